This design comes from an exercise in tuning for small area, a short achievable clock period and few clock cycles on the open sky130 flow, not from production work.
Function was checked by simulation only, so behaviour that the tests miss may differ from the original.
The runs stand in the order in which they began. Some may have run side by side, so a run need not build on the results above it, and the first need not be the original design.
Not every run is shown, and edits may drop behaviour that the tests do not exercise.

===== run.sh =====
#!/bin/bash
# synth_recipe.tcl (not shown) runs the flow's synth.tcl, then flattens the netlist and writes it again
# the make line also repeats each setting of config.mk as NAME=value (left out here)
make -C /OpenROAD-flow-scripts/flow DESIGN_CONFIG=/design/flow/config.mk WORK_HOME=/design/flow/orfs CLKGATE_MAP_FILE= SYNTH_SCRIPT=/design/flow/synth_recipe.tcl finish

===== config.mk =====
export PLATFORM = sky130hd
export DESIGN_NAME = bitmap_range_allocator_core
export DESIGN_NICKNAME = bitmap_range_allocator_core
export VERILOG_FILES = /design/flow/design.v
export SDC_FILE = /design/flow/constraint.sdc
export NUM_CORES = 4
export LEC_CHECK = 0
export CAP_MARGIN = 20
export CORE_MARGIN = 2
export CORE_UTILIZATION = 40
export SLEW_MARGIN = 20

===== constraint.sdc =====
create_clock -name core_clock -period 9.0 [get_ports {clk}]
set_input_delay 1.8000 -clock core_clock [delete_from_list [all_inputs] [get_ports {clk}]]
set_output_delay 1.8000 -clock core_clock [all_outputs]
set_load 0.01 [all_outputs]

===== design.v =====
`timescale 1ns / 1ps
package bra_pkg;
	localparam int IDX_W  = 11;
	localparam int MODE_W = 4;
	localparam int STAT_W = 2;
	localparam logic [MODE_W-1:0] MODE_SET_BIT   = 4'd0;
	localparam logic [MODE_W-1:0] MODE_FLIP_BIT  = 4'd1;
	localparam logic [MODE_W-1:0] MODE_TEST_BIT  = 4'd2;
	localparam logic [MODE_W-1:0] MODE_SET_RANGE = 4'd3;
	localparam logic [MODE_W-1:0] MODE_COUNT     = 4'd4;
	localparam logic [MODE_W-1:0] MODE_CONTAINS  = 4'd5;
	localparam logic [MODE_W-1:0] MODE_FIRST_FIT = 4'd6;
	localparam logic [MODE_W-1:0] MODE_BEST_FIT  = 4'd7;
	localparam logic [MODE_W-1:0] MODE_ALLOC     = 4'd8;
	localparam logic [STAT_W-1:0] ST_OK     = 2'd0;
	localparam logic [STAT_W-1:0] ST_NONE   = 2'd1;
	localparam logic [STAT_W-1:0] ST_BOUNDS = 2'd2;
	localparam logic [IDX_W-1:0] SIZE_RESET = 11'd1024;
	localparam logic [2:0] OP_IMM  = 3'd0;   
	localparam logic [2:0] OP_WR   = 3'd1;   
	localparam logic [2:0] OP_FLIP = 3'd2;   
	localparam logic [2:0] OP_CNT  = 3'd3;   
	localparam logic [2:0] OP_ANY  = 3'd4;   
	localparam logic [2:0] OP_FF   = 3'd5;   
	localparam logic [2:0] OP_AL   = 3'd6;   
	localparam logic [2:0] OP_BF   = 3'd7;   
endpackage
`timescale 1ns / 1ps
module bra_store #(
	parameter int W  = 64,
	parameter int K  = 16,
	parameter int KW = 4
) (
	input  logic          clk,
	input  logic          clr,
	input  logic          we,
	input  logic [KW-1:0] waddr,
	input  logic [W-1:0]  wdata,
	input  logic [KW-1:0] raddr,
	output logic [W-1:0]  rdata
);
	logic [W-1:0] mem [K];
	assign rdata = mem[raddr];
	always_ff @(posedge clk) begin
		for (int k = 0; k < K; k++) begin
			if (clr || (we && waddr == KW'(k))) mem[k] <= clr ? '0 : wdata;
		end
	end
endmodule
`timescale 1ns / 1ps
module bitmap_range_allocator_core #(
	parameter int WORD_W = 64
) (
	input  logic                       clk,
	input  logic                       arst_n,
	input  logic                       cfg_we,
	input  logic [bra_pkg::IDX_W-1:0]  cfg_wdata,
	input  logic                       req_valid,
	output logic                       req_ready,
	input  logic [bra_pkg::MODE_W-1:0] req_mode,
	input  logic [bra_pkg::IDX_W-1:0]  req_position,
	input  logic [bra_pkg::IDX_W-1:0]  req_length,
	input  logic                       req_bit_value,
	output logic                       rsp_valid,
	input  logic                       rsp_ready,
	output logic [bra_pkg::IDX_W-1:0]  rsp_found_index,
	output logic [bra_pkg::IDX_W-1:0]  rsp_tally,
	output logic                       rsp_flag,
	output logic [bra_pkg::STAT_W-1:0] rsp_status
);
	localparam int W  = WORD_W;
	localparam int LW = $clog2(W);
	localparam int K  = 1024 / W;
	localparam int KW = $clog2(K);
	localparam logic [LW:0] W_NONE = W;
	function automatic logic [LW:0] lo_idx(input logic [W-1:0] x);
		logic [W-1:0]  v;
		logic [LW-1:0] ix [W];
		logic [LW-1:0] a, b;
		for (int i = 0; i < W; i++) begin
			v[i]  = x[i];
			ix[i] = '0;
		end
		for (int l = 0; l < LW; l++) begin
			for (int i = 0; i < (W >> (l + 1)); i++) begin
				a = ix[2*i];
				b = ix[2*i+1];
				b[l] = 1'b1;
				ix[i] = v[2*i] ? a : b;
				v[i]  = v[2*i] | v[2*i+1];
			end
		end
		lo_idx = v[0] ? {1'b0, ix[0]} : W_NONE;
	endfunction
	function automatic logic [LW-1:0] hi_idx(input logic [W-1:0] x);
		logic [W-1:0]  v;
		logic [LW-1:0] ix [W];
		logic [LW-1:0] a, b;
		for (int i = 0; i < W; i++) begin
			v[i]  = x[i];
			ix[i] = '0;
		end
		for (int l = 0; l < LW; l++) begin
			for (int i = 0; i < (W >> (l + 1)); i++) begin
				a = ix[2*i];
				b = ix[2*i+1];
				b[l] = 1'b1;
				ix[i] = v[2*i+1] ? b : a;
				v[i]  = v[2*i] | v[2*i+1];
			end
		end
		hi_idx = ix[0];
	endfunction
	function automatic logic [W-1:0] pre_or(input logic [W-1:0] x);
		logic [W-1:0] p;
		p = x;
		for (int s = 1; s < W; s = s * 2) p = p | (p << s);
		pre_or = p;
	endfunction
	function automatic logic [LW:0] popc(input logic [W-1:0] x);
		logic [LW:0] t [2*W];
		for (int i = 0; i < W; i++) t[W+i] = (LW+1)'(x[i]);
		for (int i = W - 1; i >= 1; i--) t[i] = t[2*i] + t[2*i+1];
		popc = t[1];
	endfunction
	function automatic logic [W-1:0] win(input logic [W-1:0] x, input logic [LW-1:0] n,
	                                     input logic big);
		logic [W-1:0] xx, y, yn, xn;
		logic         low0, yp;
		xx = x;
		y  = '1;
		for (int k = 0; k < LW; k++) begin
			low0 = (k == 0) ? 1'b1 : ((n & LW'((1 << k) - 1)) == '0);
			for (int e = 0; e < W; e++) begin
				yp    = (e >= (1 << k)) ? y[e - (1 << k)] : low0;
				yn[e] = n[k] ? (xx[e] & yp) : y[e];
				xn[e] = (e >= (1 << k)) ? (xx[e] & xx[e - (1 << k)]) : 1'b0;
			end
			y  = yn;
			xx = xn;
		end
		win = big ? '0 : y;
	endfunction
	logic                clr_q;
	logic [10:0]         s_q;           
	logic [1:0]          fc;
	logic [3:0]          f_mode [2];
	logic [10:0]         f_pos [2], f_len [2];
	logic                f_v [2];
	logic                busy, wvalid;
	logic [2:0]          op_q;
	logic                nores_q;       
	logic                v_q;
	logic [10:0]         n_q;           
	logic [KW-1:0]       wp_q, fw_q, lw_q;
	logic [LW-1:0]       fo_q, lo_q;
	logic [10:0]         c_q;           
	logic [10:0]         tally_q;
	logic                have_q;
	logic [10:0]         b_q;           
	logic [10:0]         at_q;          
	logic [1:0]          st_q;
	logic [W-1:0]        wbuf, wprev;
	logic [W-1:0]        mask_q;        
	logic [10:0]         ps_q;          
	logic [10:0]         nb_q;          
	logic [10:0]         o_found, o_tally;
	logic                o_flag;
	logic [1:0]          o_status;
	logic        take;
	logic [3:0]  q_mode;
	logic [10:0] q_pos, q_len;
	logic        q_v;
	logic [11:0] q_end;
	logic        q_pge, q_pgt, q_ngt, q_oob, q_n0, q_bfno;
	logic [2:0]  d_op;
	logic [1:0]  d_st;
	logic [10:0] d_found, d_last, d_n;
	logic        d_v;
	assign req_ready = fc != 2'd2;
	always_comb begin
		q_mode = f_mode[0];
		q_pos  = f_pos[0];
		q_len  = f_len[0];
		q_v    = f_v[0];
		q_end  = {1'b0, q_pos} + {1'b0, q_len};
		q_pge  = q_pos >= s_q;
		q_pgt  = q_pos > s_q;
		q_ngt  = q_len > s_q;
		q_oob  = q_end > {1'b0, s_q};
		q_n0   = q_len == '0;
		q_bfno = ({1'b0, q_pos} + (q_n0 ? 12'd1 : {1'b0, q_len})) > {1'b0, s_q};
		d_op    = bra_pkg::OP_IMM;
		d_st    = bra_pkg::ST_OK;
		d_found = '0;
		d_last  = q_pos;
		d_n     = q_len;
		d_v     = q_v;
		unique case (q_mode)
			bra_pkg::MODE_SET_BIT, bra_pkg::MODE_FLIP_BIT, bra_pkg::MODE_TEST_BIT: begin
				if (q_pge) d_st = bra_pkg::ST_BOUNDS;
				else if (q_mode == bra_pkg::MODE_SET_BIT) d_op = bra_pkg::OP_WR;
				else if (q_mode == bra_pkg::MODE_FLIP_BIT) d_op = bra_pkg::OP_FLIP;
				else begin
					d_op = bra_pkg::OP_ANY;
					d_v  = 1'b1;
				end
			end
			bra_pkg::MODE_SET_RANGE, bra_pkg::MODE_COUNT, bra_pkg::MODE_CONTAINS: begin
				d_last = q_end[10:0] - 11'd1;
				if (q_oob) d_st = bra_pkg::ST_BOUNDS;
				else if (!q_n0) begin
					d_op = (q_mode == bra_pkg::MODE_SET_RANGE) ? bra_pkg::OP_WR
					     : (q_mode == bra_pkg::MODE_COUNT) ? bra_pkg::OP_CNT : bra_pkg::OP_ANY;
				end
			end
			bra_pkg::MODE_FIRST_FIT, bra_pkg::MODE_ALLOC: begin
				d_last = s_q - 11'd1;
				if (q_pgt) d_st = bra_pkg::ST_BOUNDS;
				else if (q_ngt) d_st = bra_pkg::ST_NONE;
				else if (q_n0) d_found = q_pos;
				else if (q_oob) d_st = bra_pkg::ST_NONE;
				else d_op = (q_mode == bra_pkg::MODE_ALLOC) ? bra_pkg::OP_AL : bra_pkg::OP_FF;
			end
			bra_pkg::MODE_BEST_FIT: begin
				d_last = s_q - 11'd1;
				d_n    = q_n0 ? 11'd1 : q_len;
				if (q_pgt) d_st = bra_pkg::ST_BOUNDS;
				else if (q_ngt || q_bfno) d_st = bra_pkg::ST_NONE;
				else d_op = bra_pkg::OP_BF;
			end
			default: ;
		endcase
	end
	logic          m_we, cont;
	logic [KW-1:0] raddr;
	logic [W-1:0]  m_wdata, rword, fword;
	assign cont  = busy && wvalid && (op_q != bra_pkg::OP_IMM) && (wp_q != lw_q);
	assign raddr = (busy && !wvalid) ? wp_q : cont ? wp_q + 1'b1 : q_pos[LW+KW-1:LW];
	bra_store #(.W(W), .K(K), .KW(KW)) u_store (
		.clk   (clk),
		.clr   (clr_q),
		.we    (m_we),
		.waddr (wp_q),
		.wdata (m_wdata),
		.raddr (raddr),
		.rdata (rword)
	);
	assign fword = (m_we && raddr == wp_q) ? m_wdata : rword;
	logic          is_first, is_last;
	logic [W-1:0]  mask, xm;
	logic [10:0]   base;
	logic [LW:0]   lead, pc;
	logic [LW-1:0] tz_pos;
	logic [10:0]   tz, c_next;
	logic [11:0]   pr;
	logic          all1;
	logic [W-1:0]  dn, db, pz, runend, cand, cpre, zb;
	logic [LW:0]   e1, ec;
	logic [LW-1:0] zi;
	logic          ff_pre, ff_int, ff_hit;
	logic [10:0]   ff_j, ff_last;
	logic [KW-1:0] ff_jw;
	logic          bf_pre, bf_int, bf_more, bf_exact;
	logic [10:0]   tally_n;
	logic          any_now;
	logic          emit, fin, adv, stay, al_hit;
	logic [10:0]   r_found, r_tally;
	logic          r_flag;
	logic [1:0]    r_status;
	logic          have_n;
	logic [10:0]   b_n, at_n;
	always_comb begin
		is_first = wp_q == fw_q;
		is_last  = wp_q == lw_q;
		for (int i = 0; i < W; i++)
			mask[i] = (!is_first || LW'(i) >= fo_q) && (!is_last || LW'(i) <= lo_q);
		xm     = (v_q ? wbuf : ~wbuf) & mask_q;
		base   = 11'({wp_q, {LW{1'b0}}});
		m_wdata = (op_q == bra_pkg::OP_FLIP) ? (wbuf ^ mask)
		        : ((wbuf & ~mask) | ({W{v_q}} & mask));
		lead   = lo_idx(~xm);
		all1   = lead[LW];
		tz_pos = hi_idx(~xm);
		tz     = 11'(W - 1) - 11'(tz_pos);
		c_next = all1 ? c_q + 11'(W) : tz;
		pr     = {1'b0, c_q} + 12'(lead);
		pc     = popc(xm);
		tally_n = tally_q + 11'(pc);
		any_now = |xm;
		dn      = win(xm, n_q[LW-1:0], n_q >= 11'(W));
		e1      = lo_idx(dn);
		ff_pre  = pr >= {1'b0, n_q};
		ff_int  = |dn;
		ff_hit  = ff_pre || ff_int;
		ff_j    = ff_pre ? ps_q : nb_q + 11'(e1);
		ff_last = ff_pre ? ps_q + n_q - 11'd1 : (base | 11'(e1[LW-1:0]));
		ff_jw   = ff_j[LW+KW-1:LW];
		db      = win(xm, b_q[LW-1:0], b_q >= 11'(W));
		pz      = pre_or(~xm);
		for (int i = 0; i < W - 1; i++) runend[i] = xm[i] & !xm[i+1];
		runend[W-1] = xm[W-1] & is_last;
		cand    = runend & pz & dn & (have_q ? ~db : '1);
		cpre    = pre_or(cand);
		bf_int  = |cand;
		bf_more = |(cand & (cpre << 1));
		zb      = ~xm & ~cpre;
		zi      = hi_idx(zb);
		ec      = lo_idx(cand);
		bf_pre  = (!all1 || is_last) && (pr >= {1'b0, n_q}) && (!have_q || pr < {1'b0, b_q});
		bf_exact = have_q && (b_q == n_q);
	end
	always_comb begin
		emit     = 1'b0;
		fin      = 1'b0;
		stay     = 1'b0;
		al_hit   = 1'b0;
		r_found  = '0;
		r_tally  = '0;
		r_flag   = 1'b0;
		r_status = bra_pkg::ST_OK;
		have_n   = have_q;
		b_n      = b_q;
		at_n     = at_q;
		unique case (op_q)
			bra_pkg::OP_IMM: begin
				emit     = 1'b1;
				fin      = 1'b1;
				r_found  = at_q;
				r_status = st_q;
			end
			bra_pkg::OP_WR, bra_pkg::OP_FLIP: begin
				fin  = is_last;
				emit = is_last && !nores_q;
			end
			bra_pkg::OP_CNT: begin
				fin     = is_last;
				emit    = is_last;
				r_tally = tally_n;
			end
			bra_pkg::OP_ANY: begin
				fin    = is_last || any_now;
				emit   = fin;
				r_flag = any_now;
			end
			bra_pkg::OP_FF, bra_pkg::OP_AL: begin
				emit     = ff_hit || is_last;
				al_hit   = ff_hit && op_q == bra_pkg::OP_AL;
				fin      = emit && !al_hit;
				r_found  = ff_hit ? ff_j : '0;
				r_status = ff_hit ? bra_pkg::ST_OK : bra_pkg::ST_NONE;
			end
			default: begin  
				if (bf_exact) begin
					fin = 1'b1;
				end else if (bf_pre) begin
					have_n = 1'b1;
					b_n    = pr[10:0];
					at_n   = ps_q;
					stay   = bf_int;
					fin    = is_last && !bf_int;
				end else if (bf_int) begin
					have_n = 1'b1;
					b_n    = 11'(ec) - 11'(zi);
					at_n   = base | 11'(zi + 1'b1);
					stay   = bf_more;
					fin    = is_last && !bf_more;
				end else begin
					fin = is_last;
				end
				emit     = fin;
				r_found  = have_n ? at_n : '0;
				r_status = have_n ? bra_pkg::ST_OK : bra_pkg::ST_NONE;
			end
		endcase
		adv  = busy && wvalid && !(rsp_valid && !rsp_ready);
	end
	assign m_we = busy && wvalid && (op_q == bra_pkg::OP_WR || op_q == bra_pkg::OP_FLIP)
	           && !(rsp_valid && !rsp_ready);
	assign take = (!busy || (adv && fin)) && (fc != 2'd0);
	logic [W-1:0]  q_mask, n_mask;
	logic [KW-1:0] wp_inc;
	logic [10:0]   ps_next;
	always_comb begin
		wp_inc = wp_q + 1'b1;
		for (int i = 0; i < W; i++) begin
			q_mask[i] = (LW'(i) >= q_pos[LW-1:0])
			         && ((q_pos[LW+KW-1:LW] != d_last[LW+KW-1:LW]) || (LW'(i) <= d_last[LW-1:0]));
			n_mask[i] = (wp_inc != lw_q) || (LW'(i) <= lo_q);
		end
		ps_next = (tz_pos == LW'(W - 1)) ? 11'({wp_inc, {LW{1'b0}}})
		        : (base | 11'(tz_pos + 1'b1));
	end
	logic push;
	assign push = req_valid && req_ready;
	always_ff @(posedge clk or negedge arst_n) begin
		if (!arst_n) begin
			clr_q     <= 1'b1;
			s_q       <= bra_pkg::SIZE_RESET;
			fc        <= 2'd0;
			busy      <= 1'b0;
			rsp_valid <= 1'b0;
		end else begin
			clr_q <= 1'b0;
			if (cfg_we) s_q <= (cfg_wdata > 11'd1024) ? 11'd1024 : cfg_wdata;
			fc <= fc + {1'b0, push} - {1'b0, take};
			if (take) busy <= 1'b1;
			else if (adv && fin) busy <= 1'b0;
			if (adv && emit) rsp_valid <= 1'b1;
			else if (rsp_ready) rsp_valid <= 1'b0;
		end
	end
	always_ff @(posedge clk) begin
		if (take) begin
			f_mode[0] <= (fc == 2'd2) ? f_mode[1] : req_mode;
			f_pos[0]  <= (fc == 2'd2) ? f_pos[1]  : req_position;
			f_len[0]  <= (fc == 2'd2) ? f_len[1]  : req_length;
			f_v[0]    <= (fc == 2'd2) ? f_v[1]    : req_bit_value;
		end else if (fc == 2'd0) begin
			f_mode[0] <= req_mode;
			f_pos[0]  <= req_position;
			f_len[0]  <= req_length;
			f_v[0]    <= req_bit_value;
		end
		if (push) begin
			f_mode[1] <= req_mode;
			f_pos[1]  <= req_position;
			f_len[1]  <= req_length;
			f_v[1]    <= req_bit_value;
		end
	end
	always_ff @(posedge clk) begin
		if (adv && emit) begin
			o_found  <= r_found;
			o_tally  <= r_tally;
			o_flag   <= r_flag;
			o_status <= r_status;
		end
		if (take) begin
			op_q    <= d_op;
			nores_q <= 1'b0;
			v_q     <= d_v;
			n_q     <= d_n;
			wp_q    <= q_pos[LW+KW-1:LW];
			fw_q    <= q_pos[LW+KW-1:LW];
			fo_q    <= q_pos[LW-1:0];
			lw_q    <= d_last[LW+KW-1:LW];
			lo_q    <= d_last[LW-1:0];
			c_q     <= '0;
			tally_q <= '0;
			have_q  <= 1'b0;
			at_q    <= d_found;
			st_q    <= d_st;
			wvalid  <= !cont;
			wbuf    <= fword;
			mask_q  <= q_mask;
			ps_q    <= 11'({q_pos[LW+KW-1:LW], {LW{1'b0}}});
			nb_q    <= 11'({q_pos[LW+KW-1:LW], {LW{1'b0}}}) + 11'd1 - d_n;
		end else if (busy && !wvalid) begin
			wvalid  <= 1'b1;
			wbuf    <= fword;
		end else if (adv) begin
			if (al_hit) begin
				op_q    <= bra_pkg::OP_WR;
				nores_q <= 1'b1;
				v_q     <= !v_q;
				wp_q    <= ff_jw;
				fw_q    <= ff_jw;
				fo_q    <= ff_j[LW-1:0];
				lw_q    <= ff_last[LW+KW-1:LW];
				lo_q    <= ff_last[LW-1:0];
				if (ff_jw == wp_q - 1'b1) wbuf <= wprev;
				else if (ff_jw != wp_q) wvalid <= 1'b0;
			end else if (!stay) begin
				wp_q    <= wp_inc;
				c_q     <= c_next;
				mask_q  <= n_mask;
				nb_q    <= nb_q + 11'(W);
				if (!all1) ps_q <= ps_next;
				tally_q <= tally_n;
				wbuf    <= fword;
				wprev   <= wbuf;
			end
			have_q <= have_n;
			b_q    <= b_n;
			at_q   <= at_n;
		end
	end
	assign rsp_found_index = o_found;
	assign rsp_tally       = o_tally;
	assign rsp_flag        = o_flag;
	assign rsp_status      = o_status;
endmodule

==> flow_metrics.tcl, run 1 <==
set metrics [dict create \
    placementRows 169 \
    clock_sink_count 1420 \
    gr_usage_total_pct 47.72 \
    end_kind "flop" \
    rrSetupSlack_ns -0.04 \
    number_of_maximum_capacitance_constraint_violations 0 \
    asyncSetResetFlopFracSynth_pct 1.127 \
    synth.net_count 8506 \
    maximum_number_of_pins_on_one_net_before_global_route_repair 65 \
    tightest_slew_ns 1.276 \
    via_count 87210 \
    dieHeight_um 464.5 \
    critical-path-slowest-cell "sky130_fd_sc_hd__a2bb2oi_1" \
    cp_top_family "compound AO/OA/AOI/OAI gates" \
    result_of_the_run "failed layout checks" \
    clockBufferDepth 3 \
    firstDrtPassIters 9 \
    ios 70 \
    cp_common_cell "sky130_fd_sc_hd__buf_4" \
    post_synth_inst_count 8228 \
    numPortBuffers 69 \
    antenna_left 0 \
    synth_edf_count 1374 \
    synth_flop_cell "sky130_fd_sc_hd__edfxtp_1" \
    synth_cell_types 112 \
    worst_setup_slack_post_dpl_ns -0.4536 \
    route.detailed.vias_per_inst 6.933 \
    yosys_register_bits 1420 \
    syn-mean-instance-area_um2 10.31 \
    critical_path_cell_count 25 \
    wl_per_cell_um 42.21 \
    placeableCoreArea_um2 211500 \
    layout.nets 9886 \
    die_w_um 464.5 \
    design.die.area_um2 215800 \
    cp_slowest_stage_delay_ns 0.97 \
    path_class "reg -> reg" \
    reg2reg_to "wprev[29]$_DFFE_PP_" \
    synth_area_um2 84840 \
    globalRoute.totalOverflow 0 \
    drt_wl_total_um 530900 \
    worstRegToRegCells 25 \
    path_clk_slew_ns 0.06 \
    critical_path_peak_fanout 22 \
    check.faults "negative setup slack" \
    setup_ws_ns -0.03590 \
    first_global_vias 80680 \
    number_of_drc_violations_after_detailed_routing_iteration_0 14870 \
    timing.clock.skew_ns 0.07671 \
    min_path_cells 2 \
    arrival_ns 9.54 \
    hold_viol 0 \
    cts-buffers-inserted 147 \
    worst_setup_path_start_kind "flop" \
    period_share_pct 100.4 \
    dp.final_hpwl_um 408700 \
    relSlewSlack_pct 14.65 \
    tritoncts "built" \
    cp-endpoint "wprev[29]$_DFFE_PP_" \
    setup.worst_path.start "b_q[0]$_DFFE_PP_" \
    mostFrequentLayoutCell "sky130_fd_sc_hd__buf_4" \
    required_ns 9.51 \
    drive_gt1_share_pct 23.51 \
    gpl.final_weighted_congestion 1.152 \
    starting_density_pct 40.12 \
    synth_seq_area_share_pct 49.81 \
    critical_path.reg2reg.startpoint "b_q[0]$_DFFE_PP_" \
    setup_viol 18 \
    clkLatencyLatePin_ns 0.85 \
    maximum_achievable_frequency_mhz 110.7 \
    min_path_type "reg -> reg" \
    grt_first_pass_wirelength_um 706700 \
    syn_to_final_growth_pct 26.05 \
    drc 0 \
    cts-root-buf "sky130_fd_sc_hd__clkbuf_16" \
    cts-htree-levels 4 \
    layout_min_cycle_time_ns 9.036 \
    mostFrequentLayoutCells "1651 x sky130_fd_sc_hd__buf_4, 1374 x sky130_fd_sc_hd__edfxtp_1, 607 x sky130_fd_sc_hd__nor2_1, 605 x sky130_fd_sc_hd__a21oi_1, 491 x sky130_fd_sc_hd__nand2_1" \
    worstPathBufferInverterCount 7 \
    synthesis.yosys.warnings 13 \
    antenna_found_initial 60 \
    slew_violations 0 \
    cts_hold_buffers 0 \
]
[worst min path at each step]
| stage | startpoint | endpoint | slack [ns] |
|---|---|---|---|
| 2_1_floorplan | wbuf[7]$_DFFE_PP_ | wprev[7]$_DFFE_PP_ | 0.42 |
| 3_3_place_gp | ps_q[4]$_SDFFE_PN0P_ | ps_q[4]$_SDFFE_PN0P_ | 0.47 |
| 3_5_place_dp | ps_q[4]$_SDFFE_PN0P_ | ps_q[4]$_SDFFE_PN0P_ | 0.49 |
| 4_1_cts | ps_q[4]$_SDFFE_PN0P_ | ps_q[4]$_SDFFE_PN0P_ | 0.50 |
| 5_1_grt | c_q[5]$_SDFFE_PN0P_ | c_q[5]$_SDFFE_PN0P_ | 0.53 |
| 6_report | c_q[5]$_SDFFE_PN0P_ | c_q[5]$_SDFFE_PN0P_ | 0.51 |
[sequential cells by signal (all words and copies together), names as in the netlist, 22 cells and up]
register     count
u_store.mem   1024
mask_q          64
wbuf            64
wprev           64
f_len           22
f_pos           22
[logic make-up (layout without fill, tap and decap cells)]
group                      Yosys count  count (layout)  share of synthesized area (%)
DFF                               1420            1420                          49.81
other                                1              29                       0.004420
xor gates and xnor gates           184             184                          1.908
and+or+nand+nor                   2592            2592                          15.46
muxes                              216             216                          2.734
buffers and inverters              854            2355                          4.026
AOI/OAI and AO/OA                 2723            2723                          22.01
adders and majority gates          238             238                          4.050
[cells in the mapped netlist (all sizes together), types with 32 or more instances]
cell type | count | area (um2)
nor2b | 56 | 350.3
o211a | 40 | 400.4
a211oi | 74 | 555.5
o22ai | 164 | 1026
a21oi | 619 | 3105
inv | 256 | 960.9
nor2 | 636 | 2390
fa | 62 | 1241
nor3 | 304 | 1536
xnor2 | 151 | 1330
edfxtp | 1374 | 41260
a32oi | 32 | 280.3
nand2 | 495 | 1858
a21o | 56 | 420.4
buf | 120 | 658.1
o21bai | 34 | 255.2
nand2b | 70 | 437.9
and3 | 109 | 681.9
a31oi | 132 | 825.8
nand4 | 219 | 1376
nor4 | 114 | 845.8
a22oi | 422 | 3168
a222oi | 32 | 320.3
o32ai | 38 | 332.8
a2111oi | 32 | 286.5
o221ai | 35 | 306.5
mux2i | 108 | 1081
or3 | 54 | 337.8
xor2 | 33 | 289.0
mux2 | 106 | 1194
clkbuf | 465 | 1747
o31ai | 38 | 285.3
or2 | 42 | 262.8
and2 | 88 | 550.5
a22o | 55 | 481.7
nand3 | 272 | 1374
o211ai | 102 | 780.8
ha | 173 | 2165
a221oi | 84 | 735.7
o21ai | 381 | 1907
[worst reg2reg max path, cell delays in order (launching register included)]
cell	delay [ns]
sky130_fd_sc_hd__edfxtp_1	0.64
sky130_fd_sc_hd__clkinv_1	0.70
sky130_fd_sc_hd__nor2_1	0.41
sky130_fd_sc_hd__buf_12	0.27
sky130_fd_sc_hd__a221o_1	0.41
sky130_fd_sc_hd__a2bb2oi_1	0.97
sky130_fd_sc_hd__o32ai_1	0.23
sky130_fd_sc_hd__or3_1	0.45
sky130_fd_sc_hd__buf_4	0.20
sky130_fd_sc_hd__a22oi_1	0.50
sky130_fd_sc_hd__o31ai_1	0.22
sky130_fd_sc_hd__or4_1	0.55
sky130_fd_sc_hd__nor4b_1	0.22
sky130_fd_sc_hd__o211ai_1	0.18
sky130_fd_sc_hd__a2111oi_0	0.12
sky130_fd_sc_hd__nand4_1	0.18
sky130_fd_sc_hd__a2111oi_4	0.07
sky130_fd_sc_hd__buf_4	0.15
sky130_fd_sc_hd__o21ai_1	0.12
sky130_fd_sc_hd__and3b_1	0.29
sky130_fd_sc_hd__o31a_1	0.24
sky130_fd_sc_hd__or2_4	0.28
sky130_fd_sc_hd__clkinv_4	0.09
sky130_fd_sc_hd__buf_4	0.20
sky130_fd_sc_hd__nor3_4	0.67
sky130_fd_sc_hd__buf_4	0.33
[area by class of cell]
class | count | area (um2)
clock buffers | 174 | 3790
diodes | 28 | 70.07
repair buffers | 1816 | 14990
fillers | 19160 | 104500
well taps | 2821 | 3530
flip-flops and latches | 1420 | 42270
clock inverters | 96 | 925.9
inverters | 269 | 1016
multi-input cells | 5954 | 40360
[routing by layer]
metal	vias up	part of all wire (%)	GRT usage, %
li1	35220	-	-
met1	43150	37	60.61
met2	7130	42	69.01
met3	1682	12	14.14
met4	26	9.5	34.46
met5	-	0.043	0
[what timing repair did]
action / CTS / global route
endpoints found under the setup margin: 371 / 511
cloned: 0 / 2
pin swaps: 0 / 21
setup buffers: 0 / 25
hold endpoints to repair: 0 / 0
gates resized for setup: 9 / 111
[through the flow]
stage / hold WS [ns] / cells / TNS, ns / utilization (%) / cell area (um2)
2_1_floorplan: 0.4206 / 8228 / -1.463 / - / 84980
3_3_place_gp: 0.4723 / 12250 / -61.23 / 47.81 / 101100
3_5_place_dp: 0.4877 / 12250 / -72.53 / 47.81 / 101100
4_1_cts: 0.5015 / 12520 / 0 / 50.07 / 105900
5_1_grt: 0.5349 / 12550 / -0.06121 / 50.55 / 106900
6_report: 0.5081 / 12580 / -0.1837 / 50.58 / 106900
Testbench counts, summed over its fixed seeds: cycles 18,579.
Power of run 1 is left out: the tool's default activity adds up to more than one toggle a clock period on the data nets, which glitch-free logic cannot reach.
==> run 2, diff against run 1 <==
--- a/design.v
+++ b/design.v
@@ -163,5 +163,10 @@
 	logic [W-1:0]        wbuf, wprev;
-	logic [W-1:0]        mask_q;        
+	logic [W-1:0]        xm_q;          
+	logic [11:0]         rn_q;          
+	logic                lead_ge;
 	logic [10:0]         ps_q;          
-	logic [10:0]         nb_q;          
+	logic                ps_here, ps_prev;
+	logic [2:0]          s_ld [K], s_tr [K], s_mx [K];
+	logic                sk_q;          
+	logic [2:0]          fl_q;          
 	logic [10:0]         o_found, o_tally;
@@ -237,4 +242,8 @@
 	logic [W-1:0]  m_wdata, rword, fword;
-	assign cont  = busy && wvalid && (op_q != bra_pkg::OP_IMM) && (wp_q != lw_q);
-	assign raddr = (busy && !wvalid) ? wp_q : cont ? wp_q + 1'b1 : q_pos[LW+KW-1:LW];
+	logic          skip_on;
+	logic [KW-1:0] wp_nx;
+	assign skip_on = sk_q && (op_q == bra_pkg::OP_FF || op_q == bra_pkg::OP_AL);
+	assign wp_nx   = skip_on ? nxt : wp_q + 1'b1;
+	assign cont  = busy && wvalid && (op_q != bra_pkg::OP_IMM) && (skip_on ? has_nxt : (wp_q != lw_q));
+	assign raddr = (busy && !wvalid) ? wp_q : cont ? wp_nx : q_pos[LW+KW-1:LW];
 	bra_store #(.W(W), .K(K), .KW(KW)) u_store (
@@ -263,3 +272,3 @@
 	logic [KW-1:0] ff_jw;
-	logic          bf_pre, bf_int, bf_more, bf_exact;
+	logic          bf_pre, bf_int, bf_more, bf_exact, pre_may;
 	logic [10:0]   tally_n;
@@ -277,3 +286,3 @@
 			mask[i] = (!is_first || LW'(i) >= fo_q) && (!is_last || LW'(i) <= lo_q);
-		xm     = (v_q ? wbuf : ~wbuf) & mask_q;
+		xm     = xm_q;
 		base   = 11'({wp_q, {LW{1'b0}}});
@@ -292,6 +301,7 @@
 		e1      = lo_idx(dn);
-		ff_pre  = pr >= {1'b0, n_q};
+		lead_ge = rn_q[11] || (rn_q[10:0] <= 11'(lead));
+		ff_pre  = lead_ge;
 		ff_int  = |dn;
 		ff_hit  = ff_pre || ff_int;
-		ff_j    = ff_pre ? ps_q : nb_q + 11'(e1);
+		ff_j    = ff_pre ? ps_q : (base | 11'(LW'(e1[LW-1:0] + 1'b1 - n_q[LW-1:0])));
 		ff_last = ff_pre ? ps_q + n_q - 11'd1 : (base | 11'(e1[LW-1:0]));
@@ -309,4 +319,6 @@
 		ec      = lo_idx(cand);
-		bf_pre  = (!all1 || is_last) && (pr >= {1'b0, n_q}) && (!have_q || pr < {1'b0, b_q});
+		bf_pre  = (!all1 || is_last) && lead_ge
+		       && (!have_q || pr < {1'b0, b_q});
 		bf_exact = have_q && (b_q == n_q);
+		pre_may  = (c_q != '0) || xm_q[0];
 	end
@@ -346,3 +358,3 @@
 			bra_pkg::OP_FF, bra_pkg::OP_AL: begin
-				emit     = ff_hit || is_last;
+				emit     = ff_hit || (skip_on ? !has_nxt : is_last);
 				al_hit   = ff_hit && op_q == bra_pkg::OP_AL;
@@ -355,16 +367,14 @@
 					fin = 1'b1;
-				end else if (bf_pre) begin
-					have_n = 1'b1;
-					b_n    = pr[10:0];
-					at_n   = ps_q;
-					stay   = bf_int;
-					fin    = is_last && !bf_int;
-				end else if (bf_int) begin
-					have_n = 1'b1;
-					b_n    = 11'(ec) - 11'(zi);
-					at_n   = base | 11'(zi + 1'b1);
-					stay   = bf_more;
-					fin    = is_last && !bf_more;
 				end else begin
-					fin = is_last;
+					stay = bf_int && (bf_more || pre_may);
+					fin  = is_last && !stay;
+					if (bf_pre) begin
+						have_n = 1'b1;
+						b_n    = pr[10:0];
+						at_n   = ps_q;
+					end else if (bf_int) begin
+						have_n = 1'b1;
+						b_n    = 11'(ec) - 11'(zi);
+						at_n   = base | 11'(zi + 1'b1);
+					end
 				end
@@ -380,2 +390,52 @@
 	assign take = (!busy || (adv && fin)) && (fc != 2'd0);
+	function automatic logic [2:0] len_code(input logic [6:0] ge);
+		len_code = ge[6] ? 3'd7 : ge[5] ? 3'd6 : ge[4] ? 3'd5 : ge[3] ? 3'd4
+		         : ge[2] ? 3'd3 : ge[1] ? 3'd2 : ge[0] ? 3'd1 : 3'd0;
+	endfunction
+	logic [2:0]    w_ld, w_tr, w_mx;
+	logic [6:0]    ld_ge, tr_ge, mx_ge;
+	logic [W-1:0]  z, zz;
+	always_comb begin
+		z  = ~m_wdata;
+		zz = z;
+		ld_ge = '1;
+		tr_ge = '1;
+		for (int k = 0; k <= LW; k++) begin
+			for (int i = 0; i < (1 << k); i++) begin
+				ld_ge[k] = ld_ge[k] & z[i];
+				tr_ge[k] = tr_ge[k] & z[W-1-i];
+			end
+		end
+		for (int k = 0; k <= LW; k++) begin
+			mx_ge[k] = |zz;
+			if (k < LW) begin
+				for (int e = W - 1; e >= 0; e--)
+					zz[e] = (e >= (1 << k)) ? (zz[e] & zz[e - (1 << k)]) : 1'b0;
+			end
+		end
+		w_ld = len_code(ld_ge);
+		w_tr = len_code(tr_ge);
+		w_mx = len_code(mx_ge);
+	end
+	logic [K-1:0]  cw, xok;
+	logic [KW-1:0] nxt;
+	logic          has_nxt;
+	always_comb begin
+		for (int x = 0; x < K; x++) begin
+			if (x == 0) xok[x] = 1'b0;
+			else xok[x] = (s_tr[x-1] != 3'd0) && (s_ld[x] != 3'd0) && ((s_tr[x-1] >= fl_q) || (s_ld[x] >= fl_q));
+		end
+		for (int x = 0; x < K; x++) begin
+			cw[x] = (s_mx[x] > fl_q) || xok[x] || ((x < K - 1) && xok[(x < K - 1) ? x + 1 : x]);
+			cw[x] = cw[x] && (KW'(x) > wp_q) && (KW'(x) <= lw_q);
+		end
+		nxt     = '0;
+		has_nxt = 1'b0;
+		for (int x = K - 1; x >= 0; x--) begin
+			if (cw[x]) begin
+				nxt     = KW'(x);
+				has_nxt = 1'b1;
+			end
+		end
+	end
 	logic [W-1:0]  q_mask, n_mask;
@@ -385,2 +445,4 @@
 		wp_inc = wp_q + 1'b1;
+		ps_here = ps_q[LW+KW-1:LW] == wp_q;
+		ps_prev = ps_q[LW+KW-1:LW] == wp_q - 1'b1;
 		for (int i = 0; i < W; i++) begin
@@ -388,3 +450,3 @@
 			         && ((q_pos[LW+KW-1:LW] != d_last[LW+KW-1:LW]) || (LW'(i) <= d_last[LW-1:0]));
-			n_mask[i] = (wp_inc != lw_q) || (LW'(i) <= lo_q);
+			n_mask[i] = (wp_nx != lw_q) || (LW'(i) <= lo_q);
 		end
@@ -413,2 +475,11 @@
 	always_ff @(posedge clk) begin
+		for (int k = 0; k < K; k++) begin
+			if (clr_q || (m_we && wp_q == KW'(k))) begin
+				s_ld[k] <= clr_q ? 3'd7 : w_ld;
+				s_tr[k] <= clr_q ? 3'd7 : w_tr;
+				s_mx[k] <= clr_q ? 3'd7 : w_mx;
+			end
+		end
+	end
+	always_ff @(posedge clk) begin
 		if (take) begin
@@ -455,5 +526,8 @@
 			wbuf    <= fword;
-			mask_q  <= q_mask;
+			xm_q    <= (fword ^ {W{!d_v}}) & q_mask;
+			rn_q    <= {1'b0, d_n};
+			sk_q    <= (d_op == bra_pkg::OP_FF || d_op == bra_pkg::OP_AL) && !d_v && (d_n <= 11'(W));
+			fl_q    <= d_n[6] ? 3'd6 : d_n[5] ? 3'd5 : d_n[4] ? 3'd4 : d_n[3] ? 3'd3
+			         : d_n[2] ? 3'd2 : d_n[1] ? 3'd1 : 3'd0;
 			ps_q    <= 11'({q_pos[LW+KW-1:LW], {LW{1'b0}}});
-			nb_q    <= 11'({q_pos[LW+KW-1:LW], {LW{1'b0}}}) + 11'd1 - d_n;
 		end else if (busy && !wvalid) begin
@@ -461,2 +535,3 @@
 			wbuf    <= fword;
+			xm_q    <= (fword ^ {W{!v_q}}) & mask;
 		end else if (adv) begin
@@ -471,10 +546,16 @@
 				lo_q    <= ff_last[LW-1:0];
-				if (ff_jw == wp_q - 1'b1) wbuf <= wprev;
-				else if (ff_jw != wp_q) wvalid <= 1'b0;
+				if (ff_pre && ps_prev) wbuf <= wprev;
+				else if (ff_pre && !ps_here) wvalid <= 1'b0;
 			end else if (!stay) begin
-				wp_q    <= wp_inc;
-				c_q     <= c_next;
-				mask_q  <= n_mask;
-				nb_q    <= nb_q + 11'(W);
-				if (!all1) ps_q <= ps_next;
+				wp_q    <= wp_nx;
+				xm_q    <= (fword ^ {W{!v_q}}) & n_mask;
+				if (wp_nx != wp_inc) begin
+					c_q  <= '0;
+					rn_q <= {1'b0, n_q};
+					ps_q <= 11'({wp_nx, {LW{1'b0}}});
+				end else begin
+					c_q  <= c_next;
+					rn_q <= {1'b0, n_q} - {1'b0, c_next};
+					if (!all1) ps_q <= ps_next;
+				end
 				tally_q <= tally_n;
--- a/config.mk
+++ b/config.mk
@@ -9,3 +9,4 @@
 export CORE_MARGIN = 2
-export CORE_UTILIZATION = 40
+export CORE_UTILIZATION = 55
+export SETUP_SLACK_MARGIN = 2
 export SLEW_MARGIN = 20
==> run 2 against run 1 <==
Compared with the run above: area after synthesis rose by 13%; the flow now stops in global routing; synthesized cell count rose by 16%.
==> flow_metrics.tcl, run 2 <==
set metrics [dict create \
    post_synth_inst_count 9505 \
    muxShareOfSynthArea_pct 2.426 \
    area_leader_netlist "sky130_fd_sc_hd__edfxtp_1" \
    clock_sink_count 1560 \
    synth_cell_types 124 \
    worst_setup_slack_post_dpl_ns 0.4659 \
    synth_compound_gate_area_share_pct 20.93 \
    dpl.cell_count 12200 \
    first_global_vias 109400 \
    failed_at "global routing" \
    die_w_um 421.7 \
    placementRows 153 \
    synth_seq_area_share_pct 48.41 \
    cts-root-buf "sky130_fd_sc_hd__clkbuf_16" \
    dp.final_hpwl_um 400900 \
    error_line "[ERROR GRT-0116] Global routing finished with congestion. Check the congestion regions in the DRC Viewer." \
    starting_density_pct 55.28 \
    numPortBuffers 69 \
    yosys-top-cells-count "1513 x sky130_fd_sc_hd__edfxtp_1, 887 x sky130_fd_sc_hd__nand2_1, 817 x sky130_fd_sc_hd__nor2_1, 574 x sky130_fd_sc_hd__a21oi_1, 485 x sky130_fd_sc_hd__o21ai_0" \
    synth_flop_cell "sky130_fd_sc_hd__edfxtp_1" \
    synth.net_count 9918 \
    maximum_number_of_pins_on_one_net_before_global_route_repair 74 \
    cts-htree-levels 4 \
    synthesis.yosys.warnings 16 \
    dieHeight_um 421.7 \
    globalRoute.totalOverflow 3 \
    area_fraction_of_the_dominant_cell_type_after_synthesis_pct 47.34 \
    yosys.cell_count.top_type "sky130_fd_sc_hd__edfxtp_1" \
    post_synth_and_or_nand_nor_area_fraction_pct 16.23 \
    synth.area.top_cells "sky130_fd_sc_hd__edfxtp_1 47%, sky130_fd_sc_hd__ha_1 4.0%, sky130_fd_sc_hd__nand2_1 3.5%, sky130_fd_sc_hd__nor2_1 3.2%, sky130_fd_sc_hd__a21oi_1 3.0%" \
    synth_xor_area_share_pct 2.291 \
    clockBufferDepth 3 \
    synth_edf_count 1513 \
    cts-buffers-inserted 157 \
    synth_adder_area_share_pct 5.337 \
    grt_first_pass_wirelength_um 897400 \
    syn-mean-instance-area_um2 10.10 \
    synth_area_um2 95970 \
    gr_usage_total_pct 72.13 \
    yosys_register_bits 1560 \
    ios 70 \
    asyncSetResetFlopFracSynth_pct 1.026 \
    result_of_the_run "aborted with a tool error" \
    gpl.final_weighted_congestion 1.220 \
    synth_comb_area_leader "compound AO/OA/AOI/OAI gates" \
]
run 2: per-stage QoR:
stage	area [um2]	hold slack (ns)
4_1_cts	113200	0.4552
3_3_place_gp	104900	0.4520
3_5_place_dp	104900	0.4585
2_1_floorplan	96000	0.4383
run 2: logic make-up after synthesis:
group,Yosys count
xor+xnor,251
simple gates,3199
fa+ha+maj,372
compound gates,2901
buf+inv,1001
flops,1560
mux,220
other cells,1
run 2: worst max path at each step:
stage / from / endpoint / slack (ns) / cells past startpoint
global placement: fl_q[0]$_SDFFCE_PP0P_ / xm_q[11]$_DFFE_PP_ / -0.27 / 21
CTS: xm_q[22]$_DFFE_PP_ / o_tally[10]$_SDFFCE_PN0P_ / 1.79 / 25
floorplan: xm_q[36]$_DFFE_PP_ / o_tally[10]$_SDFFCE_PN0P_ / 2.01 / 26
detailed placement: fl_q[0]$_SDFFCE_PP0P_ / xm_q[12]$_DFFE_PP_ / 0.47 / 23
run 2: metal layers:
layer | overflow | GRT usage, %
met4 | 2 | 66.31
met3 | 0 | 57.73
met2 | 1 | 87.79
met5 | 0 | 23.74
met1 | 0 | 74.66
run 2: timing repair:
action / 4_1_cts
gates resized for setup: 274
hold buffers: 0
setup buffers: 194
pin swaps: 51
cloned: 9
endpoints found under the setup margin: 601
Testbench counts for the RTL of run 2, summed over its fixed seeds: cycles 13,665.
==> run 3, diff against run 2 <==
--- a/config.mk
+++ b/config.mk
@@ -9,4 +9,4 @@
 export CORE_MARGIN = 2
-export CORE_UTILIZATION = 55
-export SETUP_SLACK_MARGIN = 2
+export CORE_UTILIZATION = 40
+export SETUP_SLACK_MARGIN = 1.5
 export SLEW_MARGIN = 20
==> run 3 against run 2 <==
Compared with the run above: now clean on timing, DRC and antenna; area after synthesis is the same; synthesized cell count is the same.
==> flow_metrics.tcl, run 3 <==
set metrics [dict create \
    result_of_the_run "timing/DRC/antenna clean" \
    global_route.usage.met3_pct 14.70 \
    yosys.cell_count.top_type "sky130_fd_sc_hd__edfxtp_1" \
    synth.area.top_cells "sky130_fd_sc_hd__edfxtp_1 47%, sky130_fd_sc_hd__ha_1 4.0%, sky130_fd_sc_hd__nand2_1 3.5%, sky130_fd_sc_hd__nor2_1 3.2%, sky130_fd_sc_hd__a21oi_1 3.0%" \
    cts-buffers-inserted 166 \
    tightest_slew_ns 1.198 \
    timing.clock.skew_ns 0.08616 \
    tritoncts "built" \
    gpl.final_weighted_congestion 1.120 \
    detailed_place.area_um2 110200 \
    grt_first_pass_wirelength_um 800600 \
    sequential_cell_area_um2 46460 \
    syn-mean-instance-area_um2 10.10 \
    busiest_layer "met2" \
    relSlewSlack_pct 19.41 \
    regMostFlops "u_store.mem" \
    hold_viol 0 \
    path_class "reg -> reg" \
    required_ns 9.73 \
    layout.nets 11040 \
    drc 0 \
    synth_cell_types 124 \
    via_count 98380 \
    starting_density_pct 40.27 \
    area_of_all_placed_cells_without_fillers_um2 118200 \
    synthesis.yosys.warnings 16 \
    design.die.area_um2 243900 \
    setup_ws_ns 1.384 \
    antenna_found_initial 49 \
    yosys_register_bits 1560 \
    synth_area_um2 95970 \
    arrival_ns 8.35 \
    dpl.cell_count 13490 \
    worst_setup_slack_post_dpl_ns 0.1198 \
    cts-root-buf "sky130_fd_sc_hd__clkbuf_16" \
    number_of_flip_flops_under_the_largest_register_name 1024 \
    antenna_left 0 \
    syn_to_final_growth_pct 23.12 \
    clkLatencyLatePin_ns 0.88 \
    dp.final_hpwl_um 456700 \
    ios 70 \
    numPortBuffers 69 \
    post_synth_inst_count 9505 \
    critical_path_peak_fanout 15 \
    min_path_type "reg -> reg" \
    route.detailed.vias_per_inst 7.052 \
    setup_tns_ns 0 \
    multiInputGateArea_um2 46930 \
    cts-htree-levels 4 \
    clock_sink_count 1560 \
    maximum_achievable_frequency_mhz 131.3 \
    cts_hold_buffers 0 \
    drt_wl_total_um 602300 \
    gr_usage_total_pct 47.78 \
    globalRoute.totalOverflow 0 \
    drive_gt1_share_pct 21.24 \
    number_of_drc_violations_after_detailed_routing_iteration_0 17400 \
    period_share_pct 84.62 \
    global_route.usage.met1_pct 59.75 \
    clockBufferDepth 3 \
    firstDrtPassIters 9 \
    dieHeight_um 493.8 \
    finalNonFillerCells 13950 \
    synth_edf_count 1513 \
    synth_flop_cell "sky130_fd_sc_hd__edfxtp_1" \
    synth.net_count 9918 \
    path_clk_slew_ns 0.09 \
    synth_seq_area_share_pct 48.41 \
    end_kind "flop" \
    die_w_um 493.8 \
    mostFrequentLayoutCells "1513 x sky130_fd_sc_hd__edfxtp_1, 1375 x sky130_fd_sc_hd__buf_4, 873 x sky130_fd_sc_hd__nand2_1, 757 x sky130_fd_sc_hd__nor2_1, 551 x sky130_fd_sc_hd__a21oi_1" \
    mostFrequentLayoutCell "sky130_fd_sc_hd__edfxtp_1" \
    placementRows 179 \
    worst_setup_path_start_kind "flop" \
    slew_violations 0 \
    wl_per_cell_um 43.18 \
    maximum_number_of_pins_on_one_net_before_global_route_repair 74 \
    number_of_maximum_capacitance_constraint_violations 0 \
    area_leader_netlist "sky130_fd_sc_hd__edfxtp_1" \
    grt_util_met2_pct 69.77 \
    rsz_0062_raised_after_global_routing "yes" \
    first_global_vias 91630 \
    placeableCoreArea_um2 238300 \
    asyncSetResetFlopFracSynth_pct 1.026 \
    area_fraction_of_the_dominant_cell_type_after_synthesis_pct 47.34 \
    layout_min_cycle_time_ns 7.616 \
    yosys-top-cells-count "1513 x sky130_fd_sc_hd__edfxtp_1, 887 x sky130_fd_sc_hd__nand2_1, 817 x sky130_fd_sc_hd__nor2_1, 574 x sky130_fd_sc_hd__a21oi_1, 485 x sky130_fd_sc_hd__o21ai_0" \
    fillCellCount 21540 \
    setup_viol 0 \
]
[run 3: cell counts after synthesis]
No cell type changed its count.
[run 3: area by class of cell]
type | count | share of cell area [%]
antenna | 20 | 0.04235
clock buffer | 208 | 3.674
clock inverter | 95 | 0.9530
inverter | 361 | 1.177
multi-input combinational | 6946 | 39.72
sequential | 1560 | 39.32
tap | 3167 | 3.353
timing repair buffer | 1593 | 11.76
[run 3: per-layer routing]
metal,part of all wire (%),vias up,routed length [um]
met4,9.7,24,58460
met1,36,48150,216700
met5,0.041,-,245
met2,41,8848,248500
li1,-,39100,-
met3,13,2255,78310
[run 3: what timing repair did]
action	CTS	global route
setup buffers	80	45
setup endpoints to repair	545	487
pin swaps	12	29
cloned	3	3
gates resized for setup	90	147
[run 3: cells by family after synthesis]
| kind of cell | synth area share, % |
|---|---|
| XOR/XNOR | 2.291 |
| adder cells (fa/ha/maj) | 5.337 |
| multiplexers | 2.426 |
| other | 0.003907 |
| AO/OA/AOI/OAI | 20.93 |
| flip-flops | 48.41 |
| buffers and inverters | 4.374 |
| AND/OR/NAND/NOR | 16.23 |
[run 3: critical path: stages, from the launching register on]
cell,delay (ns)
sky130_fd_sc_hd__edfxtp_1,0.33
sky130_fd_sc_hd__buf_4,0.17
sky130_fd_sc_hd__buf_4,0.13
sky130_fd_sc_hd__buf_4,0.10
sky130_fd_sc_hd__inv_4,0.11
sky130_fd_sc_hd__buf_4,0.27
sky130_fd_sc_hd__a21oi_2,0.18
sky130_fd_sc_hd__nor3_1,0.11
sky130_fd_sc_hd__o21ai_0,0.57
sky130_fd_sc_hd__o31ai_1,0.29
sky130_fd_sc_hd__a221oi_2,0.58
sky130_fd_sc_hd__a2111o_1,0.28
sky130_fd_sc_hd__buf_4,0.20
sky130_fd_sc_hd__a41oi_1,0.24
sky130_fd_sc_hd__buf_4,0.24
sky130_fd_sc_hd__or4b_1,0.49
sky130_fd_sc_hd__a2111o_1,0.45
sky130_fd_sc_hd__nor3_1,0.29
sky130_fd_sc_hd__o2111ai_1,0.21
sky130_fd_sc_hd__nor3_2,0.25
sky130_fd_sc_hd__a41oi_2,0.24
sky130_fd_sc_hd__o21ai_2,0.26
sky130_fd_sc_hd__and2_4,0.35
sky130_fd_sc_hd__buf_12,0.23
sky130_fd_sc_hd__buf_12,0.17
sky130_fd_sc_hd__nor3_1,0.06
sky130_fd_sc_hd__a21oi_1,0.31
sky130_fd_sc_hd__buf_4,0.26
[run 3: stage by stage]
stage                     hold slack (ns)  util, %
after floorplan                    0.4383        -
after global placement             0.4549    46.21
after detailed placement           0.4589    46.25
after CTS                          0.4307    49.09
after global routing               0.4495    49.57
final                              0.4464    49.59
[run 3: path summary, 6_finish.rpt]
path	start	to	slack, ns	cells after the start
setup reg to reg	n_q[0]$_DFFE_PP_	xm_q[0]$_DFFE_PP_	1.38	27
hold / removal	wbuf[59]$_DFFE_PP_	wprev[59]$_DFFE_PP_	0.45	0
min in group asynchronous	arst_n	busy$_DFFE_PN0P_	1.32	2
setup / recovery	n_q[0]$_DFFE_PP_	xm_q[0]$_DFFE_PP_	1.38	27
hold reg to reg	wbuf[59]$_DFFE_PP_	wprev[59]$_DFFE_PP_	0.45	0
max in group asynchronous	arst_n	s_q[10]$_DFFE_PN1P_	7.37	2
Power of run 3 is left out for the same reason.
==> run 4, diff against run 3 <==
--- a/design.v
+++ b/design.v
@@ -170,3 +170,2 @@
 	logic                sk_q;          
-	logic [2:0]          fl_q;          
 	logic [10:0]         o_found, o_tally;
@@ -244,3 +243,3 @@
 	logic [KW-1:0] wp_nx;
-	assign skip_on = sk_q && (op_q == bra_pkg::OP_FF || op_q == bra_pkg::OP_AL);
+	assign skip_on = sk_q && (op_q == bra_pkg::OP_FF || op_q == bra_pkg::OP_AL || op_q == bra_pkg::OP_BF);
 	assign wp_nx   = skip_on ? nxt : wp_q + 1'b1;
@@ -369,3 +368,3 @@
 					stay = bf_int && (bf_more || pre_may);
-					fin  = is_last && !stay;
+					fin  = (skip_on ? !has_nxt : is_last) && !stay;
 					if (bf_pre) begin
@@ -419,14 +418,32 @@
 	end
-	logic [K-1:0]  cw, xok;
+	logic [K-1:0]  cw, xok, cw_q, xk;
 	logic [KW-1:0] nxt;
 	logic          has_nxt;
+	logic [2:0]    e_ld [K], e_tr [K], e_mx [K];
+	logic [2:0]    d_fl;
 	always_comb begin
+		d_fl = d_n[6] ? 3'd6 : d_n[5] ? 3'd5 : d_n[4] ? 3'd4 : d_n[3] ? 3'd3
+		     : d_n[2] ? 3'd2 : d_n[1] ? 3'd1 : 3'd0;
+		for (int x = 0; x < K; x++) begin
+			e_ld[x] = (m_we && wp_q == KW'(x)) ? w_ld : s_ld[x];
+			e_tr[x] = (m_we && wp_q == KW'(x)) ? w_tr : s_tr[x];
+			e_mx[x] = (m_we && wp_q == KW'(x)) ? w_mx : s_mx[x];
+		end
 		for (int x = 0; x < K; x++) begin
 			if (x == 0) xok[x] = 1'b0;
-			else xok[x] = (s_tr[x-1] != 3'd0) && (s_ld[x] != 3'd0) && ((s_tr[x-1] >= fl_q) || (s_ld[x] >= fl_q));
+			else xok[x] = (e_tr[x-1] != 3'd0) && (e_ld[x] != 3'd0) && ((e_tr[x-1] >= d_fl) || (e_ld[x] >= d_fl));
+		end
+		for (int x = 0; x < K; x++) begin
+			if (x == 0) xk[x] = 1'b0;
+			else xk[x] = (e_tr[x-1] != 3'd0) && (e_ld[x] != 3'd0);
 		end
 		for (int x = 0; x < K; x++) begin
-			cw[x] = (s_mx[x] > fl_q) || xok[x] || ((x < K - 1) && xok[(x < K - 1) ? x + 1 : x]);
-			cw[x] = cw[x] && (KW'(x) > wp_q) && (KW'(x) <= lw_q);
+			if (d_op == bra_pkg::OP_BF)
+				cw[x] = (e_mx[x] > d_fl) || xk[x] || ((x < K - 1) && xk[(x < K - 1) ? x + 1 : x])
+				     || ((x > 0) && (e_tr[(x > 0) ? x - 1 : x] > d_fl));
+			else
+				cw[x] = (e_mx[x] > d_fl) || xok[x] || ((x < K - 1) && xok[(x < K - 1) ? x + 1 : x]);
 		end
+	end
+	always_comb begin
 		nxt     = '0;
@@ -434,3 +451,3 @@
 		for (int x = K - 1; x >= 0; x--) begin
-			if (cw[x]) begin
+			if (cw_q[x] && (KW'(x) > wp_q) && (KW'(x) <= lw_q)) begin
 				nxt     = KW'(x);
@@ -528,5 +545,5 @@
 			rn_q    <= {1'b0, d_n};
-			sk_q    <= (d_op == bra_pkg::OP_FF || d_op == bra_pkg::OP_AL) && !d_v && (d_n <= 11'(W));
-			fl_q    <= d_n[6] ? 3'd6 : d_n[5] ? 3'd5 : d_n[4] ? 3'd4 : d_n[3] ? 3'd3
-			         : d_n[2] ? 3'd2 : d_n[1] ? 3'd1 : 3'd0;
+			sk_q    <= (d_op == bra_pkg::OP_FF || d_op == bra_pkg::OP_AL || d_op == bra_pkg::OP_BF)
+			        && !d_v && (d_n <= 11'(W));
+			cw_q    <= cw;
 			ps_q    <= 11'({q_pos[LW+KW-1:LW], {LW{1'b0}}});
@@ -565,3 +582,2 @@
 			have_q <= have_n;
-			b_q    <= b_n;
 			at_q   <= at_n;
@@ -569,2 +585,5 @@
 	end
+	always_ff @(posedge clk) begin
+		if (adv) b_q <= b_n;
+	end
 	assign rsp_found_index = o_found;
--- a/config.mk
+++ b/config.mk
@@ -10,3 +10,3 @@
 export CORE_UTILIZATION = 40
-export SETUP_SLACK_MARGIN = 1.5
+export SETUP_SLACK_MARGIN = 2
 export SLEW_MARGIN = 20
==> run 4 against run 3 <==
Compared with the run above: still clean on timing, DRC and antenna; synthesized cell count hardly changed; sequential share of layout area decreased by 0.82 points; critical path depth is 4 lower; wire length decreased by 2.1%; clock-buffer cell count is 12 lower; highest routed layer unchanged.
==> flow_metrics.tcl, run 4 <==
set metrics [dict create \
    setup_tns_ns 0 \
    cp_top_family "adder cells" \
    yosys-top-cells-count "1525 x sky130_fd_sc_hd__edfxtp_1, 835 x sky130_fd_sc_hd__nand2_1, 715 x sky130_fd_sc_hd__nor2_1, 559 x sky130_fd_sc_hd__o21ai_0, 535 x sky130_fd_sc_hd__a21oi_1" \
    rsz_0062_raised_after_global_routing "yes" \
    cts_hold_buffers 0 \
    worstPathBufferInverterCount 4 \
    firstDrtPassIters 9 \
    synth.net_count 9913 \
    tritoncts "built" \
    arrival_ns 7.88 \
    dp.final_hpwl_um 426100 \
    yosys_register_bits 1572 \
    route.detailed.vias_per_inst 6.923 \
    mostFrequentLayoutCell "sky130_fd_sc_hd__edfxtp_1" \
    slew_violations 0 \
    synth.area.top_cells "sky130_fd_sc_hd__edfxtp_1 47%, sky130_fd_sc_hd__ha_1 3.9%, sky130_fd_sc_hd__nand2_1 3.2%, sky130_fd_sc_hd__a22oi_1 3.0%, sky130_fd_sc_hd__o21ai_0 2.9%" \
    synth_edf_count 1525 \
    globalRoute.totalOverflow 0 \
    synth_area_um2 97120 \
    design.die.area_um2 246800 \
    syn-mean-instance-area_um2 10.22 \
    syn_to_final_growth_pct 25.22 \
    dieHeight_um 496.7 \
    layout.nets 11060 \
    gpl.final_weighted_congestion 1.106 \
    period_share_pct 80.64 \
    die_w_um 496.7 \
    clock_sink_count 1572 \
    synth_xor_area_share_pct 2.291 \
    area_leader_netlist "sky130_fd_sc_hd__edfxtp_1" \
    synth_compound_gate_area_share_pct 21.02 \
    cts-buffers-inserted 169 \
    synth_cell_types 133 \
    clockBufferDepth 3 \
    maximum_number_of_pins_on_one_net_before_global_route_repair 70 \
    gr_usage_total_pct 46.19 \
    first_global_vias 90750 \
    critical_path.reg2reg.startpoint "xm_q[53]$_DFFE_PP_" \
    muxShareOfSynthArea_pct 3.021 \
    clkLatencyLatePin_ns 0.90 \
    reg2reg_to "o_tally[10]$_SDFFCE_PN0P_" \
    rrSetupSlack_ns 1.74 \
    drt_wl_total_um 589600 \
    path_class "reg -> reg" \
    tightest_slew_ns 1.288 \
    cp_common_cell "sky130_fd_sc_hd__fa_1" \
    yosys.cell_count.top_type "sky130_fd_sc_hd__edfxtp_1" \
    min_path_type "reg -> reg" \
    synth_seq_area_share_pct 48.21 \
    synthesis.yosys.warnings 19 \
    asyncSetResetFlopFracSynth_pct 1.018 \
    end_kind "flop" \
    synth_flop_cell "sky130_fd_sc_hd__edfxtp_1" \
    hold-path-endpoint "wprev[60]$_DFFE_PP_" \
    area_fraction_of_the_dominant_cell_type_after_synthesis_pct 47.15 \
    worst_setup_path_start_kind "flop" \
    drive_gt1_share_pct 23.60 \
    via_count 97010 \
    antenna_left 0 \
    synth_adder_area_share_pct 5.282 \
    grt_first_pass_wirelength_um 783200 \
    setup_viol 0 \
    ios 70 \
    timing.clock.skew_ns 0.1137 \
    worstPathCellList "inv_1 -> fa_1 -> fa_1 -> inv_1 -> fa_1 -> inv_1 -> fa_1 -> fa_1 -> fa_1 -> fa_1 -> inv_2 -> fa_2 -> fa_2 -> a21o_1 -> a21oi_2 -> o21bai_1 -> a21oi_2 -> o21bai_1 -> a21oi_2 -> nor2b_2 -> o21ai_2 -> xor2_1 -> nor2_1" \
    mostFrequentLayoutCells "1525 x sky130_fd_sc_hd__edfxtp_1, 1341 x sky130_fd_sc_hd__buf_4, 813 x sky130_fd_sc_hd__nand2_1, 666 x sky130_fd_sc_hd__nor2_1, 510 x sky130_fd_sc_hd__o21ai_0" \
    worst_hold_startpoint "wbuf[60]$_DFFE_PP_" \
    cts-root-buf "sky130_fd_sc_hd__clkbuf_16" \
    drc 0 \
    worstRegToRegCells 23 \
    critical_path_peak_fanout 4 \
    number_of_flip_flops_under_the_largest_register_name 1024 \
    placementRows 180 \
    cp_slowest_stage_delay_ns 0.60 \
    result_of_the_run "timing/DRC/antenna clean" \
    min_path_cells 0 \
    path_clk_slew_ns 0.06 \
    post_synth_inst_count 9501 \
    number_of_drc_violations_after_detailed_routing_iteration_0 14200 \
    starting_density_pct 40.30 \
    maximum_achievable_frequency_mhz 137.8 \
    number_of_maximum_capacitance_constraint_violations 0 \
    regMostFlops "u_store.mem" \
    placeableCoreArea_um2 241000 \
    numPortBuffers 69 \
    synth_comb_area_leader "compound AO/OA/AOI/OAI gates" \
    relSlewSlack_pct 13.35 \
    layout_min_cycle_time_ns 7.258 \
    antenna_found_initial 53 \
    wl_per_cell_um 42.08 \
    hold_viol 0 \
    required_ns 9.62 \
    post_synth_and_or_nand_nor_area_fraction_pct 15.76 \
    cts-htree-levels 4 \
    critical-path-slowest-cell "sky130_fd_sc_hd__inv_1" \
]
==> run 4: worst max-delay path by stage <==
stage,startpoint,to,slack (ns),cells past startpoint
6_report,xm_q[53]$_DFFE_PP_,o_tally[10]$_SDFFCE_PN0P_,1.74,23
4_1_cts,xm_q[6]$_DFFE_PP_,o_found[3]$_DFFE_PP_,1.84,25
2_1_floorplan,b_q[6]$_DFFE_PP_,wbuf[0]$_DFFE_PP_,1.61,17
5_1_grt,xm_q[52]$_DFFE_PP_,o_tally[10]$_SDFFCE_PN0P_,1.60,26
3_3_place_gp,n_q[1]$_DFFE_PP_,xm_q[7]$_DFFE_PP_,0.21,23
3_5_place_dp,xm_q[17]$_DFFE_PP_,xm_q[5]$_DFFE_PP_,0.59,28
==> run 4: per-stage QoR <==
step	std cells	cell area [um2]	utilization (%)	worst slack (ns)	hold WS, ns
after floorplan	9501	97410	-	1.612	0.4407
after global placement	13370	110400	45.82	0.2106	0.4490
after detailed placement	13370	110500	45.83	0.5913	0.4597
after CTS	13820	118100	49.02	1.843	0.4384
after global routing	13980	121500	50.43	1.605	0.4360
final	14010	121600	50.46	1.742	0.4340
==> run 4: repair_timing <==
item                                    in CTS  in global routing
gates resized for setup                    192                413
setup buffers                              123                148
pin swaps                                   35                 98
endpoints found under the setup margin     625                578
gates cloned                                 5                 10
==> run 4: cell type report <==
| cell class | instances | area (um2) |
|---|---|---|
| diodes | 36 | 90.09 |
| inverters | 355 | 1405 |
| flip-flops and latches | 1572 | 46820 |
| clock inverters | 119 | 1271 |
| clock buffers | 196 | 4340 |
| fillers | 21860 | 119400 |
| well taps | 3185 | 3985 |
| repair buffers | 1619 | 14590 |
| multi-input cells | 6929 | 49110 |
==> run 4: kinds of logic (layout without fill, tap and decap cells) <==
group | count (synthesis) | in the layout
xor gates and xnor gates | 254 | 254
other | 1 | 37
and+or+nand+nor | 3067 | 3069
adders and majority gates | 373 | 373
muxes | 269 | 269
AOI/OAI and AO/OA | 2963 | 2963
buffers and inverters | 1002 | 2289
DFF | 1572 | 1572
==> run 4: layer usage <==
metal | global-route usage [%] | part of all wire, %
met3 | 12.43 | 11
met5 | 0 | 0.017
met4 | 40.06 | 11
met2 | 69.50 | 43
met1 | 54.56 | 35
Testbench counts for the RTL of run 4, summed over its fixed seeds: cycles 12,866.
Power of run 4 is left out for the same reason.
==> run 5, diff against run 4 <==
--- a/config.mk
+++ b/config.mk
@@ -10,3 +10,3 @@
 export CORE_UTILIZATION = 40
-export SETUP_SLACK_MARGIN = 2
+export SETUP_SLACK_MARGIN = 1.5
 export SLEW_MARGIN = 20
==> run 5 against run 4 <==
Compared with the run above: still clean on timing, DRC and antenna; first-iteration DRC count shrank 0.58%; critical path depth grew 8; worst hold slack gained 0.051 ns; via count shrank 2.0%; clock-buffer cell count grew 11; flip-flop and latch count is the same; utilization shrank 1.7 points; area after synthesis is the same; final area shrank 3.3%; critical path type unchanged; maximum frequency shrank 8.8%; wire length shrank 2.4%; critical endpoint is now b_q[8]$_DFFE_PP_.
==> flow_metrics.tcl, run 5 <==
set metrics [dict create \
    clkLatencyLatePin_ns 0.89 \
    first_global_vias 89560 \
    via_count 95020 \
    area_of_all_placed_cells_without_fillers_um2 117600 \
    setup_viol 0 \
    starting_density_pct 40.30 \
    yosys-top-cells-count "1525 x sky130_fd_sc_hd__edfxtp_1, 835 x sky130_fd_sc_hd__nand2_1, 715 x sky130_fd_sc_hd__nor2_1, 559 x sky130_fd_sc_hd__o21ai_0, 535 x sky130_fd_sc_hd__a21oi_1" \
    fillCellCount 22170 \
    end_kind "flop" \
    placeableCoreArea_um2 241000 \
    synth_comb_area_leader "compound AO/OA/AOI/OAI gates" \
    wl_per_cell_um 41.69 \
    required_ns 9.64 \
    antenna_found_initial 58 \
    mostFrequentLayoutCells "1525 x sky130_fd_sc_hd__edfxtp_1, 1224 x sky130_fd_sc_hd__buf_4, 830 x sky130_fd_sc_hd__nand2_1, 693 x sky130_fd_sc_hd__nor2_1, 531 x sky130_fd_sc_hd__o21ai_0" \
    area_leader_netlist "sky130_fd_sc_hd__edfxtp_1" \
    synth_area_um2 97120 \
    grt_first_pass_wirelength_um 773700 \
    syn_to_final_growth_pct 21.04 \
    synthesis.yosys.warnings 19 \
    critical_path_peak_fanout 10 \
    yosys_register_bits 1572 \
    layout_min_cycle_time_ns 7.956 \
    number_of_flip_flops_under_the_largest_register_name 1024 \
    number_of_drc_violations_after_detailed_routing_iteration_0 14120 \
    tightest_slew_ns 1.239 \
    min_path_type "reg -> reg" \
    synth_compound_gate_area_share_pct 21.02 \
    path_clk_slew_ns 0.06 \
    synth_cell_types 133 \
    asyncSetResetFlopFracSynth_pct 1.018 \
    drc 0 \
    post_synth_and_or_nand_nor_area_fraction_pct 15.76 \
    cp_top_family "compound AO/OA/AOI/OAI gates" \
    mostFrequentLayoutCell "sky130_fd_sc_hd__edfxtp_1" \
    worstPathBufferInverterCount 11 \
    synth_adder_area_share_pct 5.282 \
    maximum_achievable_frequency_mhz 125.7 \
    period_share_pct 88.40 \
    timing.clock.skew_ns 0.1124 \
    cp_common_cell "sky130_fd_sc_hd__buf_4" \
    relSlewSlack_pct 16.94 \
    ios 70 \
    critical-path-slowest-cell "sky130_fd_sc_hd__o211ai_1" \
    synth.net_count 9913 \
    post_synth_inst_count 9501 \
    synth_edf_count 1525 \
    synth.area.top_cells "sky130_fd_sc_hd__edfxtp_1 47%, sky130_fd_sc_hd__ha_1 3.9%, sky130_fd_sc_hd__nand2_1 3.2%, sky130_fd_sc_hd__a22oi_1 3.0%, sky130_fd_sc_hd__o21ai_0 2.9%" \
    clock_sink_count 1572 \
    cts_hold_buffers 0 \
    synth_flop_cell "sky130_fd_sc_hd__edfxtp_1" \
    cts-buffers-inserted 166 \
    worst_setup_slack_post_dpl_ns 0.1661 \
    cts-htree-levels 4 \
    tritoncts "built" \
    synth_seq_area_share_pct 48.21 \
    rsz_0062_raised_after_global_routing "yes" \
    design.die.area_um2 246800 \
    route.detailed.vias_per_inst 6.887 \
    die_w_um 496.7 \
    drive_gt1_share_pct 19.91 \
    number_of_maximum_capacitance_constraint_violations 0 \
    detailed_place.area_um2 110200 \
    result_of_the_run "timing/DRC/antenna clean" \
    placementRows 180 \
    muxShareOfSynthArea_pct 3.021 \
    maximum_number_of_pins_on_one_net_before_global_route_repair 83 \
    cts-root-buf "sky130_fd_sc_hd__clkbuf_16" \
    dieHeight_um 496.7 \
    arrival_ns 8.60 \
    drt_wl_total_um 575200 \
    area_fraction_of_the_dominant_cell_type_after_synthesis_pct 47.15 \
    numPortBuffers 69 \
    layout.nets 10860 \
    cp_slowest_stage_delay_ns 0.70 \
    globalRoute.totalOverflow 0 \
    clockBufferDepth 3 \
    gpl.final_weighted_congestion 1.105 \
    setup_ws_ns 1.044 \
    synth_xor_area_share_pct 2.291 \
    firstDrtPassIters 7 \
    path_class "reg -> reg" \
    worst_setup_path_start_kind "flop" \
    gr_usage_total_pct 45.55 \
    yosys.cell_count.top_type "sky130_fd_sc_hd__edfxtp_1" \
    syn-mean-instance-area_um2 10.22 \
    dp.final_hpwl_um 423800 \
    hold_viol 0 \
    antenna_left 0 \
    slew_violations 0 \
    regMostFlops "u_store.mem" \
]
==> run 5: changes by cell type in the layout (fill, tap and decap cells not counted), moves of 16 or more <==
cell,before,now
sky130_fd_sc_hd__buf_12,137,103
sky130_fd_sc_hd__inv_1,314,334
sky130_fd_sc_hd__nor2_1,666,693
sky130_fd_sc_hd__nand2_1,813,830
sky130_fd_sc_hd__o21ai_0,510,531
sky130_fd_sc_hd__nand2_2,21,5
sky130_fd_sc_hd__a21oi_1,496,523
sky130_fd_sc_hd__buf_4,1341,1224
sky130_fd_sc_hd__a21oi_2,36,13
sky130_fd_sc_hd__buf_6,43,21
==> run 5: layer usage <==
layer / GRT usage, % / wire length, um / vias to the layer above
li1: - / - / 38760
met4: 39.36 / 62460 / 30
met2: 68.28 / 247400 / 6956
met3: 12.21 / 59230 / 2226
met5: 0.1158 / 229 / -
met1: 54.11 / 205900 / 47040
==> run 5: final cells by class <==
cell class / instances / area (um2) / share of cell area (%)
clock buffers: 207 / 4359 / 3.708
well taps: 3185 / 3985 / 3.390
inverters: 355 / 1351 / 1.150
repair buffers: 1423 / 12260 / 10.43
multi-input cells: 6927 / 47530 / 40.43
diodes: 32 / 80.08 / 0.06812
flip-flops and latches: 1572 / 46820 / 39.83
clock inverters: 96 / 1162 / 0.9888
==> run 5: final timing paths <==
kind | start | end | slack [ns] | cells past startpoint
worst min-delay path | wbuf[29]$_DFFE_PP_ | wprev[29]$_DFFE_PP_ | 0.49 | 0
worst max-delay path | xm_q[7]$_DFFE_PP_ | b_q[8]$_DFFE_PP_ | 1.04 | 31
worst max register to register | xm_q[7]$_DFFE_PP_ | b_q[8]$_DFFE_PP_ | 1.04 | 31
min in group asynchronous | arst_n | s_q[9]$_DFFE_PN0P_ | 1.03 | 1
worst min register to register | wbuf[29]$_DFFE_PP_ | wprev[29]$_DFFE_PP_ | 0.49 | 0
max in group asynchronous | arst_n | rsp_valid$_DFFE_PN0P_ | 7.38 | 1
==> run 5: through the flow <==
stage | utilization, % | instances | setup TNS (ns) | hold WS (ns)
3_3_place_gp | 45.70 | 13370 | -0.2092 | 0.4505
4_1_cts | 48.35 | 13720 | 0 | 0.4652
6_report | 48.78 | 13800 | 0 | 0.4850
2_1_floorplan | - | 9501 | 0 | 0.4407
5_1_grt | 48.76 | 13780 | 0 | 0.4903
3_5_place_dp | 45.73 | 13370 | 0 | 0.4598
==> run 5: what timing repair did <==
action	in CTS	in global routing
setup buffers	49	38
endpoints found under the setup margin	607	594
pin swaps	9	13
cloned	0	2
resized for setup	72	137
==> run 5: logic make-up after synthesis <==
kind of cell / count (synthesis)
mux: 269
flops: 1572
simple gates: 3067
fa+ha+maj: 373
other cells: 1
xor+xnor: 254
buf+inv: 1002
compound gates: 2963
Power of run 5 is left out for the same reason.
==> run 6, diff against run 5 <==
--- a/config.mk
+++ b/config.mk
@@ -9,4 +9,4 @@
 export CORE_MARGIN = 2
-export CORE_UTILIZATION = 40
-export SETUP_SLACK_MARGIN = 1.5
+export CORE_UTILIZATION = 45
+export SETUP_SLACK_MARGIN = 2
 export SLEW_MARGIN = 20
==> run 6 against run 5 <==
Compared with the run above: final area is 0.20% lower; flip-flop and latch count stayed put; clock-buffer cell count is 3 lower; wire length is 1.7% lower; sequential share of layout area is 0.078 points higher; highest routed layer unchanged; first-iteration DRC count is 22% higher; clock skew is 0.015 ns lower; critical path type unchanged; critical path depth stayed put; critical endpoint is now b_q[9]$_DFFE_PP_; maximum frequency is 8.4% higher.
==> flow_metrics.tcl, run 6 <==
set metrics [dict create \
    result_of_the_run "timing/DRC/antenna clean" \
    globalRoute.totalOverflow 0 \
    dp.final_hpwl_um 400400 \
    synth_xor_area_share_pct 2.291 \
    ios 70 \
    first_global_vias 90640 \
    placeableCoreArea_um2 214600 \
    worst_setup_path_start_kind "flop" \
    synth_comb_area_leader "compound AO/OA/AOI/OAI gates" \
    synth_compound_gate_area_share_pct 21.02 \
    post_synth_inst_count 9501 \
    tritoncts "built" \
    synth_flop_cell "sky130_fd_sc_hd__edfxtp_1" \
    dieHeight_um 468.6 \
    critical-path-slowest-cell "sky130_fd_sc_hd__nand4_1" \
    maximum_achievable_frequency_mhz 136.2 \
    grt_first_pass_wirelength_um 767300 \
    gr_usage_total_pct 50.67 \
    hold_viol 0 \
    relSlewSlack_pct 11.49 \
    design.die.area_um2 219500 \
    syn-mean-instance-area_um2 10.22 \
    antenna_left 0 \
    synth_cell_types 133 \
    gpl.final_weighted_congestion 1.227 \
    synth_edf_count 1525 \
    synth.area.top_cells "sky130_fd_sc_hd__edfxtp_1 47%, sky130_fd_sc_hd__ha_1 3.9%, sky130_fd_sc_hd__nand2_1 3.2%, sky130_fd_sc_hd__a22oi_1 3.0%, sky130_fd_sc_hd__o21ai_0 2.9%" \
    cp_slowest_stage_delay_ns 0.51 \
    required_ns 9.62 \
    end_kind "flop" \
    cts-root-buf "sky130_fd_sc_hd__clkbuf_16" \
    worstRegToRegCells 31 \
    tightest_slew_ns 1.328 \
    setup.worst_path.start "xm_q[26]$_DFFE_PP_" \
    maximum_number_of_pins_on_one_net_before_global_route_repair 74 \
    asyncSetResetFlopFracSynth_pct 1.018 \
    area_fraction_of_the_dominant_cell_type_after_synthesis_pct 47.15 \
    critical_path.reg2reg.startpoint "xm_q[26]$_DFFE_PP_" \
    starting_density_pct 45.25 \
    cp_common_cell "sky130_fd_sc_hd__buf_4" \
    clkLatencyLatePin_ns 0.88 \
    wl_per_cell_um 42.40 \
    path_clk_slew_ns 0.06 \
    die_w_um 468.6 \
    min_path_type "reg -> reg" \
    layout_min_cycle_time_ns 7.340 \
    regMostFlops "u_store.mem" \
    numPortBuffers 69 \
    antenna_found_initial 67 \
    yosys_register_bits 1572 \
    muxShareOfSynthArea_pct 3.021 \
    rrSetupSlack_ns 1.66 \
    mostFrequentLayoutCells "1525 x sky130_fd_sc_hd__edfxtp_1, 1095 x sky130_fd_sc_hd__buf_4, 815 x sky130_fd_sc_hd__nand2_1, 673 x sky130_fd_sc_hd__nor2_1, 508 x sky130_fd_sc_hd__o21ai_0" \
    rsz_0062_raised_after_global_routing "yes" \
    syn_to_final_growth_pct 20.81 \
    cts-htree-levels 4 \
    synth_adder_area_share_pct 5.282 \
    drive_gt1_share_pct 20.33 \
    period_share_pct 81.55 \
    mostFrequentLayoutCell "sky130_fd_sc_hd__edfxtp_1" \
    route.detailed.vias_per_inst 7.333 \
    cts_hold_buffers 0 \
    clock_sink_count 1572 \
    cp-endpoint "b_q[9]$_DFFE_PP_" \
    area_leader_netlist "sky130_fd_sc_hd__edfxtp_1" \
    number_of_flip_flops_under_the_largest_register_name 1024 \
    clockBufferDepth 3 \
    reg2reg_to "b_q[9]$_DFFE_PP_" \
    drc 0 \
    drt_wl_total_um 565600 \
    timing.clock.skew_ns 0.09705 \
    layout.nets 10730 \
    placementRows 170 \
    yosys.cell_count.top_type "sky130_fd_sc_hd__edfxtp_1" \
    cts-buffers-inserted 163 \
    post_synth_and_or_nand_nor_area_fraction_pct 15.76 \
    synth.net_count 9913 \
    synthesis.yosys.warnings 19 \
    number_of_drc_violations_after_detailed_routing_iteration_0 17200 \
    setup_viol 0 \
    synth_area_um2 97120 \
    synth_seq_area_share_pct 48.21 \
    path_class "reg -> reg" \
    number_of_maximum_capacitance_constraint_violations 0 \
    critical_path_peak_fanout 16 \
    firstDrtPassIters 15 \
    via_count 97800 \
    slew_violations 0 \
    arrival_ns 7.96 \
    yosys-top-cells-count "1525 x sky130_fd_sc_hd__edfxtp_1, 835 x sky130_fd_sc_hd__nand2_1, 715 x sky130_fd_sc_hd__nor2_1, 559 x sky130_fd_sc_hd__o21ai_0, 535 x sky130_fd_sc_hd__a21oi_1" \
    setup_tns_ns 0 \
]
## run 6: cell counts after synthesis
Identical to the previous run, type by type.
## run 6: cell type report
class	instances	area, um2
Timing Repair Buffer	1302	11480
Fill cell	18680	97290
Clock buffer	204	4284
Antenna cell	47	117.6
Multi-Input combinational cell	6928	48570
Inverter	355	1379
Tap cell	2838	3551
Clock inverter	92	1130
Sequential cell	1572	46820
## run 6: through the flow
step	cells	worst slack (ns)	instance area, um2	util, %	hold slack, ns
4_1_cts	13200	1.690	115500	53.81	0.4367
6_report	13340	1.660	117300	54.67	0.4320
5_1_grt	13300	1.557	117200	54.62	0.4628
3_3_place_gp	12780	0.01909	107700	50.18	0.4515
3_5_place_dp	12780	0.7724	107800	50.24	0.4548
2_1_floorplan	9501	1.612	97410	-	0.4407
## run 6: worst min-delay path by stage
stage | from | end | slack [ns] | cells after the start
2_1_floorplan | nores_q$_SDFFE_PP0P_ | nores_q$_SDFFE_PP0P_ | 0.44 | 2
3_3_place_gp | wbuf[51]$_DFFE_PP_ | wprev[51]$_DFFE_PP_ | 0.45 | 0
3_5_place_dp | wbuf[6]$_DFFE_PP_ | wprev[6]$_DFFE_PP_ | 0.45 | 0
4_1_cts | wbuf[20]$_DFFE_PP_ | wprev[20]$_DFFE_PP_ | 0.44 | 0
5_1_grt | wbuf[20]$_DFFE_PP_ | wprev[20]$_DFFE_PP_ | 0.46 | 0
6_report | wbuf[20]$_DFFE_PP_ | wprev[20]$_DFFE_PP_ | 0.43 | 0
## run 6: kinds of logic after synthesis
| family | count (synthesis) |
|---|---|
| and+or+nand+nor | 3067 |
| AOI/OAI and AO/OA | 2963 |
| DFF | 1572 |
| buffers and inverters | 1002 |
| adders and majority gates | 373 |
| muxes | 269 |
| xor gates and xnor gates | 254 |
| other | 1 |
## run 6: critical path: cells and delay by family, from the launching register on
family | cells | cell delay [ns]
AOI/OAI and AO/OA | 15 | 3.18
adders and majority gates | 1 | 0.24
buffers and inverters | 10 | 1.72
DFF | 1 | 0.42
and+or+nand+nor | 5 | 1.41
## run 6: layer usage
metal,GRT usage [%],vias to the layer above,wire length [um]
met3,21.28,2926,78130
met5,1.883,-,523
met4,41.93,38,62820
met1,59.13,47490,192100
li1,-,38530,-
met2,72.19,8820,232000
## run 6: what timing repair did
item                                    4_1_cts  5_1_grt
endpoints found under the setup margin      626      618
setup buffers                               124       84
pin swaps                                    42       37
hold endpoints to repair                      0        0
resized for setup                           242      217
gates cloned                                  3        1
Power of run 6 is left out for the same reason.
==> run 7, diff against run 6 <==
--- a/config.mk
+++ b/config.mk
@@ -9,3 +9,3 @@
 export CORE_MARGIN = 2
-export CORE_UTILIZATION = 45
+export CORE_UTILIZATION = 50
 export SETUP_SLACK_MARGIN = 2
==> run 7 against run 6 <==
Compared with the run above: non-clock buffer count is 26 lower; clock-buffer cell count decreased by 10; sequential share of layout area is 0.13 points higher; die area shrank 9.9%; worst hold slack improved by 0.052 ns; global-route usage is 4.1 points higher; critical path type unchanged; clock skew decreased by 0.012 ns; register-to-register slack about the same; critical path depth down 6; flip-flop and latch count stayed put; first-iteration DRC count grew 15%; final area decreased by 0.33%.
==> flow_metrics.tcl, run 7 <==
set metrics [dict create \
    sequential_cell_area_um2 46820 \
    area_leader_netlist "sky130_fd_sc_hd__edfxtp_1" \
    clockBufferDepth 3 \
    critical-path-slowest-cell "sky130_fd_sc_hd__inv_1" \
    synth_cell_types 133 \
    yosys_register_bits 1572 \
    synth_area_um2 97120 \
    numPortBuffers 69 \
    cts_hold_buffers 0 \
    synth_comb_area_leader "compound AO/OA/AOI/OAI gates" \
    muxShareOfSynthArea_pct 3.021 \
    yosys.cell_count.top_type "sky130_fd_sc_hd__edfxtp_1" \
    cp_slowest_stage_delay_ns 0.93 \
    wl_per_cell_um 43.16 \
    drive_gt1_share_pct 20.63 \
    end_kind "flop" \
    min_path_type "reg -> reg" \
    synth_edf_count 1525 \
    placeableCoreArea_um2 192800 \
    regMostFlops "u_store.mem" \
    period_share_pct 81.41 \
    number_of_drc_violations_after_detailed_routing_iteration_0 19770 \
    firstDrtPassIters 12 \
    maximum_achievable_frequency_mhz 136.5 \
    grt_first_pass_wirelength_um 754800 \
    number_of_flip_flops_under_the_largest_register_name 1024 \
    clock_sink_count 1572 \
    setup_ws_ns 1.673 \
    synth_adder_area_share_pct 5.282 \
    tightest_slew_ns 1.404 \
    mostFrequentLayoutCell "sky130_fd_sc_hd__edfxtp_1" \
    multiInputGateArea_um2 48720 \
    post_synth_and_or_nand_nor_area_fraction_pct 15.76 \
    starting_density_pct 50.38 \
    synthesis.yosys.warnings 19 \
    route.detailed.vias_per_inst 7.709 \
    antenna_left 0 \
    yosys-top-cells-count "1525 x sky130_fd_sc_hd__edfxtp_1, 835 x sky130_fd_sc_hd__nand2_1, 715 x sky130_fd_sc_hd__nor2_1, 559 x sky130_fd_sc_hd__o21ai_0, 535 x sky130_fd_sc_hd__a21oi_1" \
    worst_setup_path_start_kind "flop" \
    synth.net_count 9913 \
    ios 70 \
    number_of_maximum_capacitance_constraint_violations 0 \
    critical_path_peak_fanout 6 \
    required_ns 9.70 \
    hold_viol 0 \
    dp.final_hpwl_um 392400 \
    syn-mean-instance-area_um2 10.22 \
    path_clk_slew_ns 0.07 \
    drt_wl_total_um 560300 \
    rsz_0062_raised_after_global_routing "yes" \
    placementRows 161 \
    synth.area.top_cells "sky130_fd_sc_hd__edfxtp_1 47%, sky130_fd_sc_hd__ha_1 3.9%, sky130_fd_sc_hd__nand2_1 3.2%, sky130_fd_sc_hd__a22oi_1 3.0%, sky130_fd_sc_hd__o21ai_0 2.9%" \
    setup_viol 0 \
    synth_compound_gate_area_share_pct 21.02 \
    synth_xor_area_share_pct 2.291 \
    rrSetupSlack_ns 1.67 \
    asyncSetResetFlopFracSynth_pct 1.018 \
    first_global_vias 92210 \
    layout.nets 10710 \
    die_w_um 444.7 \
    via_count 100100 \
    layout_min_cycle_time_ns 7.327 \
    syn_to_final_growth_pct 20.40 \
    path_class "reg -> reg" \
    worst_setup_slack_post_dpl_ns 0.5681 \
    cts-root-buf "sky130_fd_sc_hd__clkbuf_16" \
    relSlewSlack_pct 6.378 \
    drc 0 \
    clkLatencyLatePin_ns 0.87 \
    area_fraction_of_the_dominant_cell_type_after_synthesis_pct 47.15 \
    result_of_the_run "timing/DRC/antenna clean" \
    gr_usage_total_pct 54.78 \
    cts-htree-levels 4 \
    globalRoute.totalOverflow 0 \
    cp_common_cell "sky130_fd_sc_hd__fa_1" \
    timing.clock.skew_ns 0.08533 \
    synth_seq_area_share_pct 48.21 \
    maximum_number_of_pins_on_one_net_before_global_route_repair 68 \
    slew_violations 0 \
    post_synth_inst_count 9501 \
    synth_flop_cell "sky130_fd_sc_hd__edfxtp_1" \
    arrival_ns 8.02 \
    setup_tns_ns 0 \
    fillCellCount 15250 \
    dieHeight_um 444.7 \
    mostFrequentLayoutCells "1525 x sky130_fd_sc_hd__edfxtp_1, 1060 x sky130_fd_sc_hd__buf_4, 815 x sky130_fd_sc_hd__nand2_1, 663 x sky130_fd_sc_hd__nor2_1, 501 x sky130_fd_sc_hd__a21oi_1" \
    cts-buffers-inserted 160 \
    antenna_found_initial 53 \
    design.die.area_um2 197800 \
    tritoncts "built" \
    gpl.final_weighted_congestion 1.167 \
]
==> run 7: cell counts after synthesis <==
Identical to the previous run, type by type.
==> run 7: per-layer routing <==
metal / up-vias / global-route usage [%] / routed length, um
li1: 38450 / - / -
met1: 47610 / 65.05 / 182700
met2: 10910 / 75.50 / 220300
met3: 3064 / 24.78 / 94390
met4: 52 / 45.41 / 62310
met5: - / 1.074 / 649
==> run 7: kinds of logic (layout without fill, tap and decap cells) <==
group           after synthesis  in the layout
buf+inv                    1002           1925
compound gates             2963           2963
simple gates               3067           3069
flops                      1572           1572
mux                         269            269
xor+xnor                    254            254
other cells                   1             32
fa+ha+maj                   373            373
==> run 7: critical path, delay by kind of cell (launching register included) <==
kind,cells,cell delay (ns)
AND/OR/NAND/NOR,3,0.21
adder cells (fa/ha/maj),9,4.07
XOR/XNOR,1,0.17
AO/OA/AOI/OAI,7,1.07
flip-flops,1,0.38
buffers and inverters,5,1.25
==> run 7: per-stage QoR <==
| step | utilization (%) | instance area, um2 | std cells | hold slack (ns) |
|---|---|---|---|---|
| floorplan | - | 97410 | 9501 | 0.4407 |
| global placement | 55.20 | 106400 | 12350 | 0.4538 |
| detailed placement | 55.23 | 106500 | 12360 | 0.4613 |
| CTS | 59.33 | 114400 | 12830 | 0.4782 |
| global route | 60.62 | 116900 | 12960 | 0.4790 |
| finish | 60.66 | 116900 | 12980 | 0.4839 |
==> run 7: final timing paths <==
| check | end | cells after the start | from |
|---|---|---|---|
| max in group asynchronous | clr_q$_DFF_PN1_ | 2 | arst_n |
| min reg2reg | wprev[15]$_DFFE_PP_ | 0 | wbuf[15]$_DFFE_PP_ |
| max reg2reg | tally_q[10]$_SDFFE_PP0P_ | 25 | xm_q[57]$_DFFE_PP_ |
| min | wprev[15]$_DFFE_PP_ | 0 | wbuf[15]$_DFFE_PP_ |
| max | tally_q[10]$_SDFFE_PP0P_ | 25 | xm_q[57]$_DFFE_PP_ |
| min in group asynchronous | busy$_DFFE_PN0P_ | 2 | arst_n |
==> run 7: area by class of cell <==
type | instances | share of cell area [%]
diodes | 31 | 0.06634
clock buffers | 194 | 3.587
clock inverters | 100 | 1.017
inverters | 355 | 1.198
multi-input cells | 6929 | 41.66
flip-flops and latches | 1572 | 40.04
well taps | 2526 | 2.703
repair buffers | 1276 | 9.724
==> run 7: what timing repair did <==
item,4_1_cts,5_1_grt
pin swaps,40,69
resized for setup,220,306
endpoints found under the setup margin,626,608
gates cloned,5,4
setup buffers,174,119
Power of run 7 is left out for the same reason.

port drivers added, routing unchanged:
How much do the figures lean on ideal ports? The routed layouts below were timed once more, with nothing changed but the port constraints. Step 1: set_driving_cell puts a clkbuf_16 on clk and a buf_2 on each other input, an assumption about the parent block. Step 2, shift: input delay + t, output delay - t, t = (earliest + latest rising clock arrival at the registers) / 2. This alone moves slack from input paths to output paths. Three values: ideal, step 1, step 2; two values: the first two.
run | t (ns) | setup WS [ns] | worst setup path at the end | slew at the worst register clock pin (ns)
run 1 | 0.905 | -0.036 / -0.036 / -0.036 | register to register | 0.07 / 0.07
run 3 | 0.936 | 1.384 / 1.384 / 1.384 | register to register | 0.09 / 0.09
run 4 | 0.960 | 1.742 / 1.742 / 1.452 | input to register | 0.10 / 0.10
run 5 | 0.936 | 1.044 / 1.044 / 1.044 | register to register | 0.07 / 0.07
run 6 | 0.934 | 1.660 / 1.660 / 1.649 | input to register | 0.08 / 0.08
run 7 | 0.932 | 1.673 / 1.673 / 1.081 | input to register | 0.08 / 0.08
For run 7, which loses most, drivers alone change the setup slack by 0.000 ns; drivers and shift together by -0.592 ns.
